This is an optimization exercise on Yosys and OpenROAD, whose aim is a short achievable clock period and few clock cycles, not a production implementation. In this exercise RTL edits were held to simulation tests only and were not proved equivalent to the original. Runs are listed by start time; runs that overlapped did not see each other's results, and the first one shown may already differ from the original design. Not every run is shown, and edits may drop behaviour that the tests do not exercise. Power is estimated from default activity; no workload was simulated.

==> design/flow/design.v <==
package cpu16_pkg;
	localparam int word_width = 16;
	localparam int addr_width = 8;
	localparam int mem_depth = 256;
	localparam int opcode_width = 6;
	typedef logic [word_width-1:0] word_t;
	typedef logic [addr_width-1:0] addr_t;
	typedef logic [opcode_width-1:0] opcode_t;
	typedef logic [1:0] reg_sel_t;
	localparam opcode_t op_add = 6'd0;
	localparam opcode_t op_store = 6'd1;
	localparam opcode_t op_load = 6'd2;
	localparam opcode_t op_jump = 6'd3;
	localparam opcode_t op_jneg = 6'd4;
	localparam opcode_t op_subt = 6'd5;
	localparam opcode_t op_jzero = 6'd10;
	localparam opcode_t op_addi = 6'd11;
	localparam opcode_t op_in = 6'd14;
	localparam opcode_t op_out = 6'd15;
	typedef enum logic [2:0] {
		alu_mem_sum,
		alu_imm_sum,
		alu_imm_diff,
		alu_mem_pass,
		alu_in_pass
	} alu_op_t;
	typedef enum logic [3:0] {
		fetch,
		load_ir,
		decode,
		execute,
		in_wait_ack,
		in_wait_release,
		out_wait_ack,
		out_wait_release
	} state_t;
endpackage
`timescale 1ns/1ns
module cpu16_memory (
	input logic clock,
	input cpu16_pkg::addr_t address,
	input logic write,
	input cpu16_pkg::word_t write_data,
	input logic load_write,
	input cpu16_pkg::addr_t load_address,
	input cpu16_pkg::word_t load_data,
	output cpu16_pkg::word_t read_data
);
	cpu16_pkg::word_t storage [0:255];
	cpu16_pkg::addr_t read_address;
	always_ff @(posedge clock)
	begin
		if (load_write)
			storage[load_address] <= load_data;
		else if (write)
			storage[address] <= write_data;
	end
	always_ff @(posedge clock)
	begin
		read_address <= address;
	end
	assign read_data = storage[read_address];
endmodule
`timescale 1ns/1ns
module cpu16_register_file (
	input logic clock,
	input logic reset,
	input cpu16_pkg::reg_sel_t select,
	input logic write,
	input cpu16_pkg::word_t write_data,
	output cpu16_pkg::word_t read_data
);
	cpu16_pkg::word_t reg_a;
	cpu16_pkg::word_t reg_b;
	cpu16_pkg::word_t reg_c;
	cpu16_pkg::word_t reg_d;
	always_ff @(posedge clock or posedge reset)
	begin
		if (reset)
		begin
			reg_a <= '0;
			reg_b <= '0;
			reg_c <= '0;
			reg_d <= '0;
		end
		else if (write)
		begin
			case (select)
				2'd0: reg_a <= write_data;
				2'd1: reg_b <= write_data;
				2'd2: reg_c <= write_data;
				default: reg_d <= write_data;
			endcase
		end
	end
	always_comb
	begin
		case (select)
			2'd0: read_data = reg_a;
			2'd1: read_data = reg_b;
			2'd2: read_data = reg_c;
			default: read_data = reg_d;
		endcase
	end
endmodule
`timescale 1ns/1ns
module cpu16_alu (
	input cpu16_pkg::alu_op_t op,
	input cpu16_pkg::word_t operand,
	input cpu16_pkg::word_t memory_data,
	input cpu16_pkg::addr_t immediate,
	input cpu16_pkg::word_t in_data,
	output cpu16_pkg::word_t result
);
	cpu16_pkg::word_t immediate_word;
	assign immediate_word = cpu16_pkg::word_t'(immediate);
	always_comb
	begin
		case (op)
			cpu16_pkg::alu_mem_sum:
				result = operand + memory_data;
			cpu16_pkg::alu_imm_sum:
				result = operand + immediate_word;
			cpu16_pkg::alu_imm_diff:
				result = operand - immediate_word;
			cpu16_pkg::alu_mem_pass:
				result = memory_data;
			cpu16_pkg::alu_in_pass:
				result = in_data;
			default:
				result = operand;
		endcase
	end
endmodule
`timescale 1ns/1ns
module cpu16_control (
	input logic clock,
	input logic reset,
	input cpu16_pkg::word_t instruction,
	input cpu16_pkg::word_t register_value,
	input logic in_ack,
	input logic out_ack,
	output cpu16_pkg::addr_t program_address,
	output cpu16_pkg::addr_t data_address,
	output logic data_write,
	output cpu16_pkg::reg_sel_t reg_select,
	output logic reg_write,
	output cpu16_pkg::alu_op_t alu_op,
	output cpu16_pkg::addr_t immediate,
	output logic in_req,
	output logic out_req,
	output cpu16_pkg::word_t out_data,
	output cpu16_pkg::addr_t pc
);
	cpu16_pkg::state_t state;
	cpu16_pkg::state_t state_next;
	cpu16_pkg::word_t instruction_register;
	cpu16_pkg::addr_t program_counter;
	cpu16_pkg::addr_t operand_field;
	cpu16_pkg::opcode_t opcode;
	logic branch_taken;
	assign opcode = instruction_register[cpu16_pkg::word_width-1 -: cpu16_pkg::opcode_width];
	assign reg_select = instruction_register[9:8];
	assign operand_field = instruction_register[cpu16_pkg::addr_width-1:0];
	assign program_address = program_counter;
	assign pc = program_counter;
	assign data_address = operand_field;
	assign immediate = operand_field;
	assign data_write = (state == cpu16_pkg::decode) && (opcode == cpu16_pkg::op_store);
	always_comb
	begin
		case (opcode)
			cpu16_pkg::op_jump: branch_taken = 1'b1;
			cpu16_pkg::op_jneg: branch_taken = register_value[cpu16_pkg::word_width-1];
			cpu16_pkg::op_jzero: branch_taken = (register_value == '0);
			default: branch_taken = 1'b0;
		endcase
	end
	always_comb
	begin
		case (opcode)
			cpu16_pkg::op_add: alu_op = cpu16_pkg::alu_mem_sum;
			cpu16_pkg::op_addi: alu_op = cpu16_pkg::alu_imm_sum;
			cpu16_pkg::op_subt: alu_op = cpu16_pkg::alu_imm_diff;
			cpu16_pkg::op_in: alu_op = cpu16_pkg::alu_in_pass;
			default: alu_op = cpu16_pkg::alu_mem_pass;
		endcase
	end
	always_comb
	begin
		case (state)
			cpu16_pkg::execute:
				reg_write = (opcode == cpu16_pkg::op_add) || (opcode == cpu16_pkg::op_load) ||
					(opcode == cpu16_pkg::op_subt) || (opcode == cpu16_pkg::op_addi);
			cpu16_pkg::in_wait_ack:
				reg_write = in_ack;
			default:
				reg_write = 1'b0;
		endcase
	end
	always_comb
	begin
		state_next = state;
		case (state)
			cpu16_pkg::fetch:
				state_next = cpu16_pkg::load_ir;
			cpu16_pkg::load_ir:
				state_next = cpu16_pkg::decode;
			cpu16_pkg::decode:
				state_next = cpu16_pkg::execute;
			cpu16_pkg::execute:
			begin
				if (opcode == cpu16_pkg::op_in)
					state_next = cpu16_pkg::in_wait_ack;
				else if (opcode == cpu16_pkg::op_out)
					state_next = cpu16_pkg::out_wait_ack;
				else
					state_next = cpu16_pkg::fetch;
			end
			cpu16_pkg::in_wait_ack:
			begin
				if (in_ack)
					state_next = cpu16_pkg::in_wait_release;
			end
			cpu16_pkg::in_wait_release:
			begin
				if (!in_ack)
					state_next = cpu16_pkg::fetch;
			end
			cpu16_pkg::out_wait_ack:
			begin
				if (out_ack)
					state_next = cpu16_pkg::out_wait_release;
			end
			cpu16_pkg::out_wait_release:
			begin
				if (!out_ack)
					state_next = cpu16_pkg::fetch;
			end
			default:
				state_next = cpu16_pkg::fetch;
		endcase
	end
	always_ff @(posedge clock or posedge reset)
	begin
		if (reset)
		begin
			state <= cpu16_pkg::fetch;
			program_counter <= '0;
			instruction_register <= '0;
			in_req <= 1'b0;
			out_req <= 1'b0;
			out_data <= '0;
		end
		else
		begin
			state <= state_next;
			case (state)
				cpu16_pkg::load_ir:
				begin
					instruction_register <= instruction;
					program_counter <= program_counter + cpu16_pkg::addr_t'(1);
				end
				cpu16_pkg::execute:
				begin
					if (branch_taken)
						program_counter <= operand_field;
					if (opcode == cpu16_pkg::op_in)
						in_req <= 1'b1;
					if (opcode == cpu16_pkg::op_out)
					begin
						out_req <= 1'b1;
						out_data <= register_value;
					end
				end
				cpu16_pkg::in_wait_ack:
				begin
					if (in_ack)
						in_req <= 1'b0;
				end
				cpu16_pkg::out_wait_ack:
				begin
					if (out_ack)
						out_req <= 1'b0;
				end
				default:
				begin
				end
			endcase
		end
	end
endmodule
`timescale 1ns/1ns
module cpu16_top (
	input logic clock,
	input logic reset,
	input logic load_write,
	input logic load_target,
	input cpu16_pkg::addr_t load_address,
	input cpu16_pkg::word_t load_data,
	input cpu16_pkg::word_t in_data,
	input logic in_ack,
	input logic out_ack,
	output cpu16_pkg::addr_t pc,
	output logic in_req,
	output logic out_req,
	output cpu16_pkg::word_t out_data
);
	cpu16_pkg::word_t instruction;
	cpu16_pkg::word_t data_read;
	cpu16_pkg::word_t register_value;
	cpu16_pkg::word_t alu_result;
	cpu16_pkg::addr_t program_address;
	cpu16_pkg::addr_t data_address;
	cpu16_pkg::addr_t immediate;
	cpu16_pkg::reg_sel_t reg_select;
	cpu16_pkg::alu_op_t alu_op;
	logic data_write;
	logic reg_write;
	logic instruction_load_write;
	logic data_load_write;
	assign instruction_load_write = load_write && !load_target;
	assign data_load_write = load_write && load_target;
	cpu16_control u_control (
		.clock(clock),
		.reset(reset),
		.instruction(instruction),
		.register_value(register_value),
		.in_ack(in_ack),
		.out_ack(out_ack),
		.program_address(program_address),
		.data_address(data_address),
		.data_write(data_write),
		.reg_select(reg_select),
		.reg_write(reg_write),
		.alu_op(alu_op),
		.immediate(immediate),
		.in_req(in_req),
		.out_req(out_req),
		.out_data(out_data),
		.pc(pc)
	);
	cpu16_register_file u_register_file (
		.clock(clock),
		.reset(reset),
		.select(reg_select),
		.write(reg_write),
		.write_data(alu_result),
		.read_data(register_value)
	);
	cpu16_alu u_alu (
		.op(alu_op),
		.operand(register_value),
		.memory_data(data_read),
		.immediate(immediate),
		.in_data(in_data),
		.result(alu_result)
	);
	cpu16_memory u_instruction_memory (
		.clock(clock),
		.address(program_address),
		.write(1'b0),
		.write_data('0),
		.load_write(instruction_load_write),
		.load_address(load_address),
		.load_data(load_data),
		.read_data(instruction)
	);
	cpu16_memory u_data_memory (
		.clock(clock),
		.address(data_address),
		.write(data_write),
		.write_data(register_value),
		.load_write(data_load_write),
		.load_address(load_address),
		.load_data(load_data),
		.read_data(data_read)
	);
endmodule
==> design/flow/run.sh <==
#!/bin/bash
# synth_recipe.tcl (not shown) runs the flow's synth.tcl, then flattens the netlist and writes it again
# the make line also repeats each setting of config.mk as NAME=value (left out here)
make -C /OpenROAD-flow-scripts/flow DESIGN_CONFIG=/design/flow/config.mk WORK_HOME=/design/flow/orfs CLKGATE_MAP_FILE= SYNTH_SCRIPT=/design/flow/synth_recipe.tcl finish
==> design/flow/config.mk <==
export PLATFORM = sky130hd
export DESIGN_NAME = cpu16_top
export DESIGN_NICKNAME = cpu16_top
export VERILOG_FILES = /design/flow/design.v
export SDC_FILE = /design/flow/constraint.sdc
export NUM_CORES = 4
export LEC_CHECK = 0
export CAP_MARGIN = 20
export CORE_MARGIN = 2
export CORE_UTILIZATION = 45
export SLEW_MARGIN = 20
==> design/flow/constraint.sdc <==
create_clock -name core_clock -period 7.5 [get_ports {clock}]
set_input_delay 1.5000 -clock core_clock [delete_from_list [all_inputs] [get_ports {clock}]]
set_output_delay 1.5000 -clock core_clock [all_outputs]
set_load 0.01 [all_outputs]
==> results of run 1 <==
-- flip-flops by register name, indices dropped and copies added (netlist names), named ones only --
register	cells
u_control.in_req	1
u_control.state	3
u_register_file.reg_a	16
u_data_memory.storage	4096
u_instruction_memory.read_address	8
u_register_file.reg_b	16
u_control.out_data	16
u_register_file.reg_c	16
u_control.instruction_register	16
u_instruction_memory.storage	4096
u_register_file.reg_d	16
u_control.out_req	1
u_control.program_counter	8
-- cell families after synthesis --
| group | synth area share [%] |
|---|---|
| adder cells (fa/ha/maj) | 0.0921 |
| multiplexers | 17.6 |
| flip-flops | 77.7 |
| XOR/XNOR | 0.0683 |
| AND/OR/NAND/NOR | 1.68 |
| AO/OA/AOI/OAI | 1.60 |
| buffers and inverters | 1.22 |
-- worst max-delay path, cell delays in order, from the launching register on --
cell       delay [ps]
dfxtp_4           540
buf_12            330
mux4_2            540
a221oi_1          680
o21ai_0           480
nor4_4            670
a311oi_2          300
nand4b_1          340
nand4_1           160
nor4_1            410
nor2b_1           230
nor2b_1           180
xnor2_1           140
a21oi_1            90
ha_1              280
or3_1             410
o2111ai_1         250
a21oi_1           140
or4b_2            650
mux2_1            300
nand2_1            60
-- Yosys cell counts, types with 10 or more instances --
cell,instances,area [um2]
mux2i_1,257,2570
dfxtp_1,16,320
nand2_1,244,916
xnor2_1,15,131
buf_1,131,492
a21o_1,15,113
dfrtp_1,109,2730
xor2_1,10,87.6
buf_6,47,529
inv_1,25,93.8
nor3_1,71,355
a31oi_1,26,163
a211oi_1,25,188
and2_1,16,100
a22o_1,31,272
nor2b_1,49,307
nand3_1,71,355
nand4_1,27,169
buf_2,109,546
o22ai_1,108,676
a22oi_1,158,1190
o211ai_1,10,75.1
buf_4,70,526
mux2_2,85,957
or3_1,10,62.6
a21oi_1,115,576
edfxtp_1,8192,246000
a221oi_1,48,420
o21ai_0,113,566
clkbuf_1,419,1570
nand2b_1,28,175
mux4_2,2345,52800
a2111oi_0,19,166
ha_1,22,275
and3_1,17,106
nor2_1,598,2240
nor4_1,19,119
-- repair_timing --
action / CTS / global route
gates resized for setup: 3 / 4
setup buffers: 0 / 8
endpoints found under the setup margin: 5 / 21
endpoints found under the hold margin: 0 / 0
-- per-layer routing --
metal	vias to the layer above	track usage [%]
met1	84600	34.5
li1	61463	-
met3	1293	4.06
met2	7306	38.3
met4	16	8.16
met5	-	0
-- final cells by class --
type                            count  area [um2]
Tap cell                         9516       11900
Clock buffer                     1005       21200
Clock inverter                    454        3460
Inverter                           27         111
Timing Repair Buffer             1114        9880
Sequential cell                  8317      249000
Fill cell                       55249      347000
Multi-Input combinational cell   4702       68700
Antenna cell                       25        62.6
-- power breakdown --
group / switching [mW] / leakage, nW / total [mW] / internal (mW)
clock network: 17.2 / 12.1 / 38.6 / 21.4
logic: 23.5 / 26.1 / 40.6 / 17.1
registers: 0.787 / 75.2 / 52.3 / 51.5
total: 41.5 / 113 / 132 / 90.0
-- per-stage QoR --
step | cell area (um2) | util, %
after floorplan | 321000 | -
after global placement | 339000 | 47.7
after detailed placement | 339000 | 47.7
after CTS | 364000 | 51.2
after global routing | 364000 | 51.2
final | 364000 | 51.2
-- how the worst max path moves through the flow --
stage	cells after the start	start	slack, ps	to
2_1_floorplan	25	flip-flop	1740	u_register_file.reg_b[14]
3_3_place_gp	28	flip-flop	-480	u_register_file.reg_d[14]
3_5_place_dp	23	flip-flop	-50	u_register_file.reg_b[14]
4_1_cts	24	flip-flop	90	u_register_file.reg_d[15]
5_1_grt	23	flip-flop	6	u_register_file.reg_d[15]
6_report	20	flip-flop	220	u_register_file.reg_d[15]
==> out/metrics.yaml, run 1 <==
sta:
  slew_violations: 0
  worst_pin_slew_ps: 1260
  fin_ws_ps: 216
  hold_viol_final: 0
  setup_viol: 0
  setup_tns_ps: 0
  min_period_over_period_pct: 97.1
  grt_setup_unrepaired: "false"
  layout_min_cycle_time_ps: 7280
  fmax_mhz: 137
  relSlewSlack_pct: 15.7
  skew_ps: 59.6
  whs_ps: 479
placed_design:
  pre_cts_slack_ps: -45.4
  gp_congestion: 0.880
  placement.io_buffers: 71
  dp_cells: 23664
  dp_hpwl_um: 538000
layout:
  layout_commonest_cell: "edfxtp_1"
  stdcell_count: 25160
  layout.nets: 15026
  drive_above_1_share_pct: 31.1
  area_delta_synth_final_pct: 13.7
  final_cell_mix: "edfxtp_1, mux4_2, buf_4"
route:
  met2_length_um: 422000
  drt_first_pass_iters: 7
  drc: 0
  m1WireLength_um: 355000
  drt-initial-drc-count: 21516
  final_antenna_net_count: 0
  drt-total-wl_um: 884000
  vias: 154678
  dr.max_layer_used: "met5"
  viasPerCell: 6.15
  wl_met3_um: 72500
  wire_per_inst_um: 35.1
floorplan:
  core_um2: 711000
  rows: 310
  die_h_um: 848
  dieArea_um2: 719000
  start_util_pct: 45.1
  die_w_um: 848
  pin_count: 72
clocking:
  cts_root_buf: "clkbuf_16"
  clkTransAtPathRegs_ps: 70
  clockBufferDepth: 4
  cts_hold_buf: 0
  cts-buffers-inserted: 795
  htree_levels: 6
  clk_latency_ps: 1180
  cts.sinks: 8317
  cts_tree: "built"
critical_path:
  timing.rr.end: "u_register_file.reg_d[15]"
  end_kind: "flip-flop"
  critPathLaunchType: "flip-flop"
  critical_path_class: "flip-flop to flip-flop"
  reg2reg_slack_ps: 220
  cp_max_fo: 36
  required_ps: 8590
  arrival_ps: 8380
  worstRegToRegCells: 20
logic_synthesis:
  ys_seq_area_share_pct: 77.7
  synth_nets: 13900
  synth-edff-count: 8192
  ys_types: 89
  syn_area_per_cell_um2: 23.2
  synth-seq-cells: 8317
  synth_top_flop_cell: "edfxtp_1"
  syn_area_um2: 321000
  yosysWarningCount: 4
  async_reset_ff_share_pct: 1.31
  syn-instance-count: 13831
worst_hold_path:
  hold_path_class: "flip-flop to flip-flop"
  worstHoldStart: "u_register_file.reg_c[1]"
  min_path_cells: 2
  holdPathEnd: "u_register_file.reg_c[1]"
pwr:
  vdd_drop_max_v: 0.000321
  finalPower_mw: 132
  p_leak_nw: 113
  p_per_area_nw_per_um2: 361
run:
  cap_violations: 0
global_routing:
  grt_overflow: 0
  antenna_found_initial: 47
  grt_pass1_vias: 151866
  grt_first_pass_wirelength_um: 1230000
  grt_use_total_pct: 24.2
  grt_max_degree: 203
status:
  status: "complete, no violations"
Testbench counts, summed over its fixed seeds: cycles 49,313.
==> inputs of run 2 (changes only) <==
==> design/flow/design.v (replaced) <==
package cpu16_pkg;
	localparam int word_width = 16;
	localparam int addr_width = 8;
	localparam int mem_depth = 256;
	localparam int opcode_width = 6;
	typedef logic [word_width-1:0] word_t;
	typedef logic [addr_width-1:0] addr_t;
	typedef logic [opcode_width-1:0] opcode_t;
	typedef logic [1:0] reg_sel_t;
	localparam opcode_t op_add = 6'd0;
	localparam opcode_t op_store = 6'd1;
	localparam opcode_t op_load = 6'd2;
	localparam opcode_t op_jump = 6'd3;
	localparam opcode_t op_jneg = 6'd4;
	localparam opcode_t op_subt = 6'd5;
	localparam opcode_t op_jzero = 6'd10;
	localparam opcode_t op_addi = 6'd11;
	localparam opcode_t op_in = 6'd14;
	localparam opcode_t op_out = 6'd15;
endpackage
`timescale 1ns/1ns
module cpu16_memory #(
	parameter int read_ports = 1
) (
	input logic clock,
	input logic [255:0] write_select,
	input cpu16_pkg::word_t write_data,
	input logic [256*read_ports-1:0] read_select,
	output logic [16*read_ports-1:0] read_data
);
	logic [4095:0] storage;
	always_ff @(posedge clock)
	begin
		for (int i = 0; i < 256; i++)
			if (write_select[i])
				storage[16*i +: 16] <= write_data;
	end
	for (genvar p = 0; p < read_ports; p++)
	begin : g_port
		logic [16*64-1:0] level1;
		logic [16*16-1:0] level2;
		logic [16*4-1:0] level3;
		for (genvar g = 0; g < 64; g++)
		begin : g_l1
			always_comb
			begin
				level1[16*g +: 16] = '0;
				for (int j = 0; j < 4; j++)
					level1[16*g +: 16] = level1[16*g +: 16] |
						(storage[16*(4*g+j) +: 16] & {16{read_select[256*p + 4*g + j]}});
			end
		end
		for (genvar g = 0; g < 16; g++)
		begin : g_l2
			assign level2[16*g +: 16] = level1[64*g +: 16] | level1[64*g+16 +: 16] |
				level1[64*g+32 +: 16] | level1[64*g+48 +: 16];
		end
		for (genvar g = 0; g < 4; g++)
		begin : g_l3
			assign level3[16*g +: 16] = level2[64*g +: 16] | level2[64*g+16 +: 16] |
				level2[64*g+32 +: 16] | level2[64*g+48 +: 16];
		end
		assign read_data[16*p +: 16] = level3[15:0] | level3[31:16] | level3[47:32] | level3[63:48];
	end
endmodule
`timescale 1ns/1ns
module cpu16_register_file (
	input logic clock,
	input logic reset,
	input cpu16_pkg::reg_sel_t write_select,
	input logic write,
	input cpu16_pkg::word_t write_data,
	output logic [63:0] registers
);
	cpu16_pkg::word_t reg_a;
	cpu16_pkg::word_t reg_b;
	cpu16_pkg::word_t reg_c;
	cpu16_pkg::word_t reg_d;
	always_ff @(posedge clock or posedge reset)
	begin
		if (reset)
		begin
			reg_a <= '0;
			reg_b <= '0;
			reg_c <= '0;
			reg_d <= '0;
		end
		else if (write)
		begin
			case (write_select)
				2'd0: reg_a <= write_data;
				2'd1: reg_b <= write_data;
				2'd2: reg_c <= write_data;
				default: reg_d <= write_data;
			endcase
		end
	end
	assign registers = {reg_d, reg_c, reg_b, reg_a};
endmodule
`timescale 1ns/1ns
module cpu16_alu (
	input logic sel_mem_sum,
	input logic sel_imm_sum,
	input logic sel_imm_diff,
	input logic sel_mem_pass,
	input cpu16_pkg::word_t operand,
	input cpu16_pkg::word_t memory_data,
	input cpu16_pkg::addr_t immediate,
	input cpu16_pkg::word_t in_data,
	output cpu16_pkg::word_t result
);
	cpu16_pkg::word_t immediate_word;
	cpu16_pkg::word_t mem_sum;
	cpu16_pkg::word_t imm_sum;
	cpu16_pkg::word_t imm_diff;
	assign immediate_word = cpu16_pkg::word_t'(immediate);
	assign mem_sum = operand + memory_data;
	assign imm_sum = operand + immediate_word;
	assign imm_diff = operand - immediate_word;
	always_comb
	begin
		if (sel_mem_sum)
			result = mem_sum;
		else if (sel_mem_pass)
			result = memory_data;
		else if (sel_imm_sum)
			result = imm_sum;
		else if (sel_imm_diff)
			result = imm_diff;
		else
			result = in_data;
	end
endmodule
`timescale 1ns/1ns
module cpu16_control (
	input logic clock,
	input logic reset,
	input logic [47:0] fetch_words,
	input logic [63:0] registers,
	input logic in_ack,
	input logic out_ack,
	output logic [767:0] fetch_select,
	output logic [255:0] data_select,
	output logic data_write,
	output cpu16_pkg::word_t operand,
	output cpu16_pkg::addr_t immediate,
	output cpu16_pkg::reg_sel_t reg_select,
	output logic reg_write,
	output logic sel_mem_sum,
	output logic sel_imm_sum,
	output logic sel_imm_diff,
	output logic sel_mem_pass,
	output logic in_req,
	output logic out_req,
	output cpu16_pkg::word_t out_data,
	output cpu16_pkg::addr_t pc
);
	logic [255:0] pc_onehot;
	cpu16_pkg::addr_t pc_binary;
	assign fetch_select[255:0] = pc_onehot;
	assign fetch_select[511:256] = {pc_onehot[254:0], pc_onehot[255]};
	assign fetch_select[767:512] = {pc_onehot[253:0], pc_onehot[255:254]};
	cpu16_pkg::word_t word0, word1, word2;
	assign word0 = fetch_words[15:0];
	assign word1 = fetch_words[31:16];
	assign word2 = fetch_words[47:32];
	logic jump0, jump1, jump2;
	logic branch0, branch1;
	logic writes0;
	assign jump0 = word0[15:10] == cpu16_pkg::op_jump;
	assign jump1 = word1[15:10] == cpu16_pkg::op_jump;
	assign jump2 = word2[15:10] == cpu16_pkg::op_jump;
	assign branch0 = (word0[15:10] == cpu16_pkg::op_jneg) || (word0[15:10] == cpu16_pkg::op_jzero);
	assign branch1 = (word1[15:10] == cpu16_pkg::op_jneg) || (word1[15:10] == cpu16_pkg::op_jzero);
	assign writes0 = (word0[15:10] == cpu16_pkg::op_add) || (word0[15:10] == cpu16_pkg::op_load) ||
		(word0[15:10] == cpu16_pkg::op_subt) || (word0[15:10] == cpu16_pkg::op_addi) ||
		(word0[15:10] == cpu16_pkg::op_in);
	logic op0, op1;
	assign op0 = !jump0 && !branch0;
	assign op1 = !jump1 && !branch1;
	logic branch_then_op, op_then_branch, pair;
	assign branch_then_op = branch0 && op1;
	assign op_then_branch = op0 && branch1 && !(writes0 && (word0[9:8] == word1[9:8]));
	assign pair = branch_then_op || op_then_branch;
	logic issue_op, issue_branch;
	cpu16_pkg::word_t op_word, branch_word;
	assign issue_op = op0 || branch_then_op;
	assign issue_branch = branch0 || op_then_branch;
	assign op_word = op0 ? word0 : word1;
	assign branch_word = branch0 ? word0 : word1;
	logic [255:0] decode0, decode1, decode2;
	always_comb
	begin
		decode0 = '0;
		decode1 = '0;
		decode2 = '0;
		decode0[word0[7:0]] = 1'b1;
		decode1[word1[7:0]] = 1'b1;
		decode2[word2[7:0]] = 1'b1;
	end
	logic [255:0] fetch_next_onehot;
	cpu16_pkg::addr_t fetch_next_binary;
	always_comb
	begin
		if (jump0)
		begin
			fetch_next_onehot = decode0;
			fetch_next_binary = word0[7:0];
		end
		else if (pair)
		begin
			if (jump2)
			begin
				fetch_next_onehot = decode2;
				fetch_next_binary = word2[7:0];
			end
			else
			begin
				fetch_next_onehot = {pc_onehot[253:0], pc_onehot[255:254]};
				fetch_next_binary = pc_binary + 8'd2;
			end
		end
		else
		begin
			if (jump1)
			begin
				fetch_next_onehot = decode1;
				fetch_next_binary = word1[7:0];
			end
			else
			begin
				fetch_next_onehot = {pc_onehot[254:0], pc_onehot[255]};
				fetch_next_binary = pc_binary + 8'd1;
			end
		end
	end
	logic e_op_valid;
	logic e_add, e_store, e_load, e_subt, e_addi, e_in, e_out;
	cpu16_pkg::reg_sel_t e_reg;
	cpu16_pkg::addr_t e_k;
	logic [255:0] e_k_onehot;
	cpu16_pkg::addr_t e_io_pc;
	logic e_branch_valid;
	logic e_branch_first;
	logic e_branch_neg;
	cpu16_pkg::reg_sel_t e_branch_reg;
	cpu16_pkg::addr_t e_branch_k;
	cpu16_pkg::word_t branch_value;
	logic taken;
	logic op_live;
	logic stall;
	logic io_ready;
	logic redirect;
	always_comb
	begin
		case (e_branch_reg)
			2'd0: branch_value = registers[15:0];
			2'd1: branch_value = registers[31:16];
			2'd2: branch_value = registers[47:32];
			default: branch_value = registers[63:48];
		endcase
		case (e_reg)
			2'd0: operand = registers[15:0];
			2'd1: operand = registers[31:16];
			2'd2: operand = registers[47:32];
			default: operand = registers[63:48];
		endcase
	end
	assign taken = e_branch_valid && (e_branch_neg ? branch_value[15] : (branch_value == '0));
	assign op_live = e_op_valid && !(e_branch_first && taken);
	logic release_wait;
	assign io_ready = !in_req && !out_req && (!release_wait || (!in_ack && !out_ack));
	assign stall = op_live && ((e_out && !io_ready) || (e_in && !(in_req && in_ack)));
	assign redirect = taken && !stall;
	assign data_select = e_k_onehot;
	assign data_write = op_live && e_store;
	assign immediate = e_k;
	assign reg_select = e_reg;
	assign reg_write = op_live && !stall && (e_add || e_load || e_subt || e_addi || e_in);
	assign sel_mem_sum = e_add;
	assign sel_mem_pass = e_load;
	assign sel_imm_sum = e_addi;
	assign sel_imm_diff = e_subt;
	logic [255:0] branch_target_onehot;
	always_comb
	begin
		branch_target_onehot = '0;
		branch_target_onehot[e_branch_k] = 1'b1;
	end
	logic advance_from_fetch;
	assign advance_from_fetch = !stall && !redirect;
	always_ff @(posedge clock or posedge reset)
	begin
		if (reset)
		begin
			pc_onehot <= 256'd1;
			pc_binary <= '0;
			e_op_valid <= 1'b0;
			e_branch_valid <= 1'b0;
		end
		else if (!stall)
		begin
			if (redirect)
			begin
				pc_onehot <= branch_target_onehot;
				pc_binary <= e_branch_k;
				e_op_valid <= 1'b0;
				e_branch_valid <= 1'b0;
			end
			else
			begin
				pc_onehot <= fetch_next_onehot;
				pc_binary <= fetch_next_binary;
				e_op_valid <= issue_op;
				e_branch_valid <= issue_branch;
			end
		end
	end
	always_ff @(posedge clock)
	begin
		if (advance_from_fetch)
		begin
			e_add <= op_word[15:10] == cpu16_pkg::op_add;
			e_store <= op_word[15:10] == cpu16_pkg::op_store;
			e_load <= op_word[15:10] == cpu16_pkg::op_load;
			e_subt <= op_word[15:10] == cpu16_pkg::op_subt;
			e_addi <= op_word[15:10] == cpu16_pkg::op_addi;
			e_in <= op_word[15:10] == cpu16_pkg::op_in;
			e_out <= op_word[15:10] == cpu16_pkg::op_out;
			e_reg <= op_word[9:8];
			e_k <= op_word[7:0];
			e_k_onehot <= op0 ? decode0 : decode1;
			e_io_pc <= op0 ? pc_binary + 8'd1 : pc_binary + 8'd2;
			e_branch_first <= branch0;
			e_branch_neg <= branch_word[15:10] == cpu16_pkg::op_jneg;
			e_branch_reg <= branch_word[9:8];
			e_branch_k <= branch_word[7:0];
		end
	end
	always_ff @(posedge clock or posedge reset)
	begin
		if (reset)
		begin
			in_req <= 1'b0;
			out_req <= 1'b0;
			release_wait <= 1'b0;
			out_data <= '0;
			pc <= '0;
		end
		else
		begin
			if (out_req && out_ack)
				out_req <= 1'b0;
			else if (op_live && e_out && io_ready)
				out_req <= 1'b1;
			if (in_req && in_ack)
				in_req <= 1'b0;
			else if (op_live && e_in && io_ready)
				in_req <= 1'b1;
			if ((out_req && out_ack) || (in_req && in_ack))
				release_wait <= 1'b1;
			else if (!in_ack && !out_ack)
				release_wait <= 1'b0;
			if (op_live && e_out && io_ready)
				out_data <= operand;
			if (op_live && (e_out || e_in) && io_ready)
				pc <= e_io_pc;
		end
	end
endmodule
`timescale 1ns/1ns
module cpu16_top (
	input logic clock,
	input logic reset,
	input logic load_write,
	input logic load_target,
	input cpu16_pkg::addr_t load_address,
	input cpu16_pkg::word_t load_data,
	input cpu16_pkg::word_t in_data,
	input logic in_ack,
	input logic out_ack,
	output cpu16_pkg::addr_t pc,
	output logic in_req,
	output logic out_req,
	output cpu16_pkg::word_t out_data
);
	logic [767:0] fetch_select;
	logic [47:0] fetch_words;
	logic [255:0] data_select;
	logic data_write;
	cpu16_pkg::word_t data_read;
	cpu16_pkg::word_t operand;
	cpu16_pkg::word_t alu_result;
	cpu16_pkg::addr_t immediate;
	cpu16_pkg::reg_sel_t reg_select;
	logic reg_write;
	logic [63:0] registers;
	logic sel_mem_sum, sel_imm_sum, sel_imm_diff, sel_mem_pass;
	logic [255:0] load_decode;
	logic [255:0] instruction_write_select;
	logic [255:0] data_write_select;
	cpu16_pkg::word_t data_write_data;
	always_comb
	begin
		load_decode = '0;
		load_decode[load_address] = 1'b1;
	end
	assign instruction_write_select = (load_write && !load_target) ? load_decode : '0;
	assign data_write_select = load_write ? (load_target ? load_decode : '0) :
		(data_write ? data_select : '0);
	assign data_write_data = load_write ? load_data : operand;
	cpu16_control u_control (
		.clock(clock),
		.reset(reset),
		.fetch_words(fetch_words),
		.registers(registers),
		.in_ack(in_ack),
		.out_ack(out_ack),
		.fetch_select(fetch_select),
		.data_select(data_select),
		.data_write(data_write),
		.operand(operand),
		.immediate(immediate),
		.reg_select(reg_select),
		.reg_write(reg_write),
		.sel_mem_sum(sel_mem_sum),
		.sel_imm_sum(sel_imm_sum),
		.sel_imm_diff(sel_imm_diff),
		.sel_mem_pass(sel_mem_pass),
		.in_req(in_req),
		.out_req(out_req),
		.out_data(out_data),
		.pc(pc)
	);
	cpu16_register_file u_register_file (
		.clock(clock),
		.reset(reset),
		.write_select(reg_select),
		.write(reg_write),
		.write_data(alu_result),
		.registers(registers)
	);
	cpu16_alu u_alu (
		.sel_mem_sum(sel_mem_sum),
		.sel_imm_sum(sel_imm_sum),
		.sel_imm_diff(sel_imm_diff),
		.sel_mem_pass(sel_mem_pass),
		.operand(operand),
		.memory_data(data_read),
		.immediate(immediate),
		.in_data(in_data),
		.result(alu_result)
	);
	cpu16_memory #(.read_ports(3)) u_instruction_memory (
		.clock(clock),
		.write_select(instruction_write_select),
		.write_data(load_data),
		.read_select(fetch_select),
		.read_data(fetch_words)
	);
	cpu16_memory #(.read_ports(1)) u_data_memory (
		.clock(clock),
		.write_select(data_write_select),
		.write_data(data_write_data),
		.read_select(data_select),
		.read_data(data_read)
	);
endmodule
==> out/metrics.yaml, run 2 <==
status:
  status: "aborted with a tool error"
  stop_stage: "5_1_grt"
  firstError: "[ERROR GRT-0116] Global routing finished with congestion. Check the congestion regions in the DRC Viewer."
clocking:
  cts_root_buf: "clkbuf_16"
  cts-resized-gates: 9
  htree_levels: 6
  cts_hold_buf: 0
  cts.sinks: 8842
  cts-buffers-inserted: 917
  clockBufferDepth: 4
  postCtsSetupBuffers: 0
logic_synthesis:
  ys_seq_area_share_pct: 69.6
  yosysTopAreaCell: "edfxtp_1"
  synth_area_leaders: "edfxtp_1, a221oi_1, a22o_1"
  synth_nets: 25425
  synth-edff-count: 8485
  synth.top_cell.area_share_pct: 67.3
  syn_area_um2: 379000
  yosysWarningCount: 6
  synth_most_common_cell: "edfxtp_1"
  async_reset_ff_share_pct: 4.04
  synthTopCellsByCount: "edfxtp_1, a221oi_1, a22o_1, clkbuf_1, a22oi_1"
  synth_top_flop_cell: "edfxtp_1"
  syn_area_per_cell_um2: 15.0
  synth-seq-cells: 8842
  ys_types: 109
  syn-instance-count: 25322
placed_design:
  gp_congestion: 1.44
  pre_cts_slack_ps: -473
  dpl_cell_area_um2: 429000
  dp_hpwl_um: 2950000
  placement.io_buffers: 71
floorplan:
  die_h_um: 921
  rows: 337
  start_util_pct: 45.1
  die_w_um: 921
  pin_count: 72
global_routing:
  grt_first_pass_wirelength_um: 5870000
  grt_max_degree: 192
  grt_pass1_vias: 453173
  grt_overflow: 58079
  grt_use_total_pct: 105
==> run 2: cell types whose count changed after synthesis, moves of 580 or more <==
cell,previous run,this run
mux4_2,2345,17
o21ai_0,113,693
a22oi_1,158,1253
clkbuf_1,419,1354
nand4_1,27,1096
a22o_1,31,3468
a221oi_1,48,3539
==> run 2: metrics by stage <==
step / hold WS (ps) / util, % / std cells
CTS: 493 / 54.8 / 39957
detailed placement: 471 / 51.1 / 38248
global placement: 462 / 50.9 / 38179
floorplan: 450 / - / 25322
==> run 2: how the worst max path moves through the flow <==
stage	start	endpoint	slack, ps	depth (start not counted)
after CTS	u_control.pc_onehot[172]	u_control.pc_onehot[229]	5	19
after detailed placement	u_control.pc_onehot[172]	u_control.pc_onehot[164]	-470	21
after global placement	u_control.pc_onehot[172]	u_control.pc_onehot[175]	-1110	19
after floorplan	out_ack	u_control.pc_onehot[167]	210	11
==> run 2: cell families after synthesis <==
family                   synth area share (%)
flip-flops                               69.6
buffers and inverters                    2.69
AND/OR/NAND/NOR                          4.94
AO/OA/AOI/OAI                            21.9
multiplexers                            0.411
XOR/XNOR                                0.180
adder cells (fa/ha/maj)                 0.194
==> run 2: power by group through the flow <==
stage | combinational [mW] | sequential, mW | clock (mW)
after floorplan | 4.13 | 57.4 | 0
after global placement | 11.1 | 58.3 | 0
after detailed placement | 11.2 | 58.3 | 0
after CTS | 11.2 | 57.3 | 48.3
==> run 2: routing by layer <==
layer | global-route usage (%) | GRT overflow
met4 | 104 | 10539
met1 | 101 | 9746
met2 | 114 | 28761
met5 | 93.1 | 937
met3 | 100 | 8096
Testbench counts for the RTL of run 2, summed over its fixed seeds: cycles 9,127.
==> inputs of run 3 (changes only) <==
==> design/flow/design.v (replaced) <==
package cpu16_pkg;
	localparam int word_width = 16;
	localparam int addr_width = 8;
	localparam int mem_depth = 256;
	localparam int opcode_width = 6;
	typedef logic [word_width-1:0] word_t;
	typedef logic [addr_width-1:0] addr_t;
	typedef logic [opcode_width-1:0] opcode_t;
	typedef logic [1:0] reg_sel_t;
	localparam opcode_t op_add = 6'd0;
	localparam opcode_t op_store = 6'd1;
	localparam opcode_t op_load = 6'd2;
	localparam opcode_t op_jump = 6'd3;
	localparam opcode_t op_jneg = 6'd4;
	localparam opcode_t op_subt = 6'd5;
	localparam opcode_t op_jzero = 6'd10;
	localparam opcode_t op_addi = 6'd11;
	localparam opcode_t op_in = 6'd14;
	localparam opcode_t op_out = 6'd15;
endpackage
`timescale 1ns/1ns
module cpu16_onehot_read #(
	parameter int width = 16
) (
	input logic [256*width-1:0] words,
	input logic [255:0] select,
	output logic [width-1:0] data
);
	logic [width*64-1:0] level1;
	logic [width*16-1:0] level2;
	logic [width*4-1:0] level3;
	for (genvar g = 0; g < 64; g++)
	begin : g_l1
		always_comb
		begin
			level1[width*g +: width] = '0;
			for (int j = 0; j < 4; j++)
				level1[width*g +: width] = level1[width*g +: width] |
					(words[width*(4*g+j) +: width] & {width{select[4*g+j]}});
		end
	end
	for (genvar g = 0; g < 16; g++)
	begin : g_l2
		assign level2[width*g +: width] = level1[width*(4*g) +: width] | level1[width*(4*g+1) +: width] |
			level1[width*(4*g+2) +: width] | level1[width*(4*g+3) +: width];
	end
	for (genvar g = 0; g < 4; g++)
	begin : g_l3
		assign level3[width*g +: width] = level2[width*(4*g) +: width] | level2[width*(4*g+1) +: width] |
			level2[width*(4*g+2) +: width] | level2[width*(4*g+3) +: width];
	end
	assign data = level3[width-1:0] | level3[2*width-1:width] | level3[3*width-1:2*width] |
		level3[4*width-1:3*width];
endmodule
module cpu16_memory #(
	parameter int read_ports = 1
) (
	input logic clock,
	input logic [255:0] write_select,
	input cpu16_pkg::word_t write_data,
	input logic [256*read_ports-1:0] read_select,
	output logic [16*read_ports-1:0] read_data,
	output logic [4095:0] contents
);
	logic [4095:0] storage;
	always_ff @(posedge clock)
	begin
		for (int i = 0; i < 256; i++)
			if (write_select[i])
				storage[16*i +: 16] <= write_data;
	end
	assign contents = storage;
	for (genvar p = 0; p < read_ports; p++)
	begin : g_port
		cpu16_onehot_read #(.width(16)) u_read (
			.words(storage),
			.select(read_select[256*p +: 256]),
			.data(read_data[16*p +: 16])
		);
	end
endmodule
module cpu16_instruction_memory (
	input logic clock,
	input logic [255:0] write_select,
	input cpu16_pkg::word_t write_data,
	input logic [255:0] bank_select,
	output logic [95:0] bank_data
);
	logic [4095:0] storage;
	logic [2047:0] next_table;
	cpu16_length_table u_next_table (
		.clock(clock),
		.contents(storage),
		.next_table(next_table)
	);
	always_ff @(posedge clock)
	begin
		for (int i = 0; i < 256; i++)
			if (write_select[i])
				storage[16*i +: 16] <= write_data;
	end
	for (genvar b = 0; b < 4; b++)
	begin : g_bank
		logic [64*24-1:0] entries;
		for (genvar j = 0; j < 64; j++)
		begin : g_entry
			assign entries[24*j +: 24] = {next_table[8*(4*j+b) +: 8], storage[16*(4*j+b) +: 16]};
		end
		cpu16_bank_read u_read (
			.words(entries),
			.select(bank_select[64*b +: 64]),
			.data(bank_data[24*b +: 24])
		);
	end
endmodule
module cpu16_bank_read (
	input logic [64*24-1:0] words,
	input logic [63:0] select,
	output logic [23:0] data
);
	logic [24*16-1:0] level1;
	logic [24*4-1:0] level2;
	for (genvar g = 0; g < 16; g++)
	begin : g_l1
		always_comb
		begin
			level1[24*g +: 24] = '0;
			for (int j = 0; j < 4; j++)
				level1[24*g +: 24] = level1[24*g +: 24] |
					(words[24*(4*g+j) +: 24] & {24{select[4*g+j]}});
		end
	end
	for (genvar g = 0; g < 4; g++)
	begin : g_l2
		assign level2[24*g +: 24] = level1[24*(4*g) +: 24] | level1[24*(4*g+1) +: 24] |
			level1[24*(4*g+2) +: 24] | level1[24*(4*g+3) +: 24];
	end
	assign data = level2[23:0] | level2[47:24] | level2[71:48] | level2[95:72];
endmodule
`timescale 1ns/1ns
module cpu16_register_file (
	input logic clock,
	input logic reset,
	input cpu16_pkg::reg_sel_t write_select,
	input logic write,
	input cpu16_pkg::word_t write_data,
	input cpu16_pkg::reg_sel_t second_select,
	input logic second_write,
	input cpu16_pkg::word_t second_data,
	output logic [63:0] registers
);
	cpu16_pkg::word_t regs [0:3];
	for (genvar r = 0; r < 4; r++)
	begin : g_reg
		always_ff @(posedge clock or posedge reset)
		begin
			if (reset)
				regs[r] <= '0;
			else if (write && (write_select == 2'(r)))
				regs[r] <= write_data;
			else if (second_write && (second_select == 2'(r)))
				regs[r] <= second_data;
		end
		assign registers[16*r +: 16] = regs[r];
	end
endmodule
`timescale 1ns/1ns
module cpu16_adder (
	input cpu16_pkg::word_t a,
	input cpu16_pkg::word_t b,
	input logic carry_in,
	output cpu16_pkg::word_t sum
);
	logic [15:0] g [0:4];
	logic [15:0] p [0:4];
	logic [15:0] half;
	logic [16:0] carry;
	assign half = a ^ b;
	assign g[0] = {a[15:1] & b[15:1], (a[0] & b[0]) | (half[0] & carry_in)};
	assign p[0] = half;
	for (genvar level = 0; level < 4; level++)
	begin : g_level
		for (genvar i = 0; i < 16; i++)
		begin : g_bit
			if (i >= (1 << level))
			begin : g_combine
				assign g[level+1][i] = g[level][i] | (p[level][i] & g[level][i - (1 << level)]);
				assign p[level+1][i] = p[level][i] & p[level][i - (1 << level)];
			end
			else
			begin : g_pass
				assign g[level+1][i] = g[level][i];
				assign p[level+1][i] = p[level][i];
			end
		end
	end
	assign carry = {g[4], carry_in};
	assign sum = half ^ carry[15:0];
endmodule
module cpu16_alu (
	input logic sel_mem_sum,
	input logic sel_imm_sum,
	input logic sel_imm_diff,
	input logic sel_mem_pass,
	input cpu16_pkg::word_t operand,
	input cpu16_pkg::word_t memory_data,
	input cpu16_pkg::addr_t immediate,
	input cpu16_pkg::word_t in_data,
	output cpu16_pkg::word_t result
);
	cpu16_pkg::word_t immediate_word;
	cpu16_pkg::word_t mem_sum;
	cpu16_pkg::word_t imm_sum;
	cpu16_pkg::word_t imm_diff;
	assign immediate_word = cpu16_pkg::word_t'(immediate);
	cpu16_adder u_mem_sum (.a(operand), .b(memory_data), .carry_in(1'b0), .sum(mem_sum));
	cpu16_adder u_imm_sum (.a(operand), .b(immediate_word), .carry_in(1'b0), .sum(imm_sum));
	cpu16_adder u_imm_diff (.a(operand), .b(~immediate_word), .carry_in(1'b1), .sum(imm_diff));
	always_comb
	begin
		if (sel_mem_sum)
			result = mem_sum;
		else if (sel_mem_pass)
			result = memory_data;
		else if (sel_imm_sum)
			result = imm_sum;
		else if (sel_imm_diff)
			result = imm_diff;
		else
			result = in_data;
	end
endmodule
`timescale 1ns/1ns
module cpu16_group_core (
	input cpu16_pkg::word_t w0,
	input cpu16_pkg::word_t w1,
	input cpu16_pkg::word_t w2,
	input cpu16_pkg::word_t w3,
	output logic jump0,
	output logic a_valid,
	output logic [1:0] a_index,
	output logic c_valid,
	output logic [1:0] c_index,
	output logic b_valid,
	output logic [1:0] b_index,
	output logic b_first,
	output logic b_before_c,
	output logic b_on_a,
	output logic b_on_c,
	output logic second_branch,
	output logic [1:0] length
);
	cpu16_pkg::word_t w [0:3];
	assign w[0] = w0;
	assign w[1] = w1;
	assign w[2] = w2;
	assign w[3] = w3;
	logic is_jump [0:3];
	logic is_branch [0:3];
	logic is_op [0:3];
	logic is_io [0:3];
	logic is_imm [0:3];
	logic writes [0:3];
	logic quick [0:3];
	for (genvar t = 0; t < 4; t++)
	begin : g_decode
		assign is_jump[t] = w[t][15:10] == cpu16_pkg::op_jump;
		assign is_branch[t] = (w[t][15:10] == cpu16_pkg::op_jneg) || (w[t][15:10] == cpu16_pkg::op_jzero);
		assign is_op[t] = !is_jump[t] && !is_branch[t];
		assign is_io[t] = (w[t][15:10] == cpu16_pkg::op_in) || (w[t][15:10] == cpu16_pkg::op_out);
		assign is_imm[t] = (w[t][15:10] == cpu16_pkg::op_subt) || (w[t][15:10] == cpu16_pkg::op_addi);
		assign writes[t] = (w[t][15:10] == cpu16_pkg::op_add) || (w[t][15:10] == cpu16_pkg::op_load) ||
			(w[t][15:10] == cpu16_pkg::op_subt) || (w[t][15:10] == cpu16_pkg::op_addi) ||
			(w[t][15:10] == cpu16_pkg::op_in);
		assign quick[t] = is_imm[t];
	end
	logic b1, bb, b2, b3;
	cpu16_pkg::word_t a_word;
	logic a_writes, a_quick;
	always_comb
	begin
		jump0 = is_jump[0];
		b1 = is_branch[0];
		bb = b1 && is_branch[1];
		second_branch = bb;
		a_index = bb ? 2'd2 : (b1 ? 2'd1 : 2'd0);
		a_valid = bb ? (is_op[2] && !is_io[2]) : b1 ? (is_op[1] && !is_io[1]) : is_op[0];
		a_word = w[a_index];
		a_writes = writes[a_index];
		a_quick = quick[a_index];
		b2 = !b1 && a_valid && is_branch[1] &&
			!(a_writes && (w1[9:8] == a_word[9:8]) && !a_quick);
		c_index = b1 ? 2'd2 : (b2 ? 2'd2 : 2'd1);
		c_valid = !bb && a_valid && is_imm[c_index] &&
			!(a_writes && (w[c_index][9:8] == a_word[9:8]));
		b3 = !b1 && !b2 && c_valid && is_branch[2] &&
			((w2[9:8] == w1[9:8]) || !(a_writes && (w2[9:8] == a_word[9:8]) && !a_quick));
		b_valid = b1 || b2 || b3;
		b_index = b1 ? 2'd0 : (b2 ? 2'd1 : 2'd2);
		b_first = b1;
		b_before_c = b1 || b2;
		b_on_c = b3 && (w2[9:8] == w1[9:8]);
		b_on_a = (b2 && a_writes && (w1[9:8] == a_word[9:8])) ||
			(b3 && !(w2[9:8] == w1[9:8]) && a_writes && (w2[9:8] == a_word[9:8]));
		if (jump0)
			length = 2'd0;
		else if (bb)
			length = a_valid ? 2'd3 : 2'd2;
		else if (b1)
			length = a_valid ? (c_valid ? 2'd3 : 2'd2) : 2'd1;
		else
			length = 2'd1 + 2'(b2) + 2'(c_valid) + 2'(b3);
	end
endmodule
module cpu16_group (
	input cpu16_pkg::word_t w0,
	input cpu16_pkg::word_t w1,
	input cpu16_pkg::word_t w2,
	input cpu16_pkg::word_t w3,
	output logic prefix,
	output logic jump0,
	output logic a_valid,
	output logic [1:0] a_index,
	output logic c_valid,
	output logic [1:0] c_index,
	output logic b_valid,
	output logic [1:0] b_index,
	output logic b_first,
	output logic b_before_c,
	output logic b_on_a,
	output logic b_on_c,
	output logic second_branch,
	output logic [2:0] length
);
	logic [1:0] core_a_index, core_c_index, core_b_index, core_length;
	assign prefix = w0[15:10] == cpu16_pkg::op_out;
	cpu16_group_core u_core (
		.w0(prefix ? w1 : w0),
		.w1(prefix ? w2 : w1),
		.w2(prefix ? w3 : w2),
		.w3(prefix ? 16'd0 : w3),
		.jump0(jump0),
		.a_valid(a_valid),
		.a_index(core_a_index),
		.c_valid(c_valid),
		.c_index(core_c_index),
		.b_valid(b_valid),
		.b_index(core_b_index),
		.b_first(b_first),
		.b_before_c(b_before_c),
		.b_on_a(b_on_a),
		.b_on_c(b_on_c),
		.second_branch(second_branch),
		.length(core_length)
	);
	assign length = 3'(core_length) + 3'(prefix);
	assign a_index = core_a_index + 2'(prefix);
	assign c_index = core_c_index + 2'(prefix);
	assign b_index = core_b_index + 2'(prefix);
endmodule
module cpu16_length_table (
	input logic clock,
	input logic [4095:0] contents,
	output logic [2047:0] next_table
);
	for (genvar i = 0; i < 256; i++)
	begin : g_entry
		cpu16_pkg::word_t w [0:3];
		logic [2:0] length;
		logic u_prefix, u_jump0, u_a_valid, u_c_valid, u_b_valid;
		logic u_b_first, u_b_before_c, u_b_on_a, u_b_on_c, u_second_branch;
		logic [1:0] u_a_index, u_c_index, u_b_index;
		logic [3:0] jumps;
		for (genvar t = 0; t < 4; t++)
		begin : g_word
			assign w[t] = {contents[16*((i+t)%256) + 8 +: 8], 8'd0};
			assign jumps[t] = contents[16*((i+t)%256) + 10 +: 6] == cpu16_pkg::op_jump;
		end
		cpu16_group u_group (
			.w0(w[0]),
			.w1(w[1]),
			.w2(w[2]),
			.w3(w[3]),
			.prefix(u_prefix),
			.jump0(u_jump0),
			.a_valid(u_a_valid),
			.a_index(u_a_index),
			.c_valid(u_c_valid),
			.c_index(u_c_index),
			.b_valid(u_b_valid),
			.b_index(u_b_index),
			.b_first(u_b_first),
			.b_before_c(u_b_before_c),
			.b_on_a(u_b_on_a),
			.b_on_c(u_b_on_c),
			.second_branch(u_second_branch),
			.length(length)
		);
		always_ff @(posedge clock)
		begin
			for (int l = 1; l <= 4; l++)
				next_table[8*i + l - 1] <= (length == 3'(l)) && !((length != 3'd4) && jumps[length[1:0]]);
			for (int l = 0; l < 4; l++)
				next_table[8*i + 4 + l] <= (length == 3'(l)) && jumps[l];
		end
	end
endmodule
module cpu16_project (
	input logic [255:0] onehot,
	output logic [255:0] banks
);
	for (genvar b = 0; b < 4; b++)
	begin : g_bank
		for (genvar j = 0; j < 64; j++)
		begin : g_entry
			assign banks[64*b + j] = onehot[(4*j+b) % 256] | onehot[(4*j+b+255) % 256] |
				onehot[(4*j+b+254) % 256] | onehot[(4*j+b+253) % 256];
		end
	end
endmodule
module cpu16_control (
	input logic clock,
	input logic reset,
	input logic [95:0] bank_data,
	input logic [63:0] registers,
	input cpu16_pkg::word_t memory_read,
	input cpu16_pkg::word_t result,
	input logic in_ack,
	input logic out_ack,
	output logic [255:0] bank_select,
	output logic [255:0] data_read_select,
	output logic [255:0] data_select,
	output cpu16_pkg::word_t memory_data,
	output logic data_write,
	output cpu16_pkg::word_t operand,
	output cpu16_pkg::addr_t immediate,
	output cpu16_pkg::reg_sel_t reg_select,
	output logic reg_write,
	output cpu16_pkg::reg_sel_t second_select,
	output logic second_write,
	output cpu16_pkg::word_t second_result,
	output logic sel_mem_sum,
	output logic sel_imm_sum,
	output logic sel_imm_diff,
	output logic sel_mem_pass,
	output logic in_req,
	output logic out_req,
	output cpu16_pkg::word_t out_data,
	output cpu16_pkg::addr_t pc
);
	logic [255:0] bank_onehot;
	logic [255:0] pc_onehot;
	cpu16_pkg::addr_t pc_binary;
	assign bank_select = bank_onehot;
	cpu16_pkg::word_t word [0:3];
	logic [7:0] table_entry;
	cpu16_pkg::addr_t fetch_next;
	always_comb
	begin
		for (int t = 0; t < 4; t++)
			word[t] = bank_data[24*((pc_binary[1:0] + 2'(t)) % 4) +: 16];
		table_entry = bank_data[24*pc_binary[1:0] + 16 +: 8];
	end
	logic [255:0] target_onehot [0:3];
	always_comb
	begin
		for (int t = 0; t < 4; t++)
		begin
			target_onehot[t] = '0;
			target_onehot[t][word[t][7:0]] = 1'b1;
		end
	end
	logic prefix, jump0, a_valid, c_valid, b_valid, b_first, b_before_c, b_on_a, b_on_c, second_branch;
	logic [1:0] a_index, c_index, b_index;
	logic [2:0] unused_length;
	cpu16_group u_group (
		.w0(word[0]),
		.w1(word[1]),
		.w2(word[2]),
		.w3(word[3]),
		.prefix(prefix),
		.jump0(jump0),
		.a_valid(a_valid),
		.a_index(a_index),
		.c_valid(c_valid),
		.c_index(c_index),
		.b_valid(b_valid),
		.b_index(b_index),
		.b_first(b_first),
		.b_before_c(b_before_c),
		.b_on_a(b_on_a),
		.b_on_c(b_on_c),
		.second_branch(second_branch),
		.length(unused_length)
	);
	logic a_at0, a_at1, a_at2, a_at3;
	logic branch_word [0:3];
	for (genvar t = 0; t < 4; t++)
	begin : g_branch_word
		assign branch_word[t] = (word[t][15:10] == cpu16_pkg::op_jneg) || (word[t][15:10] == cpu16_pkg::op_jzero);
	end
	assign a_at0 = !prefix && !branch_word[0];
	assign a_at1 = prefix ? !branch_word[1] : (branch_word[0] && !branch_word[1]);
	assign a_at2 = prefix ? (branch_word[1] && !branch_word[2]) : (branch_word[0] && branch_word[1]);
	assign a_at3 = prefix && branch_word[1] && branch_word[2];
	cpu16_pkg::word_t a_word, c_word, b_word, b2_word;
	assign a_word = ({16{a_at0}} & word[0]) | ({16{a_at1}} & word[1]) | ({16{a_at2}} & word[2]) |
		({16{a_at3}} & word[3]);
	assign c_word = word[c_index];
	assign b_word = word[b_index];
	assign b2_word = word[b_index + 2'd1];
	logic [255:0] a_k_onehot;
	assign a_k_onehot = ({256{a_at0}} & target_onehot[0]) | ({256{a_at1}} & target_onehot[1]) |
		({256{a_at2}} & target_onehot[2]) | ({256{a_at3}} & target_onehot[3]);
	logic m_a_valid, m_c_valid, m_b_valid, m_prefix;
	logic m_early_in;
	cpu16_pkg::reg_sel_t m_prefix_reg;
	logic m_add, m_store, m_load, m_subt, m_addi, m_in, m_out;
	cpu16_pkg::reg_sel_t m_reg;
	cpu16_pkg::addr_t m_k;
	logic [255:0] m_k_onehot;
	cpu16_pkg::word_t m_k_negated;
	cpu16_pkg::addr_t m_io_pc;
	cpu16_pkg::addr_t m_prefix_pc;
	logic m_c_subt;
	cpu16_pkg::reg_sel_t m_c_reg;
	cpu16_pkg::addr_t m_c_k;
	cpu16_pkg::word_t m_c_k_negated;
	logic m_b_first, m_b_before_c, m_b_on_a, m_b_on_c, m_b_neg;
	cpu16_pkg::reg_sel_t m_b_reg;
	cpu16_pkg::addr_t m_b_k;
	logic m_b2_valid, m_b2_neg;
	cpu16_pkg::reg_sel_t m_b2_reg;
	cpu16_pkg::addr_t m_b2_k;
	logic e_a_valid;
	logic e_add, e_store, e_load, e_subt, e_addi, e_in, e_out;
	cpu16_pkg::reg_sel_t e_reg;
	cpu16_pkg::addr_t e_k;
	logic [255:0] e_k_onehot;
	cpu16_pkg::word_t e_mdr;
	cpu16_pkg::word_t e_k_negated;
	cpu16_pkg::word_t e_operand;
	cpu16_pkg::addr_t e_io_pc;
	logic e_io_started;
	logic e_c_valid;
	logic e_c_subt;
	cpu16_pkg::reg_sel_t e_c_reg;
	cpu16_pkg::addr_t e_c_k;
	cpu16_pkg::word_t e_c_k_negated;
	cpu16_pkg::word_t e_c_operand;
	logic e_b_valid;
	logic e_b_first;
	logic e_b_before_c;
	logic e_b_on_a;
	logic e_b_on_c;
	logic e_b_neg;
	cpu16_pkg::word_t e_b_value;
	cpu16_pkg::addr_t e_b_k;
	logic e_b2_valid, e_b2_neg;
	cpu16_pkg::word_t e_b2_value;
	cpu16_pkg::addr_t e_b2_k;
	logic taken;
	logic a_live, c_live;
	logic stall;
	logic io_ready;
	logic release_wait;
	assign operand = e_operand;
	cpu16_pkg::word_t imm_sum, imm_diff;
	logic a_zero, a_neg;
	cpu16_adder u_imm_sum (.a(e_operand), .b(cpu16_pkg::word_t'(e_k)), .carry_in(1'b0), .sum(imm_sum));
	cpu16_adder u_imm_diff (.a(e_operand), .b(~cpu16_pkg::word_t'(e_k)), .carry_in(1'b1), .sum(imm_diff));
	assign a_zero = e_operand == (e_subt ? cpu16_pkg::word_t'(e_k) : e_k_negated);
	assign a_neg = e_subt ? imm_diff[15] : imm_sum[15];
	cpu16_pkg::word_t c_result;
	logic c_zero, c_neg;
	cpu16_adder u_c_add (
		.a(e_c_operand),
		.b(e_c_subt ? ~cpu16_pkg::word_t'(e_c_k) : cpu16_pkg::word_t'(e_c_k)),
		.carry_in(e_c_subt),
		.sum(c_result)
	);
	assign c_zero = e_c_operand == (e_c_subt ? cpu16_pkg::word_t'(e_c_k) : e_c_k_negated);
	assign c_neg = c_result[15];
	logic taken_first, taken_second;
	cpu16_pkg::addr_t target;
	assign taken_first = e_b_valid && (e_b_on_c ? (e_b_neg ? c_neg : c_zero) :
		e_b_on_a ? (e_b_neg ? a_neg : a_zero) :
		(e_b_neg ? e_b_value[15] : (e_b_value == '0)));
	assign taken_second = e_b2_valid && (e_b2_neg ? e_b2_value[15] : (e_b2_value == '0));
	assign taken = taken_first || taken_second;
	assign target = taken_first ? e_b_k : e_b2_k;
	assign a_live = e_a_valid && !(e_b_first && taken);
	assign c_live = e_c_valid && !(e_b_before_c && taken);
	assign io_ready = !in_req && !out_req && (!release_wait || (!in_ack && !out_ack));
	assign stall = e_a_valid && ((e_out && !e_io_started && !io_ready) || (e_in && !(in_req && in_ack)));
	assign data_select = e_k_onehot;
	assign data_read_select = m_k_onehot;
	assign memory_data = e_mdr;
	assign data_write = a_live && e_store;
	assign immediate = e_k;
	assign reg_select = e_reg;
	assign reg_write = a_live && !stall && (e_add || e_load || e_subt || e_addi || e_in);
	assign second_select = e_c_reg;
	assign second_write = c_live && !stall;
	assign second_result = c_result;
	assign sel_mem_sum = e_add;
	assign sel_mem_pass = e_load;
	assign sel_imm_sum = e_addi;
	assign sel_imm_diff = e_subt;
	cpu16_pkg::word_t value_next [0:3];
	for (genvar r = 0; r < 4; r++)
	begin : g_next
		assign value_next[r] = (reg_write && (e_reg == 2'(r))) ? result :
			(second_write && (e_c_reg == 2'(r))) ? c_result : registers[16*r +: 16];
	end
	logic can_raise, early_in, early_out, early_io, hold_fetch;
	assign can_raise = io_ready && !(a_live && (e_in || e_out));
	assign early_in = m_early_in;
	assign early_out = m_prefix;
	assign early_io = !stall && !taken && can_raise && (early_in || early_out);
	assign hold_fetch = m_prefix && !can_raise;
	cpu16_pkg::word_t mdr_next;
	assign mdr_next = (e_a_valid && e_store && (e_k == m_k)) ? e_operand : memory_read;
	logic [255:0] branch_onehot;
	logic [255:0] rotated [1:4];
	logic [255:0] branch_banks;
	logic [255:0] rotated_banks [1:4];
	logic [255:0] jump_banks [0:3];
	cpu16_project u_branch_banks (.onehot(branch_onehot), .banks(branch_banks));
	for (genvar l = 1; l <= 4; l++)
	begin : g_rotated
		assign rotated[l] = (pc_onehot << l) | (pc_onehot >> (256 - l));
		cpu16_project u_banks (.onehot(rotated[l]), .banks(rotated_banks[l]));
	end
	for (genvar l = 0; l < 4; l++)
	begin : g_jump
		cpu16_project u_banks (.onehot(target_onehot[l]), .banks(jump_banks[l]));
	end
	logic select_hold, select_target, advance;
	logic [3:0] select_step, select_jump;
	cpu16_pkg::addr_t pc_next;
	logic [255:0] pc_next_onehot;
	logic [255:0] bank_next;
	assign select_hold = stall || (!taken && hold_fetch);
	assign select_target = !stall && taken;
	assign advance = !stall && !taken && !hold_fetch;
	assign select_step = {4{advance}} & table_entry[3:0];
	assign select_jump = {4{advance}} & table_entry[7:4];
	always_comb
	begin
		branch_onehot = '0;
		branch_onehot[target] = 1'b1;
		pc_next_onehot = ({256{select_hold}} & pc_onehot) | ({256{select_target}} & branch_onehot);
		bank_next = ({256{select_hold}} & bank_onehot) | ({256{select_target}} & branch_banks);
		pc_next = ({8{select_hold}} & pc_binary) | ({8{select_target}} & target);
		for (int l = 1; l <= 4; l++)
		begin
			pc_next_onehot = pc_next_onehot | ({256{select_step[l-1]}} & rotated[l]);
			bank_next = bank_next | ({256{select_step[l-1]}} & rotated_banks[l]);
			pc_next = pc_next | ({8{select_step[l-1]}} & (pc_binary + 8'(l)));
		end
		for (int l = 0; l < 4; l++)
		begin
			pc_next_onehot = pc_next_onehot | ({256{select_jump[l]}} & target_onehot[l]);
			bank_next = bank_next | ({256{select_jump[l]}} & jump_banks[l]);
			pc_next = pc_next | ({8{select_jump[l]}} & word[l][7:0]);
		end
	end
	always_ff @(posedge clock or posedge reset)
	begin
		if (reset)
		begin
			bank_onehot <= {{63{1'b0}}, 1'b1, {63{1'b0}}, 1'b1, {63{1'b0}}, 1'b1, {63{1'b0}}, 1'b1};
			pc_onehot <= 256'd1;
			pc_binary <= '0;
			e_a_valid <= 1'b0;
			e_c_valid <= 1'b0;
			e_b_valid <= 1'b0;
			e_b2_valid <= 1'b0;
			m_b2_valid <= 1'b0;
			m_a_valid <= 1'b0;
			m_c_valid <= 1'b0;
			m_b_valid <= 1'b0;
			m_prefix <= 1'b0;
			m_early_in <= 1'b0;
		end
		else
		begin
			bank_onehot <= bank_next;
			pc_onehot <= pc_next_onehot;
			pc_binary <= pc_next;
			if (!stall)
			begin
				e_a_valid <= !taken && !hold_fetch && m_a_valid;
				e_c_valid <= !taken && !hold_fetch && m_c_valid;
				e_b_valid <= !taken && !hold_fetch && m_b_valid;
				e_b2_valid <= !taken && !hold_fetch && m_b2_valid;
				if (taken)
				begin
					m_a_valid <= 1'b0;
					m_c_valid <= 1'b0;
					m_b_valid <= 1'b0;
					m_b2_valid <= 1'b0;
					m_prefix <= 1'b0;
					m_early_in <= 1'b0;
				end
				else if (!hold_fetch)
				begin
					m_a_valid <= a_valid;
					m_c_valid <= c_valid;
					m_b_valid <= b_valid;
					m_b2_valid <= second_branch;
					m_prefix <= prefix;
					m_early_in <= a_valid && (a_index == 2'd0) && (word[0][15:10] == cpu16_pkg::op_in);
				end
			end
		end
	end
	always_ff @(posedge clock)
	begin
		if (!stall && !hold_fetch)
		begin
			m_add <= a_word[15:10] == cpu16_pkg::op_add;
			m_store <= a_word[15:10] == cpu16_pkg::op_store;
			m_load <= a_word[15:10] == cpu16_pkg::op_load;
			m_subt <= a_word[15:10] == cpu16_pkg::op_subt;
			m_addi <= a_word[15:10] == cpu16_pkg::op_addi;
			m_in <= a_word[15:10] == cpu16_pkg::op_in;
			m_out <= a_word[15:10] == cpu16_pkg::op_out;
			m_reg <= a_word[9:8];
			m_k <= a_word[7:0];
			m_k_onehot <= a_k_onehot;
			m_k_negated <= 16'd0 - cpu16_pkg::word_t'(a_word[7:0]);
			m_io_pc <= pc_binary + 8'(a_index) + 8'd1;
			m_prefix_reg <= word[0][9:8];
			m_prefix_pc <= pc_binary + 8'd1;
			m_c_subt <= c_word[15:10] == cpu16_pkg::op_subt;
			m_c_reg <= c_word[9:8];
			m_c_k <= c_word[7:0];
			m_c_k_negated <= 16'd0 - cpu16_pkg::word_t'(c_word[7:0]);
			m_b_first <= b_first;
			m_b_before_c <= b_before_c;
			m_b_on_a <= b_on_a;
			m_b_on_c <= b_on_c;
			m_b_neg <= b_word[15:10] == cpu16_pkg::op_jneg;
			m_b_reg <= b_word[9:8];
			m_b_k <= b_word[7:0];
			m_b2_neg <= b2_word[15:10] == cpu16_pkg::op_jneg;
			m_b2_reg <= b2_word[9:8];
			m_b2_k <= b2_word[7:0];
		end
		if (!stall)
		begin
			e_add <= m_add;
			e_store <= m_store;
			e_load <= m_load;
			e_subt <= m_subt;
			e_addi <= m_addi;
			e_in <= m_in;
			e_out <= m_out;
			e_reg <= m_reg;
			e_k <= m_k;
			e_k_onehot <= m_k_onehot;
			e_k_negated <= m_k_negated;
			e_mdr <= mdr_next;
			e_operand <= value_next[m_reg];
			e_io_pc <= m_io_pc;
			e_io_started <= early_io && early_in;
			e_c_subt <= m_c_subt;
			e_c_reg <= m_c_reg;
			e_c_k <= m_c_k;
			e_c_k_negated <= m_c_k_negated;
			e_c_operand <= value_next[m_c_reg];
			e_b_first <= m_b_first;
			e_b_before_c <= m_b_before_c;
			e_b_on_a <= m_b_on_a;
			e_b_on_c <= m_b_on_c;
			e_b_neg <= m_b_neg;
			e_b_value <= value_next[m_b_reg];
			e_b_k <= m_b_k;
			e_b2_neg <= m_b2_neg;
			e_b2_value <= value_next[m_b2_reg];
			e_b2_k <= m_b2_k;
		end
	end
	always_ff @(posedge clock or posedge reset)
	begin
		if (reset)
		begin
			in_req <= 1'b0;
			out_req <= 1'b0;
			release_wait <= 1'b0;
			out_data <= '0;
			pc <= '0;
		end
		else
		begin
			if (out_req && out_ack)
				out_req <= 1'b0;
			else if ((a_live && e_out && !e_io_started && io_ready) || (early_io && early_out))
				out_req <= 1'b1;
			if (in_req && in_ack)
				in_req <= 1'b0;
			else if ((a_live && e_in && io_ready) || (early_io && early_in))
				in_req <= 1'b1;
			if ((out_req && out_ack) || (in_req && in_ack))
				release_wait <= 1'b1;
			else if (!in_ack && !out_ack)
				release_wait <= 1'b0;
			if (early_io)
			begin
				if (early_out)
					out_data <= value_next[m_prefix_reg];
				pc <= early_out ? m_prefix_pc : m_io_pc;
			end
			else if (a_live && (e_out || e_in) && !e_io_started && io_ready)
			begin
				if (e_out)
					out_data <= e_operand;
				pc <= e_io_pc;
			end
		end
	end
endmodule
`timescale 1ns/1ns
module cpu16_top (
	input logic clock,
	input logic reset,
	input logic load_write,
	input logic load_target,
	input cpu16_pkg::addr_t load_address,
	input cpu16_pkg::word_t load_data,
	input cpu16_pkg::word_t in_data,
	input logic in_ack,
	input logic out_ack,
	output cpu16_pkg::addr_t pc,
	output logic in_req,
	output logic out_req,
	output cpu16_pkg::word_t out_data
);
	logic [255:0] bank_select;
	logic [95:0] bank_data;
	cpu16_pkg::reg_sel_t second_select;
	logic second_write;
	cpu16_pkg::word_t second_result;
	logic [4095:0] unused_data_contents;
	logic [255:0] data_select;
	logic [255:0] data_read_select;
	cpu16_pkg::word_t memory_read;
	logic data_write;
	cpu16_pkg::word_t data_read;
	cpu16_pkg::word_t operand;
	cpu16_pkg::word_t alu_result;
	cpu16_pkg::addr_t immediate;
	cpu16_pkg::reg_sel_t reg_select;
	logic reg_write;
	logic [63:0] registers;
	logic sel_mem_sum, sel_imm_sum, sel_imm_diff, sel_mem_pass;
	logic [255:0] load_decode;
	logic [255:0] instruction_write_select;
	logic [255:0] data_write_select;
	cpu16_pkg::word_t data_write_data;
	always_comb
	begin
		load_decode = '0;
		load_decode[load_address] = 1'b1;
	end
	assign instruction_write_select = (load_write && !load_target) ? load_decode : '0;
	assign data_write_select = load_write ? (load_target ? load_decode : '0) :
		(data_write ? data_select : '0);
	assign data_write_data = load_write ? load_data : operand;
	cpu16_control u_control (
		.clock(clock),
		.reset(reset),
		.bank_data(bank_data),
		.registers(registers),
		.memory_read(memory_read),
		.result(alu_result),
		.in_ack(in_ack),
		.out_ack(out_ack),
		.bank_select(bank_select),
		.data_read_select(data_read_select),
		.data_select(data_select),
		.memory_data(data_read),
		.data_write(data_write),
		.operand(operand),
		.immediate(immediate),
		.reg_select(reg_select),
		.reg_write(reg_write),
		.second_select(second_select),
		.second_write(second_write),
		.second_result(second_result),
		.sel_mem_sum(sel_mem_sum),
		.sel_imm_sum(sel_imm_sum),
		.sel_imm_diff(sel_imm_diff),
		.sel_mem_pass(sel_mem_pass),
		.in_req(in_req),
		.out_req(out_req),
		.out_data(out_data),
		.pc(pc)
	);
	cpu16_register_file u_register_file (
		.clock(clock),
		.reset(reset),
		.write_select(reg_select),
		.write(reg_write),
		.write_data(alu_result),
		.second_select(second_select),
		.second_write(second_write),
		.second_data(second_result),
		.registers(registers)
	);
	cpu16_alu u_alu (
		.sel_mem_sum(sel_mem_sum),
		.sel_imm_sum(sel_imm_sum),
		.sel_imm_diff(sel_imm_diff),
		.sel_mem_pass(sel_mem_pass),
		.operand(operand),
		.memory_data(data_read),
		.immediate(immediate),
		.in_data(in_data),
		.result(alu_result)
	);
	cpu16_instruction_memory u_instruction_memory (
		.clock(clock),
		.write_select(instruction_write_select),
		.write_data(load_data),
		.bank_select(bank_select),
		.bank_data(bank_data)
	);
	cpu16_memory #(.read_ports(1)) u_data_memory (
		.clock(clock),
		.write_select(data_write_select),
		.write_data(data_write_data),
		.read_select(data_read_select),
		.read_data(memory_read),
		.contents(unused_data_contents)
	);
endmodule
--- a/design/flow/config.mk
+++ b/design/flow/config.mk
@@ -6,6 +6,9 @@
 export NUM_CORES = 4
 export LEC_CHECK = 0
+export ABC_CLOCK_PERIOD_IN_PS = 3000
 export CAP_MARGIN = 20
 export CORE_MARGIN = 2
-export CORE_UTILIZATION = 45
+export CORE_UTILIZATION = 30
+export PLACE_DENSITY = 0.5
+export SETUP_SLACK_MARGIN = 3.0
 export SLEW_MARGIN = 20
==> out/metrics.yaml, run 3 <==
floorplan:
  rows: 554
  die_h_um: 1510
  start_util_pct: 30.0
  pin_count: 72
  die_w_um: 1510
global_routing:
  grt_overflow: 15579
  grt_pass1_vias: 919391
  grt_use_total_pct: 82.8
  grt_max_degree: 193
  grt_first_pass_wirelength_um: 12600000
clocking:
  cts.sinks: 11616
  htree_levels: 7
  cts_root_buf: "clkbuf_16"
  cts-buffers-inserted: 1388
  clockBufferDepth: 6
logic_synthesis:
  synth_nets: 71341
  ys_seq_area_share_pct: 47.6
  synth.top_cell.area_share_pct: 39.4
  syn_area_um2: 683000
  synth-seq-cells: 11616
  syn_area_per_cell_um2: 9.73
  syn-instance-count: 70194
  synth_area_leaders: "edfxtp_1, dfxtp_1, nand2_1"
  synth_top_flop_cell: "edfxtp_1"
  ys_types: 132
  async_reset_ff_share_pct: 5.35
  yosysWarningCount: 290
  synth-edff-count: 8947
  yosysTopAreaCell: "edfxtp_1"
  synth_most_common_cell: "edfxtp_1"
  synthTopCellsByCount: "edfxtp_1, nand2_1, nor2_1, o21ai_0, clkbuf_1"
placed_design:
  placement.io_buffers: 71
  dp_hpwl_um: 7180000
  dp_cells: 111787
  gp_congestion: 1.42
  dpl_cell_area_um2: 867000
status:
  stop_stage: "5_1_grt"
  status: "aborted with a tool error"
  firstError: "[ERROR GRT-0116] Global routing finished with congestion. Check the congestion regions in the DRC Viewer."
## run 3: cell count changes after synthesis, moves of 1534 or more
cell | previous run | this run
nand2_1 | 820 | 8285
nor2_1 | 579 | 6617
o21ai_0 | 693 | 3814
a21oi_1 | 216 | 3031
mux2i_1 | 24 | 2763
clkbuf_1 | 1354 | 3554
dfxtp_1 | 0 | 2048
nand3_1 | 209 | 2163
nor3_1 | 184 | 1718
## run 3: power by group through the flow
| stage | combinational [mW] | clock, mW | sequential, mW |
|---|---|---|---|
| after floorplan | 26.9 | 0 | 81.8 |
| after detailed placement | 88.1 | 0 | 85.9 |
| after global placement | 87.1 | 0 | 86.0 |
| after CTS | 90.2 | 71.4 | 84.3 |
## run 3: metrics by stage
stage / util, % / setup WS, ps
after floorplan: - / -5870
after CTS: 40.4 / -814
after detailed placement: 38.1 / -2370
after global placement: 37.7 / -5200
## run 3: per-layer routing
| layer | overflow | GRT usage [%] |
|---|---|---|
| met5 | 146 | 56.4 |
| met4 | 4770 | 76.1 |
| met3 | 1291 | 74.4 |
| met1 | 1089 | 85.1 |
| met2 | 8283 | 92.4 |
## run 3: cells by family after synthesis
family | Yosys count | share of synthesized area (%)
and+or+nand+nor | 26073 | 18.4
AOI/OAI and AO/OA | 20201 | 21.0
DFF | 11616 | 47.6
buffers and inverters | 6273 | 3.66
muxes | 3431 | 5.35
xor gates and xnor gates | 1499 | 1.93
adders and majority gates | 1101 | 2.02
## run 3: how the worst max path moves through the flow
stage	startpoint	to	slack, ps	cells past startpoint
CTS	u_instruction_memory.storage[1067]	u_control.m_c_k_negated[4]	-810	33
detailed placement	u_control.bank_onehot[84]	u_control.bank_onehot[50]	-2370	29
global placement	u_control.bank_onehot[35]	u_control.bank_onehot[83]	-5200	23
floorplan	u_control.e_c_subt	u_control.m_add	-5870	18
## run 3: what timing repair did
item                                     CTS
setup buffers                            236
endpoints found under the hold margin      0
cloned                                     4
pin swaps                                175
endpoints found under the setup margin  8273
hold buffers                               0
resized for setup                        735
Testbench counts for the RTL of run 3, summed over its fixed seeds: cycles 6,463.
==> inputs of run 4 (changes only) <==
--- a/design/flow/design.v
+++ b/design/flow/design.v
@@ -85,12 +85,12 @@
 	input cpu16_pkg::word_t write_data,
 	input logic [255:0] bank_select,
-	output logic [95:0] bank_data
+	output logic [79:0] bank_data
 );
 	logic [4095:0] storage;
-	logic [2047:0] next_table;
-	cpu16_length_table u_next_table (
+	logic [1023:0] length_table;
+	cpu16_length_table u_length_table (
 		.clock(clock),
 		.contents(storage),
-		.next_table(next_table)
+		.length_table(length_table)
 	);
 	always_ff @(posedge clock)
@@ -102,39 +102,39 @@
 	for (genvar b = 0; b < 4; b++)
 	begin : g_bank
-		logic [64*24-1:0] entries;
+		logic [64*20-1:0] entries;
 		for (genvar j = 0; j < 64; j++)
 		begin : g_entry
-			assign entries[24*j +: 24] = {next_table[8*(4*j+b) +: 8], storage[16*(4*j+b) +: 16]};
+			assign entries[20*j +: 20] = {length_table[4*(4*j+b) +: 4], storage[16*(4*j+b) +: 16]};
 		end
 		cpu16_bank_read u_read (
 			.words(entries),
 			.select(bank_select[64*b +: 64]),
-			.data(bank_data[24*b +: 24])
+			.data(bank_data[20*b +: 20])
 		);
 	end
 endmodule
 module cpu16_bank_read (
-	input logic [64*24-1:0] words,
+	input logic [64*20-1:0] words,
 	input logic [63:0] select,
-	output logic [23:0] data
+	output logic [19:0] data
 );
-	logic [24*16-1:0] level1;
-	logic [24*4-1:0] level2;
+	logic [20*16-1:0] level1;
+	logic [20*4-1:0] level2;
 	for (genvar g = 0; g < 16; g++)
 	begin : g_l1
 		always_comb
 		begin
-			level1[24*g +: 24] = '0;
+			level1[20*g +: 20] = '0;
 			for (int j = 0; j < 4; j++)
-				level1[24*g +: 24] = level1[24*g +: 24] |
-					(words[24*(4*g+j) +: 24] & {24{select[4*g+j]}});
+				level1[20*g +: 20] = level1[20*g +: 20] |
+					(words[20*(4*g+j) +: 20] & {20{select[4*g+j]}});
 		end
 	end
 	for (genvar g = 0; g < 4; g++)
 	begin : g_l2
-		assign level2[24*g +: 24] = level1[24*(4*g) +: 24] | level1[24*(4*g+1) +: 24] |
-			level1[24*(4*g+2) +: 24] | level1[24*(4*g+3) +: 24];
+		assign level2[20*g +: 20] = level1[20*(4*g) +: 20] | level1[20*(4*g+1) +: 20] |
+			level1[20*(4*g+2) +: 20] | level1[20*(4*g+3) +: 20];
 	end
-	assign data = level2[23:0] | level2[47:24] | level2[71:48] | level2[95:72];
+	assign data = level2[19:0] | level2[39:20] | level2[59:40] | level2[79:60];
 endmodule
 `timescale 1ns/1ns
@@ -362,5 +362,5 @@
 	input logic clock,
 	input logic [4095:0] contents,
-	output logic [2047:0] next_table
+	output logic [1023:0] length_table
 );
 	for (genvar i = 0; i < 256; i++)
@@ -399,21 +399,6 @@
 		always_ff @(posedge clock)
 		begin
-			for (int l = 1; l <= 4; l++)
-				next_table[8*i + l - 1] <= (length == 3'(l)) && !((length != 3'd4) && jumps[length[1:0]]);
-			for (int l = 0; l < 4; l++)
-				next_table[8*i + 4 + l] <= (length == 3'(l)) && jumps[l];
-		end
-	end
-endmodule
-module cpu16_project (
-	input logic [255:0] onehot,
-	output logic [255:0] banks
-);
-	for (genvar b = 0; b < 4; b++)
-	begin : g_bank
-		for (genvar j = 0; j < 64; j++)
-		begin : g_entry
-			assign banks[64*b + j] = onehot[(4*j+b) % 256] | onehot[(4*j+b+255) % 256] |
-				onehot[(4*j+b+254) % 256] | onehot[(4*j+b+253) % 256];
+			length_table[4*i +: 3] <= length;
+			length_table[4*i+3] <= (length != 3'd4) && jumps[length[1:0]];
 		end
 	end
@@ -422,14 +407,12 @@
 	input logic clock,
 	input logic reset,
-	input logic [95:0] bank_data,
+	input logic [79:0] bank_data,
 	input logic [63:0] registers,
-	input cpu16_pkg::word_t memory_read,
+	input cpu16_pkg::word_t memory_data,
 	input cpu16_pkg::word_t result,
 	input logic in_ack,
 	input logic out_ack,
 	output logic [255:0] bank_select,
-	output logic [255:0] data_read_select,
 	output logic [255:0] data_select,
-	output cpu16_pkg::word_t memory_data,
 	output logic data_write,
 	output cpu16_pkg::word_t operand,
@@ -454,11 +437,11 @@
 	assign bank_select = bank_onehot;
 	cpu16_pkg::word_t word [0:3];
-	logic [7:0] table_entry;
+	logic [3:0] table_entry;
 	cpu16_pkg::addr_t fetch_next;
 	always_comb
 	begin
 		for (int t = 0; t < 4; t++)
-			word[t] = bank_data[24*((pc_binary[1:0] + 2'(t)) % 4) +: 16];
-		table_entry = bank_data[24*pc_binary[1:0] + 16 +: 8];
+			word[t] = bank_data[20*((pc_binary[1:0] + 2'(t)) % 4) +: 16];
+		table_entry = bank_data[20*pc_binary[1:0] + 16 +: 4];
 	end
 	logic [255:0] target_onehot [0:3];
@@ -473,4 +456,5 @@
 	logic prefix, jump0, a_valid, c_valid, b_valid, b_first, b_before_c, b_on_a, b_on_c, second_branch;
 	logic [1:0] a_index, c_index, b_index;
+	logic [2:0] length;
 	logic [2:0] unused_length;
 	cpu16_group u_group (
@@ -494,4 +478,36 @@
 		.length(unused_length)
 	);
+	logic fold;
+	assign length = table_entry[2:0];
+	assign fold = table_entry[3];
+	logic [255:0] candidate [0:4];
+	cpu16_pkg::addr_t candidate_binary [0:4];
+	logic [255:0] fetch_next_onehot;
+	always_comb
+	begin
+		for (int t = 0; t < 4; t++)
+		begin
+			if (fold)
+			begin
+				candidate[t] = target_onehot[t];
+				candidate_binary[t] = word[t][7:0];
+			end
+			else
+			begin
+				candidate[t] = (pc_onehot << t) | (pc_onehot >> (256 - t));
+				candidate_binary[t] = pc_binary + 8'(t);
+			end
+		end
+		candidate[4] = {pc_onehot[251:0], pc_onehot[255:252]};
+		candidate_binary[4] = pc_binary + 8'd4;
+		fetch_next_onehot = '0;
+		fetch_next = '0;
+		for (int l = 0; l < 5; l++)
+			if (length == 3'(l))
+			begin
+				fetch_next_onehot = fetch_next_onehot | candidate[l];
+				fetch_next = fetch_next | candidate_binary[l];
+			end
+	end
 	logic a_at0, a_at1, a_at2, a_at3;
 	logic branch_word [0:3];
@@ -513,24 +529,4 @@
 	assign a_k_onehot = ({256{a_at0}} & target_onehot[0]) | ({256{a_at1}} & target_onehot[1]) |
 		({256{a_at2}} & target_onehot[2]) | ({256{a_at3}} & target_onehot[3]);
-	logic m_a_valid, m_c_valid, m_b_valid, m_prefix;
-	logic m_early_in;
-	cpu16_pkg::reg_sel_t m_prefix_reg;
-	logic m_add, m_store, m_load, m_subt, m_addi, m_in, m_out;
-	cpu16_pkg::reg_sel_t m_reg;
-	cpu16_pkg::addr_t m_k;
-	logic [255:0] m_k_onehot;
-	cpu16_pkg::word_t m_k_negated;
-	cpu16_pkg::addr_t m_io_pc;
-	cpu16_pkg::addr_t m_prefix_pc;
-	logic m_c_subt;
-	cpu16_pkg::reg_sel_t m_c_reg;
-	cpu16_pkg::addr_t m_c_k;
-	cpu16_pkg::word_t m_c_k_negated;
-	logic m_b_first, m_b_before_c, m_b_on_a, m_b_on_c, m_b_neg;
-	cpu16_pkg::reg_sel_t m_b_reg;
-	cpu16_pkg::addr_t m_b_k;
-	logic m_b2_valid, m_b2_neg;
-	cpu16_pkg::reg_sel_t m_b2_reg;
-	cpu16_pkg::addr_t m_b2_k;
 	logic e_a_valid;
 	logic e_add, e_store, e_load, e_subt, e_addi, e_in, e_out;
@@ -538,5 +534,4 @@
 	cpu16_pkg::addr_t e_k;
 	logic [255:0] e_k_onehot;
-	cpu16_pkg::word_t e_mdr;
 	cpu16_pkg::word_t e_k_negated;
 	cpu16_pkg::word_t e_operand;
@@ -595,6 +590,4 @@
 	assign stall = e_a_valid && ((e_out && !e_io_started && !io_ready) || (e_in && !(in_req && in_ack)));
 	assign data_select = e_k_onehot;
-	assign data_read_select = m_k_onehot;
-	assign memory_data = e_mdr;
 	assign data_write = a_live && e_store;
 	assign immediate = e_k;
@@ -616,54 +609,37 @@
 	logic can_raise, early_in, early_out, early_io, hold_fetch;
 	assign can_raise = io_ready && !(a_live && (e_in || e_out));
-	assign early_in = m_early_in;
-	assign early_out = m_prefix;
+	assign early_in = a_valid && (a_index == 2'd0) && (word[0][15:10] == cpu16_pkg::op_in);
+	assign early_out = prefix;
 	assign early_io = !stall && !taken && can_raise && (early_in || early_out);
-	assign hold_fetch = m_prefix && !can_raise;
-	cpu16_pkg::word_t mdr_next;
-	assign mdr_next = (e_a_valid && e_store && (e_k == m_k)) ? e_operand : memory_read;
-	logic [255:0] branch_onehot;
-	logic [255:0] rotated [1:4];
-	logic [255:0] branch_banks;
-	logic [255:0] rotated_banks [1:4];
-	logic [255:0] jump_banks [0:3];
-	cpu16_project u_branch_banks (.onehot(branch_onehot), .banks(branch_banks));
-	for (genvar l = 1; l <= 4; l++)
-	begin : g_rotated
-		assign rotated[l] = (pc_onehot << l) | (pc_onehot >> (256 - l));
-		cpu16_project u_banks (.onehot(rotated[l]), .banks(rotated_banks[l]));
-	end
-	for (genvar l = 0; l < 4; l++)
-	begin : g_jump
-		cpu16_project u_banks (.onehot(target_onehot[l]), .banks(jump_banks[l]));
-	end
-	logic select_hold, select_target, advance;
-	logic [3:0] select_step, select_jump;
+	assign hold_fetch = prefix && !can_raise;
 	cpu16_pkg::addr_t pc_next;
 	logic [255:0] pc_next_onehot;
 	logic [255:0] bank_next;
-	assign select_hold = stall || (!taken && hold_fetch);
-	assign select_target = !stall && taken;
-	assign advance = !stall && !taken && !hold_fetch;
-	assign select_step = {4{advance}} & table_entry[3:0];
-	assign select_jump = {4{advance}} & table_entry[7:4];
+	logic [255:0] branch_onehot;
 	always_comb
 	begin
 		branch_onehot = '0;
 		branch_onehot[target] = 1'b1;
-		pc_next_onehot = ({256{select_hold}} & pc_onehot) | ({256{select_target}} & branch_onehot);
-		bank_next = ({256{select_hold}} & bank_onehot) | ({256{select_target}} & branch_banks);
-		pc_next = ({8{select_hold}} & pc_binary) | ({8{select_target}} & target);
-		for (int l = 1; l <= 4; l++)
-		begin
-			pc_next_onehot = pc_next_onehot | ({256{select_step[l-1]}} & rotated[l]);
-			bank_next = bank_next | ({256{select_step[l-1]}} & rotated_banks[l]);
-			pc_next = pc_next | ({8{select_step[l-1]}} & (pc_binary + 8'(l)));
-		end
-		for (int l = 0; l < 4; l++)
-		begin
-			pc_next_onehot = pc_next_onehot | ({256{select_jump[l]}} & target_onehot[l]);
-			bank_next = bank_next | ({256{select_jump[l]}} & jump_banks[l]);
-			pc_next = pc_next | ({8{select_jump[l]}} & word[l][7:0]);
+		if (stall || (!taken && hold_fetch))
+		begin
+			pc_next = pc_binary;
+			pc_next_onehot = pc_onehot;
 		end
+		else if (taken)
+		begin
+			pc_next = target;
+			pc_next_onehot = branch_onehot;
+		end
+		else
+		begin
+			pc_next = fetch_next;
+			pc_next_onehot = fetch_next_onehot;
+		end
+		for (int b = 0; b < 4; b++)
+			for (int j = 0; j < 64; j++)
+				bank_next[64*b + j] = pc_next_onehot[(4*j+b) % 256] |
+					pc_next_onehot[(4*j+b+255) % 256] |
+					pc_next_onehot[(4*j+b+254) % 256] |
+					pc_next_onehot[(4*j+b+253) % 256];
 	end
 	always_ff @(posedge clock or posedge reset)
@@ -678,10 +654,4 @@
 			e_b_valid <= 1'b0;
 			e_b2_valid <= 1'b0;
-			m_b2_valid <= 1'b0;
-			m_a_valid <= 1'b0;
-			m_c_valid <= 1'b0;
-			m_b_valid <= 1'b0;
-			m_prefix <= 1'b0;
-			m_early_in <= 1'b0;
 		end
 		else
@@ -692,26 +662,8 @@
 			if (!stall)
 			begin
-				e_a_valid <= !taken && !hold_fetch && m_a_valid;
-				e_c_valid <= !taken && !hold_fetch && m_c_valid;
-				e_b_valid <= !taken && !hold_fetch && m_b_valid;
-				e_b2_valid <= !taken && !hold_fetch && m_b2_valid;
-				if (taken)
-				begin
-					m_a_valid <= 1'b0;
-					m_c_valid <= 1'b0;
-					m_b_valid <= 1'b0;
-					m_b2_valid <= 1'b0;
-					m_prefix <= 1'b0;
-					m_early_in <= 1'b0;
-				end
-				else if (!hold_fetch)
-				begin
-					m_a_valid <= a_valid;
-					m_c_valid <= c_valid;
-					m_b_valid <= b_valid;
-					m_b2_valid <= second_branch;
-					m_prefix <= prefix;
-					m_early_in <= a_valid && (a_index == 2'd0) && (word[0][15:10] == cpu16_pkg::op_in);
-				end
+				e_a_valid <= !taken && !hold_fetch && a_valid;
+				e_c_valid <= !taken && !hold_fetch && c_valid;
+				e_b_valid <= !taken && !hold_fetch && b_valid;
+				e_b2_valid <= !taken && !hold_fetch && second_branch;
 			end
 		end
@@ -719,67 +671,35 @@
 	always_ff @(posedge clock)
 	begin
-		if (!stall && !hold_fetch)
-		begin
-			m_add <= a_word[15:10] == cpu16_pkg::op_add;
-			m_store <= a_word[15:10] == cpu16_pkg::op_store;
-			m_load <= a_word[15:10] == cpu16_pkg::op_load;
-			m_subt <= a_word[15:10] == cpu16_pkg::op_subt;
-			m_addi <= a_word[15:10] == cpu16_pkg::op_addi;
-			m_in <= a_word[15:10] == cpu16_pkg::op_in;
-			m_out <= a_word[15:10] == cpu16_pkg::op_out;
-			m_reg <= a_word[9:8];
-			m_k <= a_word[7:0];
-			m_k_onehot <= a_k_onehot;
-			m_k_negated <= 16'd0 - cpu16_pkg::word_t'(a_word[7:0]);
-			m_io_pc <= pc_binary + 8'(a_index) + 8'd1;
-			m_prefix_reg <= word[0][9:8];
-			m_prefix_pc <= pc_binary + 8'd1;
-			m_c_subt <= c_word[15:10] == cpu16_pkg::op_subt;
-			m_c_reg <= c_word[9:8];
-			m_c_k <= c_word[7:0];
-			m_c_k_negated <= 16'd0 - cpu16_pkg::word_t'(c_word[7:0]);
-			m_b_first <= b_first;
-			m_b_before_c <= b_before_c;
-			m_b_on_a <= b_on_a;
-			m_b_on_c <= b_on_c;
-			m_b_neg <= b_word[15:10] == cpu16_pkg::op_jneg;
-			m_b_reg <= b_word[9:8];
-			m_b_k <= b_word[7:0];
-			m_b2_neg <= b2_word[15:10] == cpu16_pkg::op_jneg;
-			m_b2_reg <= b2_word[9:8];
-			m_b2_k <= b2_word[7:0];
-		end
 		if (!stall)
 		begin
-			e_add <= m_add;
-			e_store <= m_store;
-			e_load <= m_load;
-			e_subt <= m_subt;
-			e_addi <= m_addi;
-			e_in <= m_in;
-			e_out <= m_out;
-			e_reg <= m_reg;
-			e_k <= m_k;
-			e_k_onehot <= m_k_onehot;
-			e_k_negated <= m_k_negated;
-			e_mdr <= mdr_next;
-			e_operand <= value_next[m_reg];
-			e_io_pc <= m_io_pc;
+			e_add <= a_word[15:10] == cpu16_pkg::op_add;
+			e_store <= a_word[15:10] == cpu16_pkg::op_store;
+			e_load <= a_word[15:10] == cpu16_pkg::op_load;
+			e_subt <= a_word[15:10] == cpu16_pkg::op_subt;
+			e_addi <= a_word[15:10] == cpu16_pkg::op_addi;
+			e_in <= a_word[15:10] == cpu16_pkg::op_in;
+			e_out <= a_word[15:10] == cpu16_pkg::op_out;
+			e_reg <= a_word[9:8];
+			e_k <= a_word[7:0];
+			e_k_onehot <= a_k_onehot;
+			e_k_negated <= 16'd0 - cpu16_pkg::word_t'(a_word[7:0]);
+			e_operand <= value_next[a_word[9:8]];
+			e_io_pc <= pc_binary + 8'(a_index) + 8'd1;
 			e_io_started <= early_io && early_in;
-			e_c_subt <= m_c_subt;
-			e_c_reg <= m_c_reg;
-			e_c_k <= m_c_k;
-			e_c_k_negated <= m_c_k_negated;
-			e_c_operand <= value_next[m_c_reg];
-			e_b_first <= m_b_first;
-			e_b_before_c <= m_b_before_c;
-			e_b_on_a <= m_b_on_a;
-			e_b_on_c <= m_b_on_c;
-			e_b_neg <= m_b_neg;
-			e_b_value <= value_next[m_b_reg];
-			e_b_k <= m_b_k;
-			e_b2_neg <= m_b2_neg;
-			e_b2_value <= value_next[m_b2_reg];
-			e_b2_k <= m_b2_k;
+			e_c_subt <= c_word[15:10] == cpu16_pkg::op_subt;
+			e_c_reg <= c_word[9:8];
+			e_c_k <= c_word[7:0];
+			e_c_k_negated <= 16'd0 - cpu16_pkg::word_t'(c_word[7:0]);
+			e_c_operand <= value_next[c_word[9:8]];
+			e_b_first <= b_first;
+			e_b_before_c <= b_before_c;
+			e_b_on_a <= b_on_a;
+			e_b_on_c <= b_on_c;
+			e_b_neg <= b_word[15:10] == cpu16_pkg::op_jneg;
+			e_b_value <= value_next[b_word[9:8]];
+			e_b_k <= b_word[7:0];
+			e_b2_neg <= b2_word[15:10] == cpu16_pkg::op_jneg;
+			e_b2_value <= value_next[b2_word[9:8]];
+			e_b2_k <= b2_word[7:0];
 		end
 	end
@@ -811,6 +731,6 @@
 			begin
 				if (early_out)
-					out_data <= value_next[m_prefix_reg];
-				pc <= early_out ? m_prefix_pc : m_io_pc;
+					out_data <= value_next[word[0][9:8]];
+				pc <= pc_binary + 8'd1;
 			end
 			else if (a_live && (e_out || e_in) && !e_io_started && io_ready)
@@ -840,5 +760,5 @@
 );
 	logic [255:0] bank_select;
-	logic [95:0] bank_data;
+	logic [79:0] bank_data;
 	cpu16_pkg::reg_sel_t second_select;
 	logic second_write;
@@ -846,6 +766,4 @@
 	logic [4095:0] unused_data_contents;
 	logic [255:0] data_select;
-	logic [255:0] data_read_select;
-	cpu16_pkg::word_t memory_read;
 	logic data_write;
 	cpu16_pkg::word_t data_read;
@@ -875,12 +793,10 @@
 		.bank_data(bank_data),
 		.registers(registers),
-		.memory_read(memory_read),
+		.memory_data(data_read),
 		.result(alu_result),
 		.in_ack(in_ack),
 		.out_ack(out_ack),
 		.bank_select(bank_select),
-		.data_read_select(data_read_select),
 		.data_select(data_select),
-		.memory_data(data_read),
 		.data_write(data_write),
 		.operand(operand),
@@ -933,6 +849,6 @@
 		.write_select(data_write_select),
 		.write_data(data_write_data),
-		.read_select(data_read_select),
-		.read_data(memory_read),
+		.read_select(data_select),
+		.read_data(data_read),
 		.contents(unused_data_contents)
 	);
--- a/design/flow/config.mk
+++ b/design/flow/config.mk
@@ -9,6 +9,6 @@
 export CAP_MARGIN = 20
 export CORE_MARGIN = 2
-export CORE_UTILIZATION = 30
-export PLACE_DENSITY = 0.5
+export CORE_UTILIZATION = 34
+export PLACE_DENSITY = 0.55
 export SETUP_SLACK_MARGIN = 3.0
 export SLEW_MARGIN = 20
==> out/metrics.yaml, run 4 <==
placed_design:
  placement.io_buffers: 71
  dp_hpwl_um: 5420000
  gp_congestion: 1.44
  pre_cts_slack_ps: -1810
logic_synthesis:
  ys_seq_area_share_pct: 46.2
  synth-seq-cells: 10226
  yosysWarningCount: 290
  syn_area_um2: 635000
  syn-instance-count: 66070
  syn_area_per_cell_um2: 9.61
  yosysTopAreaCell: "edfxtp_1"
  synth_area_leaders: "edfxtp_1, nand2_1, mux2i_1"
  ys_types: 125
  synthTopCellsByCount: "edfxtp_1, nand2_1, nor2_1, o21ai_0, clkbuf_1"
  synth.top_cell.area_share_pct: 40.6
  synth-edff-count: 8587
  synth_top_flop_cell: "edfxtp_1"
  synth_nets: 67212
  synth_most_common_cell: "edfxtp_1"
  async_reset_ff_share_pct: 6.01
clocking:
  cts_root_buf: "clkbuf_16"
  cts.sinks: 10226
  cts_hold_buf: 0
  htree_levels: 7
  cts-buffers-inserted: 1295
  clockBufferDepth: 6
status:
  stop_stage: "5_1_grt"
  firstError: "[ERROR GRT-0116] Global routing finished with congestion. Check the congestion regions in the DRC Viewer."
  status: "aborted with a tool error"
floorplan:
  pin_count: 72
  rows: 502
  die_h_um: 1370
  die_w_um: 1370
  start_util_pct: 34.1
global_routing:
  grt_first_pass_wirelength_um: 9000000
  grt_pass1_vias: 730125
  grt_overflow: 903
  grt_max_degree: 180
  grt_use_total_pct: 73.8
[run 4: cell count changes after synthesis, moves of 256 or more]
cell | previous run | this run
nand2_1 | 8285 | 7977
nor4_1 | 540 | 264
a22oi_1 | 2093 | 1611
o21ai_0 | 3814 | 4200
a21oi_1 | 3031 | 3687
a31oi_1 | 480 | 743
buf_2 | 537 | 135
clkbuf_1 | 3554 | 3810
nor2_1 | 6617 | 5221
edfxtp_1 | 8947 | 8587
a222oi_1 | 788 | 112
dfxtp_1 | 2048 | 1024
[run 4: how the worst max path moves through the flow]
stage	endpoint	slack (ps)	depth (start not counted)
CTS	u_control.e_c_k_negated[7]	-120	27
detailed placement	u_control.e_b2_value[10]	-1810	29
global placement	u_control.e_b2_value[6]	-3460	27
floorplan	u_control.bank_onehot[100]	-2390	1
[run 4: kinds of logic after synthesis]
family,synth area share (%)
multiplexers,6.29
XOR/XNOR,2.20
buffers and inverters,3.58
AO/OA/AOI/OAI,22.9
flip-flops,46.2
AND/OR/NAND/NOR,16.6
adder cells (fa/ha/maj),2.16
[run 4: timing repair]
item | in CTS
setup endpoints to repair | 8866
pin swaps | 179
cloned | 17
resized for setup | 1025
setup buffers | 268
[run 4: through the flow]
stage	cells	total power, mW	cell area [um2]	hold slack, ps
floorplan	66070	98.0	635000	437
detailed placement	98280	176	767000	464
global placement	98075	176	762000	468
CTS	100837	242	816000	417
[run 4: power by group through the flow]
stage               combinational [mW]  clock (mW)  sequential (mW)
CTS                                103        63.5             75.4
floorplan                         26.9           0             71.1
detailed placement                98.4           0             77.3
global placement                  98.3           0             77.6
[run 4: per-layer routing]
metal | GRT overflow | global-route usage [%]
met1 | 5 | 75.0
met2 | 546 | 86.2
met3 | 15 | 61.8
met4 | 337 | 69.9
met5 | 0 | 47.7
Testbench counts for the RTL of run 4, summed over its fixed seeds: cycles 6,135.
==> inputs of run 5 (changes only) <==
==> design/flow/design.v (replaced) <==
package cpu16_pkg;
	localparam int word_width = 16;
	localparam int addr_width = 8;
	localparam int mem_depth = 256;
	localparam int opcode_width = 6;
	typedef logic [word_width-1:0] word_t;
	typedef logic [addr_width-1:0] addr_t;
	typedef logic [opcode_width-1:0] opcode_t;
	typedef logic [1:0] reg_sel_t;
	localparam opcode_t op_add = 6'd0;
	localparam opcode_t op_store = 6'd1;
	localparam opcode_t op_load = 6'd2;
	localparam opcode_t op_jump = 6'd3;
	localparam opcode_t op_jneg = 6'd4;
	localparam opcode_t op_subt = 6'd5;
	localparam opcode_t op_jzero = 6'd10;
	localparam opcode_t op_addi = 6'd11;
	localparam opcode_t op_in = 6'd14;
	localparam opcode_t op_out = 6'd15;
	typedef enum logic [2:0] {
		alu_mem_sum,
		alu_imm_sum,
		alu_imm_diff,
		alu_mem_pass,
		alu_in_pass
	} alu_op_t;
	typedef enum logic [3:0] {
		fetch,
		load_ir,
		decode,
		execute,
		in_wait_ack,
		in_wait_release,
		out_wait_ack,
		out_wait_release
	} state_t;
endpackage
`timescale 1ns/1ns
module cpu16_memory (
	input logic clock,
	input cpu16_pkg::addr_t address,
	input cpu16_pkg::addr_t write_address,
	input logic write,
	input cpu16_pkg::word_t write_data,
	input logic load_write,
	input cpu16_pkg::addr_t load_address,
	input cpu16_pkg::word_t load_data,
	output cpu16_pkg::word_t read_data
);
	cpu16_pkg::word_t storage [0:255];
	cpu16_pkg::addr_t read_address;
	always_ff @(posedge clock)
	begin
		if (load_write)
			storage[load_address] <= load_data;
		else if (write)
			storage[write_address] <= write_data;
	end
	always_ff @(posedge clock)
	begin
		read_address <= address;
	end
	assign read_data = storage[read_address];
endmodule
`timescale 1ns/1ns
module cpu16_register_file (
	input logic clock,
	input logic reset,
	input cpu16_pkg::reg_sel_t select,
	input logic write,
	input cpu16_pkg::word_t write_data,
	output cpu16_pkg::word_t read_data
);
	cpu16_pkg::word_t reg_a;
	cpu16_pkg::word_t reg_b;
	cpu16_pkg::word_t reg_c;
	cpu16_pkg::word_t reg_d;
	always_ff @(posedge clock or posedge reset)
	begin
		if (reset)
		begin
			reg_a <= '0;
			reg_b <= '0;
			reg_c <= '0;
			reg_d <= '0;
		end
		else if (write)
		begin
			case (select)
				2'd0: reg_a <= write_data;
				2'd1: reg_b <= write_data;
				2'd2: reg_c <= write_data;
				default: reg_d <= write_data;
			endcase
		end
	end
	always_comb
	begin
		case (select)
			2'd0: read_data = reg_a;
			2'd1: read_data = reg_b;
			2'd2: read_data = reg_c;
			default: read_data = reg_d;
		endcase
	end
endmodule
`timescale 1ns/1ns
module cpu16_alu (
	input cpu16_pkg::alu_op_t op,
	input cpu16_pkg::word_t operand,
	input cpu16_pkg::word_t memory_data,
	input cpu16_pkg::addr_t immediate,
	input cpu16_pkg::word_t in_data,
	output cpu16_pkg::word_t result
);
	cpu16_pkg::word_t immediate_word;
	assign immediate_word = cpu16_pkg::word_t'(immediate);
	always_comb
	begin
		case (op)
			cpu16_pkg::alu_mem_sum:
				result = operand + memory_data;
			cpu16_pkg::alu_imm_sum:
				result = operand + immediate_word;
			cpu16_pkg::alu_imm_diff:
				result = operand - immediate_word;
			cpu16_pkg::alu_mem_pass:
				result = memory_data;
			cpu16_pkg::alu_in_pass:
				result = in_data;
			default:
				result = operand;
		endcase
	end
endmodule
`timescale 1ns/1ns
module cpu16_control (
	input logic clock,
	input logic reset,
	input cpu16_pkg::word_t instruction,
	input cpu16_pkg::word_t register_value,
	input logic in_ack,
	input logic out_ack,
	output cpu16_pkg::addr_t program_address,
	output cpu16_pkg::addr_t data_address,
	output logic data_write,
	output cpu16_pkg::reg_sel_t reg_select,
	output logic reg_write,
	output cpu16_pkg::alu_op_t alu_op,
	output cpu16_pkg::addr_t immediate,
	output logic in_req,
	output logic out_req,
	output cpu16_pkg::word_t out_data,
	output cpu16_pkg::addr_t pc
);
	cpu16_pkg::state_t state;
	cpu16_pkg::word_t instruction_register;
	logic execute_valid;
	logic decode_valid;
	cpu16_pkg::addr_t execute_next_pc;
	cpu16_pkg::addr_t decode_pc;
	cpu16_pkg::addr_t operand_field;
	cpu16_pkg::opcode_t opcode;
	logic branch_taken;
	logic is_io;
	logic stall;
	assign opcode = instruction_register[cpu16_pkg::word_width-1 -: cpu16_pkg::opcode_width];
	assign reg_select = instruction_register[9:8];
	assign operand_field = instruction_register[cpu16_pkg::addr_width-1:0];
	assign immediate = operand_field;
	assign data_address = instruction[cpu16_pkg::addr_width-1:0];
	cpu16_pkg::addr_t io_pc;
	assign pc = io_pc;
	assign is_io = (opcode == cpu16_pkg::op_in) || (opcode == cpu16_pkg::op_out);
	always_comb
	begin
		branch_taken = 1'b0;
		if (execute_valid)
			case (opcode)
				cpu16_pkg::op_jneg: branch_taken = register_value[cpu16_pkg::word_width-1];
				cpu16_pkg::op_jzero: branch_taken = (register_value == '0);
				default: branch_taken = 1'b0;
			endcase
	end
	logic io_ready;
	logic is_in, is_out;
	assign is_in = execute_valid && (opcode == cpu16_pkg::op_in);
	assign is_out = execute_valid && (opcode == cpu16_pkg::op_out);
	assign io_ready = !in_req && !out_req &&
		((state != cpu16_pkg::in_wait_release) || (!in_ack && !out_ack));
	assign stall = (is_out && !io_ready) || (is_in && !(in_req && in_ack));
	logic decode_jump;
	cpu16_pkg::addr_t decode_next;
	assign decode_jump = decode_valid && (instruction[15:10] == cpu16_pkg::op_jump);
	assign decode_next = decode_jump ? instruction[cpu16_pkg::addr_width-1:0] : decode_pc + cpu16_pkg::addr_t'(1);
	always_comb
	begin
		if (stall)
			program_address = decode_pc;
		else if (branch_taken)
			program_address = operand_field;
		else
			program_address = decode_next;
	end
	assign data_write = execute_valid && (opcode == cpu16_pkg::op_store);
	always_comb
	begin
		case (opcode)
			cpu16_pkg::op_add: alu_op = cpu16_pkg::alu_mem_sum;
			cpu16_pkg::op_addi: alu_op = cpu16_pkg::alu_imm_sum;
			cpu16_pkg::op_subt: alu_op = cpu16_pkg::alu_imm_diff;
			cpu16_pkg::op_in: alu_op = cpu16_pkg::alu_in_pass;
			default: alu_op = cpu16_pkg::alu_mem_pass;
		endcase
	end
	assign reg_write = (execute_valid && ((opcode == cpu16_pkg::op_add) || (opcode == cpu16_pkg::op_load) ||
		(opcode == cpu16_pkg::op_subt) || (opcode == cpu16_pkg::op_addi))) || (is_in && in_req && in_ack);
	always_ff @(posedge clock or posedge reset)
	begin
		if (reset)
		begin
			state <= cpu16_pkg::execute;
			execute_valid <= 1'b0;
			execute_next_pc <= '0;
			decode_valid <= 1'b0;
			decode_pc <= 8'hff;
			instruction_register <= '0;
			in_req <= 1'b0;
			out_req <= 1'b0;
			out_data <= '0;
			io_pc <= '0;
		end
		else
		begin
			if (out_req && out_ack)
				out_req <= 1'b0;
			else if (is_out && io_ready)
				out_req <= 1'b1;
			if (in_req && in_ack)
				in_req <= 1'b0;
			else if (is_in && io_ready)
				in_req <= 1'b1;
			if ((is_out || is_in) && io_ready)
				io_pc <= execute_next_pc;
			if (is_out && io_ready)
				out_data <= register_value;
			if ((out_req && out_ack) || (in_req && in_ack))
				state <= cpu16_pkg::in_wait_release;
			else if (!in_ack && !out_ack)
				state <= cpu16_pkg::execute;
			if (!stall)
			begin
				decode_valid <= 1'b1;
				if (branch_taken)
				begin
					execute_valid <= 1'b0;
					decode_pc <= operand_field;
				end
				else
				begin
					execute_valid <= decode_valid;
					instruction_register <= instruction;
					execute_next_pc <= decode_pc + cpu16_pkg::addr_t'(1);
					decode_pc <= decode_next;
				end
			end
		end
	end
endmodule
`timescale 1ns/1ns
module cpu16_top (
	input logic clock,
	input logic reset,
	input logic load_write,
	input logic load_target,
	input cpu16_pkg::addr_t load_address,
	input cpu16_pkg::word_t load_data,
	input cpu16_pkg::word_t in_data,
	input logic in_ack,
	input logic out_ack,
	output cpu16_pkg::addr_t pc,
	output logic in_req,
	output logic out_req,
	output cpu16_pkg::word_t out_data
);
	cpu16_pkg::word_t instruction;
	cpu16_pkg::word_t data_read;
	cpu16_pkg::word_t register_value;
	cpu16_pkg::word_t alu_result;
	cpu16_pkg::addr_t program_address;
	cpu16_pkg::addr_t data_address;
	cpu16_pkg::addr_t immediate;
	cpu16_pkg::reg_sel_t reg_select;
	cpu16_pkg::alu_op_t alu_op;
	logic data_write;
	logic reg_write;
	logic instruction_load_write;
	logic data_load_write;
	assign instruction_load_write = load_write && !load_target;
	assign data_load_write = load_write && load_target;
	cpu16_control u_control (
		.clock(clock),
		.reset(reset),
		.instruction(instruction),
		.register_value(register_value),
		.in_ack(in_ack),
		.out_ack(out_ack),
		.program_address(program_address),
		.data_address(data_address),
		.data_write(data_write),
		.reg_select(reg_select),
		.reg_write(reg_write),
		.alu_op(alu_op),
		.immediate(immediate),
		.in_req(in_req),
		.out_req(out_req),
		.out_data(out_data),
		.pc(pc)
	);
	cpu16_register_file u_register_file (
		.clock(clock),
		.reset(reset),
		.select(reg_select),
		.write(reg_write),
		.write_data(alu_result),
		.read_data(register_value)
	);
	cpu16_alu u_alu (
		.op(alu_op),
		.operand(register_value),
		.memory_data(data_read),
		.immediate(immediate),
		.in_data(in_data),
		.result(alu_result)
	);
	cpu16_memory u_instruction_memory (
		.clock(clock),
		.address(program_address),
		.write_address(program_address),
		.write(1'b0),
		.write_data('0),
		.load_write(instruction_load_write),
		.load_address(load_address),
		.load_data(load_data),
		.read_data(instruction)
	);
	cpu16_memory u_data_memory (
		.clock(clock),
		.address(data_address),
		.write_address(immediate),
		.write(data_write),
		.write_data(register_value),
		.load_write(data_load_write),
		.load_address(load_address),
		.load_data(load_data),
		.read_data(data_read)
	);
endmodule
--- a/design/flow/config.mk
+++ b/design/flow/config.mk
@@ -9,6 +9,5 @@
 export CAP_MARGIN = 20
 export CORE_MARGIN = 2
-export CORE_UTILIZATION = 34
-export PLACE_DENSITY = 0.55
+export CORE_UTILIZATION = 42
 export SETUP_SLACK_MARGIN = 3.0
 export SLEW_MARGIN = 20
==> out/metrics.yaml, run 5 <==
logic_synthesis:
  synthTopCellsByCount: "edfxtp_1, mux4_2, nor2_1, clkbuf_1, mux2i_1"
  synth_area_leaders: "edfxtp_1, mux4_2, mux2i_1"
  synth_most_common_cell: "edfxtp_1"
  syn_area_um2: 322000
  synth_nets: 13952
  synth-edff-count: 8192
  synth-seq-cells: 8334
  synth.top_cell.area_share_pct: 76.4
  yosysWarningCount: 4
  async_reset_ff_share_pct: 1.51
  syn_area_per_cell_um2: 23.2
  synth_top_flop_cell: "edfxtp_1"
  yosysTopAreaCell: "edfxtp_1"
  ys_types: 93
  ys_seq_area_share_pct: 77.5
  syn-instance-count: 13883
floorplan:
  die_h_um: 879
  dieArea_um2: 773000
  die_w_um: 879
  start_util_pct: 42.1
  rows: 321
  pin_count: 72
  core_um2: 764000
layout:
  regArea_um2: 250000
  fin_area_um2: 373000
  layout_commonest_cell: "edfxtp_1"
  drive_above_1_share_pct: 33.7
  area_delta_synth_final_pct: 15.9
  num-fill-cells: 60806
  layout.nets: 15388
  final_cell_mix: "edfxtp_1, mux4_2, buf_4"
  multi_input_area_um2: 70800
  reg_top3: "u_data_memory.storage x4096, u_instruction_memory.storage x4096"
  utilization_pct: 48.8
pwr:
  power.share.clock_pct: 27.5
  p_sw_mw: 46.8
  p_comb_share_pct: 35.4
  seqPwrFrac_pct: 37.1
  internal_power_mw: 95.0
  p_per_area_nw_per_um2: 380
  vdd_drop_max_v: 0.000492
  switching_share_pct: 33.0
  p_leak_nw: 118
route:
  viasPerCell: 6.07
  final_antenna_net_count: 0
  drt_first_pass_iters: 8
  drc: 0
  vias: 158858
  wire_per_inst_um: 35.6
  drt-initial-drc-count: 22007
  drt-total-wl_um: 933000
sta:
  min_period_over_period_pct: 82.4
  fmax_mhz: 162
  hold_viol_final: 0
  slew_violations: 0
  fin_ws_ps: 1320
  worst_pin_slew_ps: 1240
  skew_ps: 72.7
  relSlewSlack_pct: 17.1
  setup_viol: 0
  layout_min_cycle_time_ps: 6180
  setup_tns_ps: 0
  grt_setup_unrepaired: "true"
status:
  status: "complete, no violations"
placed_design:
  gp_congestion: 0.880
  dp_hpwl_um: 572000
  dpl_cell_area_um2: 342000
  pre_cts_slack_ps: -18.0
  placement.io_buffers: 71
clocking:
  clockBufferDepth: 4
  cts_tree: "built"
  cts.sinks: 8334
  clkTransAtPathRegs_ps: 60
  cts_root_buf: "clkbuf_16"
  clk_latency_ps: 1210
  htree_levels: 6
  cts_hold_buf: 0
  cts-buffers-inserted: 796
global_routing:
  antenna_found_initial: 54
  grt_pass1_vias: 154264
  grt_use_total_pct: 23.3
  grt_max_degree: 161
  grt_overflow: 0
  grt_first_pass_wirelength_um: 1270000
critical_path:
  required_ps: 8540
  arrival_ps: 7220
  end_kind: "flip-flop"
  cp_max_fo: 15
  critPathLaunchType: "flip-flop"
  critical_path_class: "flip-flop to flip-flop"
worst_hold_path:
  hold_path_class: "flip-flop to flip-flop"
run:
  cap_violations: 0
==> run 5: power by group through the flow <==
stage / Sequential (mW) / Combinational (mW) / Clock (mW)
after floorplan: 53.1 / 26.5 / 0
after global placement: 53.8 / 44.5 / 0
after detailed placement: 53.8 / 44.5 / 0
after CTS: 52.7 / 47.5 / 39.5
after global routing: 52.6 / 51.5 / 41.3
final: 52.6 / 50.2 / 39.1
==> run 5: routing by layer <==
layer | wire [um] | GRT usage (%) | part of all wire [%]
met1 | 365000 | 32.6 | 39
met2 | 441000 | 36.8 | 47
met3 | 83000 | 4.05 | 8.9
met4 | 43400 | 9.17 | 4.7
met5 | 168 | 0 | 0.018
==> run 5: final timing paths <==
path                       depth (start not counted)                startpoint  slack, ps                           endpoint
max                                               24                 flip-flop       1320          u_register_file.reg_c[14]
min in group asynchronous                          3                     reset        880              u_control.out_data[4]
min reg2reg                                        2  u_register_file.reg_b[8]        470           u_register_file.reg_b[8]
max reg2reg                                       24                 flip-flop       1320          u_register_file.reg_c[14]
min                                                2  u_register_file.reg_b[8]        470           u_register_file.reg_b[8]
max in group asynchronous                          4                     reset       5210  u_control.instruction_register[5]
==> run 5: cell families (layout without fill, tap and decap cells) <==
family	count (synthesis)	after routing	share of synthesized area, %
muxes	2765	2765	17.8
DFF	8334	8334	77.5
AOI/OAI and AO/OA	699	699	1.54
and+or+nand+nor	1218	1220	1.68
buffers and inverters	812	2905	1.31
xor gates and xnor gates	32	32	0.0871
adders and majority gates	23	23	0.0918
other	0	29	0
==> run 5: layout make-up <==
| cell class | count | area share, % |
|---|---|---|
| Timing Repair Buffer | 1422 | 3.92 |
| Sequential cell | 8334 | 66.9 |
| Clock inverter | 462 | 1.07 |
| Tap cell | 10174 | 3.41 |
| Clock buffer | 995 | 5.62 |
| Inverter | 26 | 0.0292 |
| Multi-Input combinational cell | 4739 | 19.0 |
| Antenna cell | 29 | 0.0195 |
==> run 5: what timing repair did <==
action | CTS | global route
pin swaps | 54 | 48
gates cloned | 31 | 37
setup buffers | 87 | 90
gates resized for setup | 261 | 208
endpoints found under the setup margin | 1950 | 3685
==> run 5: metrics by stage <==
step	total power [mW]	cells	hold WS (ps)
floorplan	79.6	13883	440
global placement	98.3	24446	452
detailed placement	98.3	24447	458
CTS	140	26022	473
global route	145	26164	497
finish	142	26181	473
==> run 5: worst max-delay path, stage by stage (launching register included) <==
cell and delay [ps]:
dfxtp_4 560, buf_4 350, inv_2 260, buf_4 340
and2_1 190, buf_4 200, a31oi_1 350, nand3_1 290
o22ai_1 340, o211ai_1 240, buf_6 220, buf_4 150
xor2_1 190, a221oi_2 250, ha_1 280, a21o_1 190
a21o_1 180, a31o_2 250, a21o_1 160, a21o_1 210
a31oi_2 150, xnor2_1 80, a222oi_1 270, buf_4 190
o21ai_1 50
Testbench counts for the RTL of run 5, summed over its fixed seeds: cycles 12,748.

[separate check: timing with driven ports]
The flow's constraints put no driver on any port. The routed layouts listed below were extracted and timed again, unchanged, in two steps. Step 1, drivers: a clkbuf_16 drives clock and a buf_2 each remaining input, both assumed. Step 2 also shifts input and output timing later by t, the mid clock arrival at the registers, as if the neighbouring blocks saw the same clock. Three values: no drivers, after step 1, after step 2; two values: the first two.
| run | t (ns) | slack for setup (ns) | worst setup path at the end |
|---|---|---|---|
| run 1 | 1.279 | 0.216 / 0.216 / 0.216 | register to register |
| run 5 | 1.302 | 1.322 / 1.322 / 1.322 | register to register |
After both steps setup and hold are still met in every run listed.
